Context: an optimization exercise on an open-source flow, tuned for a short achievable clock period and few clock cycles. The choices shown serve that exercise and are no tape-out recipe. In this exercise RTL edits were held to simulation tests only and were not proved equivalent to the original. Runs are listed by start time; runs that overlapped did not see each other's results, and the first one shown may already differ from the original design. The series may have gaps, and a smaller design here may also do less where the tests do not look. Power figures rest on the tool's default switching activity, not on a simulated workload.

$ cat design/flow/run.sh
#!/bin/bash
# synth_recipe.tcl (not shown) runs the flow's synth.tcl, then flattens the netlist and writes it again
# the make line also repeats each setting of config.mk as NAME=value (left out here)
make -C /OpenROAD-flow-scripts/flow DESIGN_CONFIG=/design/flow/config.mk WORK_HOME=/design/flow/orfs CLKGATE_MAP_FILE= SYNTH_SCRIPT=/design/flow/synth_recipe.tcl finish
$ cat design/flow/config.mk
export PLATFORM = sky130hd
export DESIGN_NAME = mm_stream_engine
export DESIGN_NICKNAME = mm_stream_engine
export VERILOG_FILES = /design/flow/design.v
export SDC_FILE = /design/flow/constraint.sdc
export NUM_CORES = 4
export LEC_CHECK = 0
export ABC_CLOCK_PERIOD_IN_PS = 2700
export CAP_MARGIN = 20
export CORE_MARGIN = 2
export CORE_UTILIZATION = 30
export PLACE_DENSITY = 0.4
export SETUP_SLACK_MARGIN = 3.7
export SLEW_MARGIN = 20
export TNS_END_PERCENT = 20
$ cat design/flow/constraint.sdc
create_clock -name core_clock -period 6.5 [get_ports {clk}]
set_input_delay 1.3000 -clock core_clock [delete_from_list [all_inputs] [get_ports {clk}]]
set_output_delay 1.3000 -clock core_clock [all_outputs]
set_load 0.01 [all_outputs]
$ cat design/flow/design.v
module mm_stream_engine #(
    parameter int N          = 4,
    parameter int DW         = 8,
    parameter int BRAM_DEPTH = 32
) (
    input  logic                                      clk,
    input  logic                                      rst,
    input  logic                                      start,
    input  logic [$clog2(BRAM_DEPTH):0]               rows,
    output logic                                      busy,
    output logic                                      done,
    output logic                                      b_rd_en,
    output logic [$clog2(N)-1:0]                      b_rd_addr,
    input  logic [N*DW-1:0]                           b_rd_data,
    output logic                                      a_rd_en,
    output logic [$clog2(BRAM_DEPTH)-1:0]             a_rd_addr,
    input  logic [N*DW-1:0]                           a_rd_data,
    output logic                                      c_wr_en,
    output logic [$clog2(BRAM_DEPTH)-1:0]             c_wr_addr,
    output logic [N*(2*DW+$clog2(N))-1:0]             c_wr_data
);
    localparam int AW = $clog2(BRAM_DEPTH);
    localparam int NB = $clog2(N);
    localparam int RW = 2 * DW + NB;    
    localparam int MW = DW + 4;         
    logic          r_busy, r_done;
    logic [AW:0]   r_dc;        
    logic [AW:0]   r_left;      
    logic [AW-1:0] r_ra;
    logic [NB-1:0] r_rb;
    logic [2:0]    r_bcap;      
    logic          w_accept, w_hit, w_busy_nxt;
    logic [AW:0]   w_rows_c;
    assign w_accept   = !r_busy && !r_done && start;
    assign w_rows_c   = rows[AW] ? (AW+1)'(BRAM_DEPTH) : rows;
    assign w_hit      = (r_dc == (AW+1)'(2**(AW+1) - 4));
    assign w_busy_nxt = w_accept || (r_busy && !w_hit);
    always_ff @(posedge clk or posedge rst) begin
        if (rst) begin
            r_busy <= 1'b0;
            r_done <= 1'b0;
            r_ra   <= '0;
            r_rb   <= '0;
            r_bcap <= '0;
        end else begin
            r_busy <= w_busy_nxt;
            r_done <= r_busy && w_hit;
            r_ra   <= w_busy_nxt ? r_ra + AW'(1) : '0;
            r_rb   <= !w_busy_nxt ? '0 : (r_rb == NB'(N - 1)) ? r_rb : r_rb + NB'(1);
            r_bcap <= {r_bcap[1:0], w_accept};
        end
    end
    always_ff @(posedge clk) begin
        r_dc   <= w_accept ? w_rows_c : r_dc - (AW+1)'(1);
        r_left <= w_accept ? w_rows_c : (r_left != '0) ? r_left - (AW+1)'(1) : r_left;
    end
    assign busy      = r_busy;
    assign done      = r_done;
    assign a_rd_en   = 1'b1;
    assign b_rd_en   = 1'b1;
    assign a_rd_addr = r_ra;
    assign b_rd_addr = r_rb;
    logic [DW-1:0]   r_b0  [N];
    logic [DW+1:0]   r_b0x3[N];
    logic [DW-1:0]   r_b1  [N];
    logic [DW-1:0]   r_b2  [N];
    always_ff @(posedge clk) begin
        for (int j = 0; j < N; j++) begin
            if (r_bcap[0]) begin
                r_b0[j]   <= b_rd_data[j*DW +: DW];
                r_b0x3[j] <= (DW+2)'(b_rd_data[j*DW +: DW]) + {1'b0, b_rd_data[j*DW +: DW], 1'b0};
            end
            if (r_bcap[1]) r_b1[j] <= b_rd_data[j*DW +: DW];
            if (r_bcap[2]) r_b2[j] <= b_rd_data[j*DW +: DW];
        end
    end
    function automatic logic [MW-1:0] tsel(input logic [MW*8-1:0] t, input logic [3:0] m);
        logic [MW-1:0] e [16];
        e[0]  = '0;
        e[1]  = t[0*MW +: MW];
        e[2]  = t[0*MW +: MW] << 1;
        e[3]  = t[1*MW +: MW];
        e[4]  = t[0*MW +: MW] << 2;
        e[5]  = t[2*MW +: MW];
        e[6]  = t[1*MW +: MW] << 1;
        e[7]  = t[3*MW +: MW];
        e[8]  = t[0*MW +: MW] << 3;
        e[9]  = t[4*MW +: MW];
        e[10] = t[2*MW +: MW] << 1;
        e[11] = t[5*MW +: MW];
        e[12] = t[1*MW +: MW] << 2;
        e[13] = t[6*MW +: MW];
        e[14] = t[3*MW +: MW] << 1;
        e[15] = t[7*MW +: MW];
        tsel = m[3] ? (m[2] ? (m[1] ? (m[0] ? e[15] : e[14]) : (m[0] ? e[13] : e[12]))
                            : (m[1] ? (m[0] ? e[11] : e[10]) : (m[0] ? e[9]  : e[8])))
                    : (m[2] ? (m[1] ? (m[0] ? e[7]  : e[6])  : (m[0] ? e[5]  : e[4]))
                            : (m[1] ? (m[0] ? e[3]  : e[2])  : (m[0] ? e[1]  : e[0])));
    endfunction
    function automatic logic [MW*8-1:0] odd_mults(input logic [DW-1:0] a);
        logic [MW-1:0] x;
        x = MW'(a);
        odd_mults = {(x << 4) - x,               
                     (x << 3) + (x << 2) + x,    
                     (x << 3) + (x << 1) + x,    
                     (x << 3) + x,               
                     (x << 3) - x,               
                     (x << 2) + x,               
                     (x << 1) + x,               
                     x};                         
    endfunction
    function automatic logic [2*RW-1:0] csa(input logic [RW-1:0] x, input logic [RW-1:0] y,
                                            input logic [RW-1:0] z);
        logic [RW-1:0] cs, cc;
        cs  = x ^ y ^ z;
        cc  = ((x & y) | (x & z) | (y & z)) << 1;
        csa = {cc, cs};
    endfunction
    logic            r_v1;
    logic [AW-1:0]   r_ad1, r_ad0;
    logic [N*DW-1:0] r_a1;
    always_ff @(posedge clk or posedge rst) begin
        if (rst) r_v1 <= 1'b0;
        else     r_v1 <= r_busy && (r_left != '0);
    end
    always_ff @(posedge clk) begin
        r_ad0 <= r_ra;
        r_ad1 <= r_ad0;
        r_a1  <= a_rd_data;
    end
    logic [RW-1:0] w_s1_s[N], w_s1_c[N];
    always_comb begin
        logic [RW-1:0]   pp[4];
        logic [2*RW-1:0] t;
        logic [1:0]      d;
        for (int j = 0; j < N; j++) begin
            for (int i = 0; i < 4; i++) begin
                d = r_a1[2*i +: 2];
                case (d)
                    2'd0: pp[i] = '0;
                    2'd1: pp[i] = RW'(r_b0[j]) << (2*i);
                    2'd2: pp[i] = RW'({r_b0[j], 1'b0}) << (2*i);
                    default: pp[i] = RW'(r_b0x3[j]) << (2*i);
                endcase
            end
            t = csa(pp[0], pp[1], pp[2]);
            t = csa(t[RW-1:0], t[2*RW-1:RW], pp[3]);
            w_s1_s[j] = t[RW-1:0];
            w_s1_c[j] = t[2*RW-1:RW];
        end
    end
    logic            r_v2;
    logic [AW-1:0]   r_ad2;
    logic [RW-1:0]   r_s2_s[N], r_s2_c[N];
    logic [MW*8-1:0] r_t2a;        
    logic [MW*8-1:0] r_t2b;        
    logic [MW*8-1:0] r_t2c;        
    always_ff @(posedge clk or posedge rst) begin
        if (rst) r_v2 <= 1'b0;
        else     r_v2 <= r_v1;
    end
    always_ff @(posedge clk) begin
        r_ad2 <= r_ad1;
        for (int j = 0; j < N; j++) begin
            r_s2_s[j] <= w_s1_s[j];
            r_s2_c[j] <= w_s1_c[j];
        end
        r_t2a <= odd_mults(r_a1[1*DW +: DW]);
        r_t2b <= odd_mults(r_a1[2*DW +: DW]);
        r_t2c <= odd_mults(r_a1[3*DW +: DW]);
    end
    logic [MW-1:0] w_p1_lo[N], w_p1_hi[N], w_p2_lo[N], w_p2_hi[N];
    logic [DW-1:0] w_b2op[N];
    always_comb begin
        for (int j = 0; j < N; j++) begin
            w_p1_lo[j] = tsel(r_t2a, r_b1[j][3:0]);
            w_p1_hi[j] = tsel(r_t2a, r_b1[j][7:4]);
            w_b2op[j]  = r_bcap[2] ? b_rd_data[j*DW +: DW] : r_b2[j];
            w_p2_lo[j] = tsel(r_t2b, w_b2op[j][3:0]);
            w_p2_hi[j] = tsel(r_t2b, w_b2op[j][7:4]);
        end
    end
    logic            r_v3;
    logic [AW-1:0]   r_ad3;
    logic [RW-1:0]   r_s3_s[N], r_s3_c[N];
    logic [MW-1:0]   r_p1_lo[N], r_p1_hi[N], r_p2_lo[N], r_p2_hi[N];
    logic [MW*8-1:0] r_t3;         
    always_ff @(posedge clk or posedge rst) begin
        if (rst) r_v3 <= 1'b0;
        else     r_v3 <= r_v2;
    end
    always_ff @(posedge clk) begin
        r_ad3 <= r_ad2;
        for (int j = 0; j < N; j++) begin
            r_s3_s[j]  <= r_s2_s[j];
            r_s3_c[j]  <= r_s2_c[j];
            r_p1_lo[j] <= w_p1_lo[j];
            r_p1_hi[j] <= w_p1_hi[j];
            r_p2_lo[j] <= w_p2_lo[j];
            r_p2_hi[j] <= w_p2_hi[j];
        end
        r_t3 <= r_t2c;
    end
    logic [RW-1:0] w_s3_s[N], w_s3_c[N];
    logic [MW-1:0] w_q_lo[N], w_q_hi[N];
    always_comb begin
        logic [2*RW-1:0] t, u;
        for (int j = 0; j < N; j++) begin
            t = csa(r_s3_s[j], r_s3_c[j], RW'(r_p1_lo[j]));
            u = csa(RW'(r_p1_hi[j]) << 4, RW'(r_p2_lo[j]), RW'(r_p2_hi[j]) << 4);
            t = csa(t[RW-1:0], t[2*RW-1:RW], u[RW-1:0]);
            t = csa(t[RW-1:0], t[2*RW-1:RW], u[2*RW-1:RW]);
            w_s3_s[j] = t[RW-1:0];
            w_s3_c[j] = t[2*RW-1:RW];
            w_q_lo[j] = tsel(r_t3, b_rd_data[j*DW +: 4]);
            w_q_hi[j] = tsel(r_t3, b_rd_data[j*DW + 4 +: 4]);
        end
    end
    logic            r_v4;
    logic [AW-1:0]   r_ad4;
    logic [RW-1:0]   r_s4_s[N], r_s4_c[N];
    logic [MW-1:0]   r_q_lo[N], r_q_hi[N];
    always_ff @(posedge clk or posedge rst) begin
        if (rst) r_v4 <= 1'b0;
        else     r_v4 <= r_v3;
    end
    always_ff @(posedge clk) begin
        r_ad4 <= r_ad3;
        for (int j = 0; j < N; j++) begin
            r_s4_s[j] <= w_s3_s[j];
            r_s4_c[j] <= w_s3_c[j];
            r_q_lo[j] <= w_q_lo[j];
            r_q_hi[j] <= w_q_hi[j];
        end
    end
    logic [RW-1:0] w_s4_s[N], w_s4_c[N];
    always_comb begin
        logic [2*RW-1:0] t;
        for (int j = 0; j < N; j++) begin
            t = csa(r_s4_s[j], r_s4_c[j], RW'(r_q_lo[j]));
            t = csa(t[RW-1:0], t[2*RW-1:RW], RW'(r_q_hi[j]) << 4);
            w_s4_s[j] = t[RW-1:0];
            w_s4_c[j] = t[2*RW-1:RW];
        end
    end
    logic            r_v5;
    logic [AW-1:0]   r_ad5;
    logic [RW-1:0]   r_s5_s[N], r_s5_c[N];
    always_ff @(posedge clk or posedge rst) begin
        if (rst) r_v5 <= 1'b0;
        else     r_v5 <= r_v4;
    end
    always_ff @(posedge clk) begin
        r_ad5 <= r_ad4;
        for (int j = 0; j < N; j++) begin
            r_s5_s[j] <= w_s4_s[j];
            r_s5_c[j] <= w_s4_c[j];
        end
    end
    logic            r_v6;
    logic [AW-1:0]   r_ad6;
    logic [RW-1:0]   r_res[N];
    always_ff @(posedge clk or posedge rst) begin
        if (rst) r_v6 <= 1'b0;
        else     r_v6 <= r_v5;
    end
    always_ff @(posedge clk) begin
        r_ad6 <= r_ad5;
        for (int j = 0; j < N; j++) r_res[j] <= r_s5_s[j] + r_s5_c[j];
    end
    assign c_wr_en   = r_v6;
    assign c_wr_addr = r_ad6;
    always_comb begin
        for (int j = 0; j < N; j++) c_wr_data[j*RW +: RW] = r_res[j];
    end
endmodule
==> results.txt, run 1 <==
GP Congestion=0.909; initial antenna violation count=39; Netlist cell types=87; 1st-iter DRT viols=6,429; DRC viols=0; largest family of logic cells by synthesized area=multiplexers; actual slew at the worst max-slew pin=1.24 ns; CP top delay family=buffers and inverters; Met3 Wirelength=24,900 um; GRT overflow=0; max incr delay on CP=0.56 ns; Post-synth top cells=1,237 x dfxtp_1, 553 x mux4_2, 514 x o21ai_0, 437 x nand2_1, 432 x clkbuf_1; register area share after synthesis=0.359; CTS sink count=1,361; Hold WC Path Type=flop to flop; xor and xnor area share after synthesis=0.0260; Power Dens Cells=500 mW/mm2; total iterations of the first detailed-routing run=6; CORE AREA=0.262 mm2; uppermost layer routed=met5; Ports=162; Setup TNS=0 ns; RSZ-0062 raised after global routing=true; CP Launch Type=flop; worst-path cell chain=clkdlybuf4s50_1; share of cells above drive strength 1=0.217; CP required=5.20 ns; Final Hold Vio Count=0; DR WL met2=148,000 um; flops & latches, synth=1,361; Worst-Skew Late Latency=0.85 ns; pin count of the biggest net entering global routing=60; most numerous cell in the Yosys netlist=dfxtp_1; Worst Path Max Fanout=1; post-synthesis compound-gate area fraction=0.137; Mapped Area=0.0791 mm2; Die W=518 um; Setup CP Type=flop to output pin; WP buf/inv=1; I/O Buffers=159; die area=0.268 mm2; HPWL after DPL=233,000 um; CTS buffer count=167; Synth area leader=dfxtp_1; Clock Pin Slew Worst Setup and Hold Paths=0.06 ns; Syn Inst Count=6,983; leakage=0.0363 uW; Die Ht=518 um; Slew HR=0.172; Layout Skew=0.0682 ns; worst-case clock buffer depth=3; synthesized area per cell=11.3 um2; final net count=7,752; mean number of vias per cell=5.58; Cell Rows=188; maximum capacitance violations=0; Initial Util=0.302; M1 wire length=142,000 um; routed len/inst=31.7 um; simple-gate share of the synthesized area=0.0574; Post-synth EDFFs=106; Max Freq=0.334 GHz; top-area cell type share of the netlist area=0.313; adder-cell area share of the yosys netlist=0.154; Max VDD drop=0.000282 V; Final period util=0.460; Hold Buf Count CTS=0; yosys warns=58; GRT Total Usage=0.244; CP max stage cell=clkdlybuf4s50_1; asr flop ratio synth=0.0132; Arrival @ worst endpoint=1.69 ns; Final Hold Slack=0.283 ns; crit end category=output pin; Detail Route Antenna Nets=0; vias in the first global route=58,700; ys flop type=dfxtp_1; Area Growth Syn to Fin=14.9%; post-synthesis mux area share=0.214; Max Slew Vio Count=0; final worst path period need=2.99 ns; first-pass GRT wire length=468,000 um; synth top area cells=dfxtp_1 31%, mux4_2 16%, fa_1 9.2%, ha_1 6.2%, edfxtp_1 4.0%; Root Driver=clkbuf_16; final wirelength=336,000 um; TritonCTS clock tree=done; H-tree levels=4; total number of vias=59,100; outcome=complete, no violations; setup violation total in the final timing report=0
## layer usage
layer,GRT usage,vias to the layer above
met3,0.0483,654
met1,0.326,30300
li1,-,25400
met5,0,-
met2,0.373,2817
met4,0.127,4
## worst register-to-register path, cell delays in order, from the launching register on
cell	delay [ns]
edfxtp_1	0.32
buf_4	0.53
nor2b_1	1.01
a221oi_1	0.23
a21oi_1	0.61
## power breakdown
group	internal [uW]	total (uW)	leakage [uW]	switching [uW]
clock network	5780	9850	0.00285	4070
registers	11400	14600	0.0116	3200
logic	8880	21000	0.0219	12100
## repair_timing
item	4_1_cts	5_1_grt
resized for setup	83	84
gates cloned	11	0
endpoints found under the setup margin	314	246
setup buffers	42	11
pin swaps	1	2
## area by class of cell
class,count,area (um2)
repair buffers,399,3710
repair inverters,6,35.0
clock buffers,232,4830
diodes,9,22.5
multi-input cells,4588,46800
flip-flops and latches,1361,28500
clock inverters,77,1030
inverters,398,1570
fillers,26000,171000
well taps,3515,4400
## sequential cells by signal, indices dropped and copies added, names as in the netlist, 44 cells and up
register / flops
r_s2_c: 44
r_q_lo: 48
r_s3_c: 44
r_s2_s: 64
r_res: 72
r_p2_lo: 48
r_p1_lo: 48
r_p2_hi: 48
r_p1_hi: 48
r_s5_c: 64
r_q_hi: 48
r_s4_c: 64
r_t3: 72
r_t2b: 72
r_t2a: 72
r_t2c: 72
r_s5_s: 72
r_s3_s: 64
r_s4_s: 68
## metrics by stage
stage | worst slack, ns | power (uW) | cell area, um2 | util | cells
final | 3.51 | 45500 | 90900 | 0.347 | 10600
after floorplan | 3.53 | 25600 | 79200 | - | 6984
after global placement | 2.16 | 35000 | 83800 | 0.320 | 10200
after CTS | 3.38 | 45400 | 90500 | 0.345 | 10600
after detailed placement | 2.12 | 35000 | 83900 | 0.320 | 10200
after global routing | 3.44 | 47900 | 90900 | 0.347 | 10600
## cells in the final DEF, fill, tap and decap left out, drive strengths merged, types with 17 or more instances in the layout
cell,n
o21bai,38
mux2i,117
mux4,553
a211oi,44
inv,396
a31oi,42
and3,64
nand2,437
o211ai,111
buf,256
and2,45
clkdlybuf4s50,105
a21oi,325
a21o,66
nor3,25
ha,394
nor2b,77
dfrtp,18
a221oi,43
a22oi,112
clkinvlp,27
xor2,56
clkbuf,235
nand4,17
xnor2,179
fa,364
nand3,87
dlymetal6s2s,25
mux2,281
edfxtp,106
o21ai,520
nand2b,24
nor2,174
dfxtp,1237
a22o,214
clkinv,44
## cell families (layout without fill, tap and decap cells)
group,count (synthesis),after routing
flip-flops,1361,1361
XOR/XNOR,235,235
other,1,11
multiplexers,950,951
AO/OA/AOI/OAI,1658,1658
adder cells (fa/ha/maj),758,758
AND/OR/NAND/NOR,982,984
buffers and inverters,1038,1112
## worst paths after layout
check	from	cells past startpoint	slack [ns]	endpoint
worst min-delay path	r_s2_s[1][7]$_DFF_P_	0	0.28	r_s3_s[1][7]$_DFF_P_
worst min register to register	r_s2_s[1][7]$_DFF_P_	0	0.28	r_s3_s[1][7]$_DFF_P_
max in group asynchronous	rst	2	5.07	r_bcap[0]$_DFF_PP0_
worst max-delay path	r_res[1][14]$_DFF_P_	1	3.51	c_wr_data[32]
worst max register to register	r_b1[2][0]$_DFFE_PP_	4	3.65	r_p1_lo[2][2]$_DFF_P_
min in group asynchronous	rst	2	0.90	r_bcap[1]$_DFF_PP0_
Testbench counts, summed over its fixed seeds: cycles 2,878.
==> run 2, diff against run 1 <==
--- a/design/flow/config.mk
+++ b/design/flow/config.mk
@@ -9,7 +9,8 @@
 export CAP_MARGIN = 20
+export CELL_PAD_IN_SITES_DETAIL_PLACEMENT = 1
 export CORE_MARGIN = 2
-export CORE_UTILIZATION = 30
-export PLACE_DENSITY = 0.4
-export SETUP_SLACK_MARGIN = 3.7
+export CORE_UTILIZATION = 25
+export PLACE_DENSITY = 0.35
+export SETUP_SLACK_MARGIN = 3.6
 export SLEW_MARGIN = 20
-export TNS_END_PERCENT = 20
+export TNS_END_PERCENT = 10
==> results.txt, run 2 <==
Design Area, Final=0.0921 mm2 (was 0.0909 mm2); Setup CP Type=flop to output pin (unchanged); Root Driver=clkbuf_16 (unchanged); met1 GRT Util=0.304 (was 0.326); Sequential Power Share=0.317 (was 0.322); CTS sink count=1,361 (unchanged); synth top area cells=dfxtp_1 31%, mux4_2 16%, fa_1 9.2%, ha_1 6.2%, edfxtp_1 4.0% (unchanged); mean number of vias per cell=5.33 (was 5.58); CP Launch Type=flop (unchanged); DRC viols=0 (unchanged); GRT overflow=0 (unchanged); first-pass GRT wire length=511,000 um (was 468,000 um); Setup TNS=0 ns (unchanged); total iterations of the first detailed-routing run=5 (was 6); Post-synth top cells=1,237 x dfxtp_1, 553 x mux4_2, 514 x o21ai_0, 437 x nand2_1, 432 x clkbuf_1 (unchanged); 1st-iter DRT viols=5,536 (was 6,429); Final period util=0.473 (was 0.460); Worst-Skew Late Latency=0.91 ns (was 0.85 ns); die area=0.321 mm2 (was 0.268 mm2); synthesized area per cell=11.3 um2 (unchanged); Max VDD drop=0.000266 V (was 0.000282 V); Area Growth Syn to Fin=16.3% (was 14.9%); Slew HR=0.187 (was 0.172); most frequent cells in the layout=1,190 x dfxtp_1, 553 x mux4_2, 513 x o21ai_0 (was 1,192 x dfxtp_1, 553 x mux4_2, 510 x o21ai_0); Mapped Area=0.0791 mm2 (unchanged); Max Freq=0.325 GHz (was 0.334 GHz); Netlist cell types=87 (unchanged); Die Ht=567 um (was 518 um); M3 GR Usage=0.0339 (was 0.0483); register area share after synthesis=0.359 (unchanged); outcome=complete, no violations (unchanged); switching component of the power=20,200 uW (was 19,400 uW); WP buf/inv=1 (unchanged); Post-synth EDFFs=106 (unchanged); CP top delay family=buffers and inverters (unchanged); CP required=5.20 ns (about the same); share of cells above drive strength 1=0.218 (was 0.217); vias in the first global route=61,100 (was 58,700); routed len/inst=32.8 um (was 31.7 um); combinational share of power=0.455 (was 0.461); switching share of power=0.430 (was 0.426); worst reg2reg setup slack=3.45 ns (was 3.65 ns); pin count of the biggest net entering global routing=60 (unchanged); Layout Skew=0.0837 ns (was 0.0682 ns); leakage=0.0362 uW (was 0.0363 uW); final core utilization=0.292 (was 0.347); power share of the clock group=0.228 (was 0.217); busiest grt layer=met2 (unchanged); setup violation total in the final timing report=0 (unchanged); max incr delay on CP=0.60 ns (was 0.56 ns); Ports=162 (unchanged); initial antenna violation count=51 (was 39); met2 Usage GRT=0.349 (was 0.373); actual slew at the worst max-slew pin=1.22 ns (was 1.24 ns); # fillers=34,400 (was 26,000); TritonCTS clock tree=done (unchanged); total number of vias=60,000 (was 59,100); worst-path cell chain=clkdlybuf4s50_1 (unchanged); Detail Route Antenna Nets=0 (unchanged); Worst Path Max Fanout=1 (unchanged); flops & latches, synth=1,361 (unchanged); GRT Total Usage=0.224 (was 0.244); Max Slew Vio Count=0 (unchanged); CORE AREA=0.315 mm2 (was 0.262 mm2); worst-case clock buffer depth=4 (was 3); commonest non-fill, non-tap cell in the layout=dfxtp_1 (unchanged); Die W=567 um (was 518 um); final worst path period need=3.08 ns (was 2.99 ns); Arrival @ worst endpoint=1.78 ns (was 1.69 ns); final net count=7,755 (was 7,752); Power Dens Cells=512 mW/mm2 (was 500 mW/mm2); Cell Rows=206 (was 188); Synth area leader=dfxtp_1 (unchanged); RSZ-0062 raised after global routing=true (unchanged); yosys warns=58 (unchanged); H-tree levels=4 (unchanged); I/O Buffers=159 (unchanged); top-area cell type share of the netlist area=0.313 (unchanged); CP max stage cell=clkdlybuf4s50_1 (unchanged); footprint of the multi-input gates=0.0468 mm2 (about the same); crit end category=output pin (unchanged); Seq. cell area=0.0285 mm2 (about the same); GP Congestion=0.897 (was 0.909); Clock Pin Slew Worst Setup and Hold Paths=0.06 ns (about the same); CTS buffer count=174 (was 167); maximum capacitance violations=0 (unchanged); ys flop type=dfxtp_1 (unchanged); Power Internal=26,900 uW (was 26,100 uW); Final Hold Vio Count=0 (unchanged); Initial Util=0.251 (was 0.302); HPWL after DPL=258,000 um (was 233,000 um); final wirelength=369,000 um (was 336,000 um); placed cell area=0.0847 mm2 (was 0.0839 mm2); asr flop ratio synth=0.0132 (unchanged); most numerous cell in the Yosys netlist=dfxtp_1 (unchanged); Syn Inst Count=6,983 (unchanged); Hold WC Path Type=flop to flop (unchanged)
run 2: metal layers:
| layer | vias to the layer above | part of all wire |
|---|---|---|
| li1 | 25400 | - |
| met1 | 31600 | 0.44 |
| met2 | 2411 | 0.45 |
| met3 | 579 | 0.061 |
| met4 | 12 | 0.052 |
| met5 | - | 0.00023 |
run 2: path summary, 6_finish.rpt:
kind,start,to,depth (start not counted)
max in group asynchronous,rst,r_bcap[2]$_DFF_PP0_,2
min in group asynchronous,rst,r_rb[0]$_DFFE_PP0P_,2
worst max register to register,r_bcap[2]$_DFF_PP0_,r_p2_lo[3][9]$_DFF_P_,10
worst max-delay path,r_res[3][10]$_DFF_P_,c_wr_data[64],1
worst min-delay path,r_s2_c[0][7]$_DFF_P_,r_s3_c[0][7]$_DFF_P_,0
worst min register to register,r_s2_c[0][7]$_DFF_P_,r_s3_c[0][7]$_DFF_P_,0
run 2: final cells by class:
cell class / count / share of cell area
Clock inverter: 90 / 0.0133
Clock buffer: 229 / 0.0554
Tap cell: 4160 / 0.0565
Timing Repair inverter: 5 / 0.000408
Multi-Input combinational cell: 4588 / 0.508
Antenna cell: 33 / 0.000897
Timing Repair Buffer: 396 / 0.0390
Sequential cell: 1361 / 0.309
Inverter: 398 / 0.0167
run 2: cell families after synthesis:
group | after synthesis | synth area share
other cells | 1 | 0.0000474
xor+xnor | 235 | 0.0260
buf+inv | 1038 | 0.0529
flops | 1361 | 0.359
fa+ha+maj | 758 | 0.154
simple gates | 982 | 0.0574
compound gates | 1658 | 0.137
mux | 950 | 0.214
run 2: timing repair:
action                                  in CTS  in global routing
endpoints found under the setup margin     274                262
pin swaps                                    1                  3
setup buffers                               26                 30
cloned                                       7                  2
hold buffers                                 0                  0
resized for setup                           52                 63
run 2: power by group through the flow:
stage,clock network (uW),logic (uW),registers [uW]
final,10700,21400,14900
after detailed placement,0,20900,15100
after global routing,11400,23300,15100
after global placement,0,20700,15100
after CTS,11100,21300,14900
after floorplan,0,12700,12900
run 2: per-stage QoR:
stage	instances	hold WS (ns)	worst slack, ns	total power, uW
floorplan	6984	0.310	3.47	25600
global placement	10800	0.310	2.17	35800
global route	11200	0.319	3.33	49800
finish	11300	0.316	3.42	47100
CTS	11200	0.316	3.35	47300
detailed placement	10800	0.313	2.10	36000
==> run 3, diff against run 2 <==
--- a/design/flow/design.v
+++ b/design/flow/design.v
@@ -65,3 +65,5 @@
     logic [DW-1:0]   r_b1  [N];
+    logic [DW+1:0]   r_b1x3[N];
     logic [DW-1:0]   r_b2  [N];
+    logic [DW+1:0]   r_b2x3[N];
     always_ff @(posedge clk) begin
@@ -72,4 +74,10 @@
             end
-            if (r_bcap[1]) r_b1[j] <= b_rd_data[j*DW +: DW];
-            if (r_bcap[2]) r_b2[j] <= b_rd_data[j*DW +: DW];
+            if (r_bcap[1]) begin
+                r_b1[j]   <= b_rd_data[j*DW +: DW];
+                r_b1x3[j] <= (DW+2)'(b_rd_data[j*DW +: DW]) + {1'b0, b_rd_data[j*DW +: DW], 1'b0};
+            end
+            if (r_bcap[2]) begin
+                r_b2[j]   <= b_rd_data[j*DW +: DW];
+                r_b2x3[j] <= (DW+2)'(b_rd_data[j*DW +: DW]) + {1'b0, b_rd_data[j*DW +: DW], 1'b0};
+            end
         end
@@ -118,2 +126,11 @@
     endfunction
+    function automatic logic [RW-1:0] pp4(input logic [1:0] d, input logic [DW-1:0] b,
+                                          input logic [DW+1:0] b3, input int i);
+        case (d)
+            2'd0: pp4 = '0;
+            2'd1: pp4 = RW'(b) << (2*i);
+            2'd2: pp4 = RW'({b, 1'b0}) << (2*i);
+            default: pp4 = RW'(b3) << (2*i);
+        endcase
+    endfunction
     logic            r_v1;
@@ -134,13 +151,4 @@
         logic [2*RW-1:0] t;
-        logic [1:0]      d;
-        for (int j = 0; j < N; j++) begin
-            for (int i = 0; i < 4; i++) begin
-                d = r_a1[2*i +: 2];
-                case (d)
-                    2'd0: pp[i] = '0;
-                    2'd1: pp[i] = RW'(r_b0[j]) << (2*i);
-                    2'd2: pp[i] = RW'({r_b0[j], 1'b0}) << (2*i);
-                    default: pp[i] = RW'(r_b0x3[j]) << (2*i);
-                endcase
-            end
+        for (int j = 0; j < N; j++) begin
+            for (int i = 0; i < 4; i++) pp[i] = pp4(r_a1[2*i +: 2], r_b0[j], r_b0x3[j], i);
             t = csa(pp[0], pp[1], pp[2]);
@@ -154,5 +162,3 @@
     logic [RW-1:0]   r_s2_s[N], r_s2_c[N];
-    logic [MW*8-1:0] r_t2a;        
-    logic [MW*8-1:0] r_t2b;        
-    logic [MW*8-1:0] r_t2c;        
+    logic [3*DW-1:0] r_a2;         
     always_ff @(posedge clk or posedge rst) begin
@@ -167,16 +173,8 @@
         end
-        r_t2a <= odd_mults(r_a1[1*DW +: DW]);
-        r_t2b <= odd_mults(r_a1[2*DW +: DW]);
-        r_t2c <= odd_mults(r_a1[3*DW +: DW]);
-    end
-    logic [MW-1:0] w_p1_lo[N], w_p1_hi[N], w_p2_lo[N], w_p2_hi[N];
-    logic [DW-1:0] w_b2op[N];
-    always_comb begin
-        for (int j = 0; j < N; j++) begin
-            w_p1_lo[j] = tsel(r_t2a, r_b1[j][3:0]);
-            w_p1_hi[j] = tsel(r_t2a, r_b1[j][7:4]);
-            w_b2op[j]  = r_bcap[2] ? b_rd_data[j*DW +: DW] : r_b2[j];
-            w_p2_lo[j] = tsel(r_t2b, w_b2op[j][3:0]);
-            w_p2_hi[j] = tsel(r_t2b, w_b2op[j][7:4]);
-        end
+        r_a2 <= r_a1[N*DW-1:DW];
+    end
+    logic [RW-1:0] w_p1[N][4];
+    always_comb begin
+        for (int j = 0; j < N; j++)
+            for (int i = 0; i < 4; i++) w_p1[j][i] = pp4(r_a2[2*i +: 2], r_b1[j], r_b1x3[j], i);
     end
@@ -185,3 +183,4 @@
     logic [RW-1:0]   r_s3_s[N], r_s3_c[N];
-    logic [MW-1:0]   r_p1_lo[N], r_p1_hi[N], r_p2_lo[N], r_p2_hi[N];
+    logic [RW-1:0]   r_p1[N][4];
+    logic [DW-1:0]   r_a3;         
     logic [MW*8-1:0] r_t3;         
@@ -194,12 +193,11 @@
         for (int j = 0; j < N; j++) begin
-            r_s3_s[j]  <= r_s2_s[j];
-            r_s3_c[j]  <= r_s2_c[j];
-            r_p1_lo[j] <= w_p1_lo[j];
-            r_p1_hi[j] <= w_p1_hi[j];
-            r_p2_lo[j] <= w_p2_lo[j];
-            r_p2_hi[j] <= w_p2_hi[j];
-        end
-        r_t3 <= r_t2c;
+            r_s3_s[j] <= r_s2_s[j];
+            r_s3_c[j] <= r_s2_c[j];
+            for (int i = 0; i < 4; i++) r_p1[j][i] <= w_p1[j][i];
+        end
+        r_a3 <= r_a2[DW +: DW];
+        r_t3 <= odd_mults(r_a2[2*DW +: DW]);
     end
     logic [RW-1:0] w_s3_s[N], w_s3_c[N];
+    logic [RW-1:0] w_p2[N][4];
     logic [MW-1:0] w_q_lo[N], w_q_hi[N];
@@ -208,4 +206,4 @@
         for (int j = 0; j < N; j++) begin
-            t = csa(r_s3_s[j], r_s3_c[j], RW'(r_p1_lo[j]));
-            u = csa(RW'(r_p1_hi[j]) << 4, RW'(r_p2_lo[j]), RW'(r_p2_hi[j]) << 4);
+            t = csa(r_s3_s[j], r_s3_c[j], r_p1[j][0]);
+            u = csa(r_p1[j][1], r_p1[j][2], r_p1[j][3]);
             t = csa(t[RW-1:0], t[2*RW-1:RW], u[RW-1:0]);
@@ -214,2 +212,3 @@
             w_s3_c[j] = t[2*RW-1:RW];
+            for (int i = 0; i < 4; i++) w_p2[j][i] = pp4(r_a3[2*i +: 2], r_b2[j], r_b2x3[j], i);
             w_q_lo[j] = tsel(r_t3, b_rd_data[j*DW +: 4]);
@@ -221,2 +220,3 @@
     logic [RW-1:0]   r_s4_s[N], r_s4_c[N];
+    logic [RW-1:0]   r_p2[N][4];
     logic [MW-1:0]   r_q_lo[N], r_q_hi[N];
@@ -231,2 +231,3 @@
             r_s4_c[j] <= w_s3_c[j];
+            for (int i = 0; i < 4; i++) r_p2[j][i] <= w_p2[j][i];
             r_q_lo[j] <= w_q_lo[j];
@@ -237,8 +238,12 @@
     always_comb begin
-        logic [2*RW-1:0] t;
-        for (int j = 0; j < N; j++) begin
-            t = csa(r_s4_s[j], r_s4_c[j], RW'(r_q_lo[j]));
-            t = csa(t[RW-1:0], t[2*RW-1:RW], RW'(r_q_hi[j]) << 4);
-            w_s4_s[j] = t[RW-1:0];
-            w_s4_c[j] = t[2*RW-1:RW];
+        logic [2*RW-1:0] t, u, v;
+        for (int j = 0; j < N; j++) begin
+            t = csa(r_s4_s[j], r_s4_c[j], r_p2[j][0]);
+            u = csa(r_p2[j][1], r_p2[j][2], r_p2[j][3]);
+            v = csa(t[RW-1:0], t[2*RW-1:RW], u[RW-1:0]);
+            t = csa(u[2*RW-1:RW], RW'(r_q_lo[j]), RW'(r_q_hi[j]) << 4);
+            u = csa(v[RW-1:0], v[2*RW-1:RW], t[RW-1:0]);
+            v = csa(u[RW-1:0], u[2*RW-1:RW], t[2*RW-1:RW]);
+            w_s4_s[j] = v[RW-1:0];
+            w_s4_c[j] = v[2*RW-1:RW];
         end
==> design/flow/config.mk (replaced) <==
export PLATFORM = sky130hd
export DESIGN_NAME = mm_stream_engine
export DESIGN_NICKNAME = mm_stream_engine
export VERILOG_FILES = /design/flow/design.v
export SDC_FILE = /design/flow/constraint.sdc
export NUM_CORES = 4
export LEC_CHECK = 0
export ABC_CLOCK_PERIOD_IN_PS = 2600
export CAP_MARGIN = 20
export CORE_MARGIN = 2
export CORE_UTILIZATION = 30
export PLACE_DENSITY = 0.4
export SETUP_SLACK_MARGIN = 3.9
export SLEW_MARGIN = 20
==> results.txt, run 3 <==
Root Driver=clkbuf_16 (unchanged); first-pass GRT wire length=330,000 um (was 511,000 um); Max VDD drop=0.000450 V (was 0.000266 V); register area share after synthesis=0.437 (was 0.359); commonest non-fill, non-tap cell in the layout=dfxtp_1 (unchanged); Netlist cell types=80 (was 87); CP Launch Type=flop (unchanged); final wirelength=231,000 um (was 369,000 um); fin worst setup slack=3.82 ns (was 3.42 ns); synthesized area per cell=12.2 um2 (was 11.3 um2); Layout Skew=0.0362 ns (was 0.0837 ns); Die Ht=479 um (was 567 um); Post-synth EDFFs=210 (was 106); die area=0.230 mm2 (was 0.321 mm2); top-area cell type share of the netlist area=0.337 (was 0.313); H-tree levels=4 (unchanged); worst reg2reg setup slack=3.82 ns (was 3.45 ns); final net count=6,611 (was 7,755); Initial Util=0.302 (was 0.251); pre-CTS setup slack=2.24 ns (was 2.10 ns); CORE AREA=0.225 mm2 (was 0.315 mm2); RSZ-0062 raised after global routing=true (unchanged); Final Hold Vio Count=0 (unchanged); crit end category=flop (was output pin); setup violation total in the final timing report=0 (unchanged); Clock Pin Slew Worst Setup and Hold Paths=0.06 ns (about the same); Worst Path Max Fanout=1 (unchanged); initial antenna violation count=31 (was 51); Cell Rows=174 (was 206); 1st-iter DRT viols=2,990 (was 5,536); leakage=0.0335 uW (was 0.0362 uW); Final period util=0.412 (was 0.473); worst r2r dst=r_s5_s[1][9]$_DFF_P_ (was r_p2_lo[3][9]$_DFF_P_); most frequent cells in the layout=1,061 x dfxtp_1, 543 x inv_1, 440 x fa_1 (was 1,190 x dfxtp_1, 553 x mux4_2, 513 x o21ai_0); Power Dens Cells=452 mW/mm2 (was 512 mW/mm2); GRT Total Usage=0.198 (was 0.224); most numerous cell in the Yosys netlist=dfxtp_1 (unchanged); share of cells above drive strength 1=0.239 (was 0.218); asr flop ratio synth=0.0131 (was 0.0132); routed len/inst=26.0 um (was 32.8 um); I/O Buffers=159 (unchanged); mean number of vias per cell=4.92 (was 5.33); Synth area leader=dfxtp_1 (unchanged); Die W=479 um (was 567 um); hold_sp=r_s2_s[0][3]$_DFF_P_ (was r_s2_c[0][7]$_DFF_P_); outcome=complete, no violations (unchanged); worst-case clock buffer depth=3 (was 4); worst flop-to-flop path startpoint=r_s4_s[1][9]$_DFF_P_ (was r_bcap[2]$_DFF_PP0_); yosys warns=39 (was 58); Detail Route Antenna Nets=0 (unchanged); TritonCTS clock tree=done (unchanged); actual slew at the worst max-slew pin=1.25 ns (was 1.22 ns); Max Slew Vio Count=0 (unchanged); vias in the first global route=45,900 (was 61,100); Mapped Area=0.0678 mm2 (was 0.0791 mm2); CP required=7.25 ns (was 5.20 ns); total number of vias=43,600 (was 60,000); Worst-Skew Late Latency=0.83 ns (was 0.91 ns); ys flop type=dfxtp_1 (unchanged); HPWL after DPL=157,000 um (was 258,000 um); Post-synth top cells=1,141 x dfxtp_1, 561 x inv_1, 460 x fa_1, 419 x mux2_2, 403 x nand2_1 (was 1,237 x dfxtp_1, 553 x mux4_2, 514 x o21ai_0, 437 x nand2_1, 432 x clkbuf_1); Arrival @ worst endpoint=3.43 ns (was 1.78 ns); GRT overflow=0 (unchanged); Setup TNS=0 ns (unchanged); Syn Inst Count=5,533 (was 6,983); Area Growth Syn to Fin=17.7% (was 16.3%); R2R depth=8 (was 10); total iterations of the first detailed-routing run=5 (unchanged); Setup CP Type=flop to flop (was flop to output pin); final worst path period need=2.68 ns (was 3.08 ns); CTS sink count=1,369 (was 1,361); pin count of the biggest net entering global routing=69 (was 60); Max Freq=0.374 GHz (was 0.325 GHz); hold path cells=0 (unchanged); DRC viols=0 (unchanged); Ports=162 (unchanged); flops & latches, synth=1,369 (was 1,361); maximum capacitance violations=0 (unchanged); Slew HR=0.168 (was 0.187); synth top area cells=dfxtp_1 34%, fa_1 14%, edfxtp_1 9.3%, mux4_2 7.8%, mux2_2 7.0% (was dfxtp_1 31%, mux4_2 16%, fa_1 9.2%, ha_1 6.2%, edfxtp_1 4.0%); Largest regs=r_p1 x160, r_p2 x160; Hold EP=r_s3_s[0][3]$_DFF_P_ (was r_s3_c[0][7]$_DFF_P_); GP Congestion=0.821 (was 0.897); Hold WC Path Type=flop to flop (unchanged); CTS buffer count=167 (was 174)
==> run 3: area by class of cell <==
cell class	count	area, um2
clock inverter	48	546
antenna	14	35.0
multi-input combinational	3284	35300
inverter	563	2150
clock buffer	258	4960
tap	2992	3740
fill	22100	145000
sequential	1369	29700
timing repair buffer	335	3320
==> run 3: power by group <==
group          total, uW  switching, uW  internal, uW  leakage, uW
combinational      13900           7830          6090       0.0191
sequential         12800           1690         11100       0.0117
clock               9390           3820          5570      0.00272
==> run 3: worst max path at each step <==
stage | start | to | depth (start not counted)
after floorplan | b_rd_data[10] | r_b0x3[1][7]$_DFFE_PP_ | 8
after global placement | b_rd_data[2] | r_b1x3[0][7]$_DFFE_PP_ | 9
after detailed placement | b_rd_data[2] | r_b1x3[0][7]$_DFFE_PP_ | 9
after CTS | r_s4_s[1][9]$_DFF_P_ | r_s5_s[1][9]$_DFF_P_ | 8
after global routing | r_s4_s[1][9]$_DFF_P_ | r_s5_s[1][9]$_DFF_P_ | 8
final | r_s4_s[1][9]$_DFF_P_ | r_s5_s[1][9]$_DFF_P_ | 8
==> run 3: layer usage <==
metal	global-route usage	part of all wire	routed length (um)	vias up
met5	0	0.000074	17	-
met4	0.0628	0.034	7880	2
met3	0.0266	0.045	10400	383
met2	0.356	0.51	119000	1199
met1	0.243	0.41	93700	22400
li1	-	-	-	19500
==> run 3: logic make-up after synthesis <==
family | synth area share
mux | 0.159
fa+ha+maj | 0.202
xor+xnor | 0.0156
simple gates | 0.0572
compound gates | 0.0787
other cells | 0.0000553
buf+inv | 0.0507
flops | 0.437
==> run 3: timing repair <==
item | 4_1_cts | 5_1_grt
setup buffers | 68 | 16
pin swaps | 35 | 41
setup endpoints to repair | 350 | 171
cloned | 10 | 3
hold buffers | 0 | 0
gates resized for setup | 545 | 83
==> run 3: per-stage QoR <==
stage                     total power, uW  hold slack, ns  instance area, um2  utilization  cells
after global placement              27100           0.310               72600        0.323   8446
after CTS                           36900           0.307               79200        0.353   8830
after detailed placement            27200           0.312               72600        0.323   8446
after floorplan                     20400           0.310               68100            -   5534
final                               36100           0.305               79800        0.355   8863
after global routing                38600           0.318               79700        0.355   8853
==> run 3: worst max-delay path, cell delays in order, from the launching register on <==
cell     delay (ns)
dfxtp_2        0.32
inv_2          0.03
fa_1           0.55
inv_2          0.06
fa_1           0.53
inv_1          0.07
fa_1           0.49
inv_1          0.06
fa_2           0.51
Testbench counts for the RTL of run 3, summed over its fixed seeds: cycles 2,878.
==> run 4, diff against run 3 <==
--- a/design/flow/config.mk
+++ b/design/flow/config.mk
@@ -7,3 +7,3 @@
 export LEC_CHECK = 0
-export ABC_CLOCK_PERIOD_IN_PS = 2600
+export ABC_CLOCK_PERIOD_IN_PS = 2300
 export CAP_MARGIN = 20
@@ -12,3 +12,3 @@
 export PLACE_DENSITY = 0.4
-export SETUP_SLACK_MARGIN = 3.9
+export SETUP_SLACK_MARGIN = 4.15
 export SLEW_MARGIN = 20
==> results.txt, run 4 <==
most numerous cell in the Yosys netlist=dfxtp_1 (unchanged); RSZ-0062 raised after global routing=true (unchanged); GRT overflow=0 (unchanged); crit end category=flop (unchanged); die area=0.230 mm2 (unchanged); Max Slew Vio Count=0 (unchanged); max incr delay on CP=0.57 ns (was 0.55 ns); ys flop type=dfxtp_1 (unchanged); actual slew at the worst max-slew pin=1.15 ns (was 1.25 ns); leakage=0.0342 uW (was 0.0335 uW); HPWL after DPL=157,000 um (about the same); Worst-Skew Late Latency=0.81 ns (was 0.83 ns); # fillers=21,800 (was 22,100); Setup TNS=0 ns (unchanged); worst-case clock buffer depth=3 (unchanged); yosys warns=39 (unchanged); hold_sp=r_s2_s[0][6]$_DFF_P_ (was r_s2_s[0][3]$_DFF_P_); Layout Skew=0.0370 ns (was 0.0362 ns); vias in the first global route=46,000 (was 45,900); synth top area cells=dfxtp_1 34%, fa_1 14%, edfxtp_1 9.3%, mux4_2 7.8%, mux2_2 7.0% (unchanged); Hold WC Path Type=flop to flop (unchanged); Ports=162 (unchanged); Max VDD drop=0.000276 V (was 0.000450 V); Seq. cell area=0.0298 mm2 (was 0.0297 mm2); Setup CP Type=flop to flop (unchanged); TritonCTS clock tree=done (unchanged); Arrival @ worst endpoint=3.48 ns (was 3.43 ns); CORE AREA=0.225 mm2 (unchanged); Synth area leader=dfxtp_1 (unchanged); I/O Buffers=159 (unchanged); DRC viols=0 (unchanged); Detail Route Antenna Nets=0 (unchanged); placed cell area=0.0728 mm2 (was 0.0726 mm2); CTS buffer count=167 (unchanged); commonest non-fill, non-tap cell in the layout=dfxtp_1 (unchanged); asr flop ratio synth=0.0131 (unchanged); Slew HR=0.231 (was 0.168); CP required=7.24 ns (was 7.25 ns); Die W=479 um (unchanged); largest family of logic cells by synthesized area=adder cells (unchanged); GRT Total Usage=0.201 (was 0.198); 1st-iter DRT viols=2,995 (was 2,990); Post-synth top cells=1,141 x dfxtp_1, 561 x inv_1, 460 x fa_1, 419 x mux2_2, 403 x nand2_1 (unchanged); CP Launch Type=flop (unchanged); H-tree levels=4 (unchanged); final worst path period need=2.74 ns (was 2.68 ns); Cell Rows=174 (unchanged); register area share after synthesis=0.437 (unchanged); simple-gate share of the synthesized area=0.0572 (unchanged); maximum capacitance violations=0 (unchanged); flops & latches, synth=1,369 (unchanged); adder-cell area share of the yosys netlist=0.202 (unchanged); fin cells=8,914 (was 8,863); outcome=complete, no violations (unchanged); WP buf/inv=4 (unchanged); CP top delay family=adder cells (unchanged); critical path startpoint=r_s4_s[3][9]$_DFF_P_ (was r_s4_s[1][9]$_DFF_P_); footprint of the multi-input gates=0.0359 mm2 (was 0.0353 mm2); mean number of vias per cell=4.91 (was 4.92); post-synthesis compound-gate area fraction=0.0787 (unchanged); setup violation total in the final timing report=0 (unchanged); Area Growth Syn to Fin=20.7% (was 17.7%); final net count=6,662 (was 6,611); Final Hold Vio Count=0 (unchanged); Placed Cells=8,449 (was 8,446); Clock Pin Slew Worst Setup and Hold Paths=0.06 ns (about the same); xor and xnor area share after synthesis=0.0156 (unchanged); CTS sink count=1,369 (unchanged); Power Dens Cells=450 mW/mm2 (was 452 mW/mm2); Netlist cell types=80 (unchanged); Syn Inst Count=5,533 (unchanged); Root Driver=clkbuf_16 (unchanged); worst-path cell chain=inv_2 > fa_2 > inv_2 > fa_2 > inv_2 > fa_2 > inv_2 > fa_2 (was inv_2 > fa_1 > inv_2 > fa_1 > inv_1 > fa_1 > inv_1 > fa_2); GP Congestion=0.806 (was 0.821); Final period util=0.421 (was 0.412); Largest regs=r_p1 x160, r_p2 x160 (unchanged); most frequent cells in the layout=1,022 x dfxtp_1, 505 x inv_1, 402 x nand2_1, 402 x mux2_2, 386 x fa_1 (was 1,061 x dfxtp_1, 543 x inv_1, 440 x fa_1); Final Hold Slack=0.303 ns (was 0.305 ns); share of cells above drive strength 1=0.282 (was 0.239); Max Freq=0.365 GHz (was 0.374 GHz); total number of vias=43,700 (was 43,600); total iterations of the first detailed-routing run=6 (was 5); initial antenna violation count=23 (was 31); first-pass GRT wire length=334,000 um (was 330,000 um); synthesized area per cell=12.2 um2 (unchanged); routed len/inst=26.3 um (was 26.0 um); Post-synth EDFFs=210 (unchanged); Die Ht=479 um (unchanged); worst flop-to-flop path startpoint=r_s4_s[3][9]$_DFF_P_ (was r_s4_s[1][9]$_DFF_P_); Power Total=36,800 uW (was 36,100 uW); CP max stage cell=fa_2 (was fa_1); Worst Path Max Fanout=1 (unchanged); final wirelength=234,000 um (was 231,000 um); Mapped Area=0.0678 mm2 (unchanged); post-synthesis mux area share=0.159 (unchanged); top-area cell type share of the netlist area=0.337 (unchanged); Design Area, Final=0.0818 mm2 (was 0.0798 mm2); Initial Util=0.302 (unchanged); pin count of the biggest net entering global routing=65 (was 69)
[run 4: cell count changes in the layout (fill, tap and decap cells not counted), moves of 14 or more]
cell and change:
dfxtp_2 +30, mux2_4 +17, buf_12 +20, inv_1 -38
mux2_2 -17, fa_1 -54, buf_4 +22, o21ai_1 +14
o21ai_0 -18, dfxtp_1 -39, clkbuf_1 -17, fa_2 +54
inv_2 +34
[run 4: worst paths after layout]
check                                            end  slack, ns  cells past startpoint
worst min register to register  r_s3_s[0][6]$_DFF_P_       0.30                      0
worst max-delay path            r_s5_s[3][9]$_DFF_P_       3.76                      8
max in group asynchronous        r_bcap[0]$_DFF_PP0_       4.98                      2
worst max register to register  r_s5_s[3][9]$_DFF_P_       3.76                      8
worst min-delay path            r_s3_s[0][6]$_DFF_P_       0.30                      0
min in group asynchronous        r_bcap[2]$_DFF_PP0_       0.95                      2
[run 4: repair_timing]
item | 4_1_cts | 5_1_grt
setup endpoints to repair | 450 | 268
gates resized for setup | 748 | 175
pin swaps | 84 | 78
setup buffers | 91 | 29
hold buffers | 0 | 0
cloned | 19 | 6
[run 4: routing by layer]
metal | part of all wire | up-vias | GRT usage
met5 | 0.000030 | - | 0
met2 | 0.51 | 1204 | 0.354
li1 | - | 19600 | -
met4 | 0.034 | 2 | 0.0685
met3 | 0.043 | 366 | 0.0291
met1 | 0.42 | 22500 | 0.249
[run 4: cell families after synthesis]
family                   Yosys count
other                              1
AO/OA/AOI/OAI                    780
AND/OR/NAND/NOR                  830
adder cells (fa/ha/maj)          818
flip-flops                      1369
multiplexers                     729
buffers and inverters            885
XOR/XNOR                         121
[run 4: stage by stage]
stage | worst slack (ns) | util
after floorplan | 3.53 | -
after global placement | 2.36 | 0.324
after detailed placement | 2.33 | 0.324
after CTS | 3.74 | 0.359
after global routing | 3.71 | 0.364
final | 3.76 | 0.364
[run 4: final cells by class]
type,instances,share of cell area
Multi-Input combinational cell,3283,0.440
Tap cell,2992,0.0458
Clock inverter,68,0.0103
Antenna cell,9,0.000275
Inverter,563,0.0264
Clock buffer,243,0.0613
Timing Repair Buffer,387,0.0520
Sequential cell,1369,0.364
[run 4: report_power, final]
part	switching, uW	leakage (uW)	internal, uW	total (uW)
Sequential	1680	0.0117	11100	12800
Combinational	7830	0.0197	6330	14200
Clock	3880	0.00288	6000	9890
[run 4: worst register-to-register path, delay by kind of cell (launching register included)]
kind	cells	cell delay, ns
adder cells (fa/ha/maj)	4	2.17
buffers and inverters	4	0.19
flip-flops	1	0.32
==> run 5, diff against run 4 <==
--- a/design/flow/design.v
+++ b/design/flow/design.v
@@ -201,3 +201,3 @@
     logic [RW-1:0] w_s3_s[N], w_s3_c[N];
-    logic [RW-1:0] w_p2[N][4];
+    logic [RW-1:0] w_p2_s[N], w_p2_c[N];
     logic [MW-1:0] w_q_lo[N], w_q_hi[N];
@@ -205,2 +205,3 @@
         logic [2*RW-1:0] t, u;
+        logic [RW-1:0]   pp[4];
         for (int j = 0; j < N; j++) begin
@@ -212,3 +213,7 @@
             w_s3_c[j] = t[2*RW-1:RW];
-            for (int i = 0; i < 4; i++) w_p2[j][i] = pp4(r_a3[2*i +: 2], r_b2[j], r_b2x3[j], i);
+            for (int i = 0; i < 4; i++) pp[i] = pp4(r_a3[2*i +: 2], r_b2[j], r_b2x3[j], i);
+            t = csa(pp[0], pp[1], pp[2]);
+            t = csa(t[RW-1:0], t[2*RW-1:RW], pp[3]);
+            w_p2_s[j] = t[RW-1:0];
+            w_p2_c[j] = t[2*RW-1:RW];
             w_q_lo[j] = tsel(r_t3, b_rd_data[j*DW +: 4]);
@@ -220,3 +225,3 @@
     logic [RW-1:0]   r_s4_s[N], r_s4_c[N];
-    logic [RW-1:0]   r_p2[N][4];
+    logic [RW-1:0]   r_p2_s[N], r_p2_c[N];
     logic [MW-1:0]   r_q_lo[N], r_q_hi[N];
@@ -231,3 +236,4 @@
             r_s4_c[j] <= w_s3_c[j];
-            for (int i = 0; i < 4; i++) r_p2[j][i] <= w_p2[j][i];
+            r_p2_s[j] <= w_p2_s[j];
+            r_p2_c[j] <= w_p2_c[j];
             r_q_lo[j] <= w_q_lo[j];
@@ -238,12 +244,10 @@
     always_comb begin
-        logic [2*RW-1:0] t, u, v;
-        for (int j = 0; j < N; j++) begin
-            t = csa(r_s4_s[j], r_s4_c[j], r_p2[j][0]);
-            u = csa(r_p2[j][1], r_p2[j][2], r_p2[j][3]);
-            v = csa(t[RW-1:0], t[2*RW-1:RW], u[RW-1:0]);
-            t = csa(u[2*RW-1:RW], RW'(r_q_lo[j]), RW'(r_q_hi[j]) << 4);
-            u = csa(v[RW-1:0], v[2*RW-1:RW], t[RW-1:0]);
-            v = csa(u[RW-1:0], u[2*RW-1:RW], t[2*RW-1:RW]);
-            w_s4_s[j] = v[RW-1:0];
-            w_s4_c[j] = v[2*RW-1:RW];
+        logic [2*RW-1:0] t, u;
+        for (int j = 0; j < N; j++) begin
+            t = csa(r_s4_s[j], r_s4_c[j], r_p2_s[j]);
+            u = csa(r_p2_c[j], RW'(r_q_lo[j]), RW'(r_q_hi[j]) << 4);
+            t = csa(t[RW-1:0], t[2*RW-1:RW], u[RW-1:0]);
+            t = csa(t[RW-1:0], t[2*RW-1:RW], u[2*RW-1:RW]);
+            w_s4_s[j] = t[RW-1:0];
+            w_s4_c[j] = t[2*RW-1:RW];
         end
==> results.txt, run 5 <==
worst-path cell chain=buf_2 (was inv_2 > fa_2 > inv_2 > fa_2 > inv_2 > fa_2 > inv_2 > fa_2); Mapped Area=0.0650 mm2 (was 0.0678 mm2); synth top area cells=dfxtp_1 34%, fa_1 14%, edfxtp_1 9.7%, mux4_2 8.1%, mux2_2 7.2% (was dfxtp_1 34%, fa_1 14%, edfxtp_1 9.3%, mux4_2 7.8%, mux2_2 7.0%); Setup TNS=0 ns (unchanged); register area share after synthesis=0.439 (was 0.437); Clock Pin Slew Worst Setup and Hold Paths=0.05 ns (was 0.06 ns); Max Slew Vio Count=0 (unchanged); first-pass GRT wire length=330,000 um (was 334,000 um); Syn Inst Count=5,101 (was 5,533); final wirelength=236,000 um (was 234,000 um); Layout Skew=0.0279 ns (was 0.0370 ns); Cell Rows=170 (was 174); ys flop type=dfxtp_1 (unchanged); DRC viols=0 (unchanged); Synth area leader=dfxtp_1 (unchanged); power share of the clock group=0.264 (was 0.269); final core utilization=0.364 (about the same); Ports=162 (unchanged); CP required=5.20 ns (was 7.24 ns); vias in the first global route=43,900 (was 46,000); CP Launch Type=flop (unchanged); most numerous cell in the Yosys netlist=dfxtp_1 (unchanged); Worst-Skew Late Latency=0.81 ns (about the same); pin count of the biggest net entering global routing=69 (was 65); flops & latches, synth=1,317 (was 1,369); met2 Usage GRT=0.353 (was 0.354); 1st-iter DRT viols=3,599 (was 2,995); TritonCTS clock tree=done (unchanged); max incr delay on CP=0.40 ns (was 0.57 ns); Final Hold Vio Count=0 (unchanged); GRT Total Usage=0.208 (was 0.201); H-tree levels=4 (unchanged); mean number of vias per cell=5.05 (was 4.91); I/O Buffers=159 (unchanged); # fillers=20,900 (was 21,800); Area Growth Syn to Fin=20.4% (was 20.7%); Hold WC Path Type=flop to flop (unchanged); top-area cell type share of the netlist area=0.335 (was 0.337); switching share of power=0.365 (was 0.364); Post-synth EDFFs=210 (unchanged); routed len/inst=28.4 um (was 26.3 um); Sequential Power Share=0.369 (was 0.347); Die W=469 um (was 479 um); Largest register FFs=160; Detail Route Antenna Nets=0 (unchanged); pre-CTS setup slack=2.57 ns (was 2.33 ns); Die Ht=469 um (was 479 um); CP top delay family=flip-flops (was adder cells); Setup CP Type=flop to output pin (was flop to flop); final net count=6,210 (was 6,662); M3 GR Usage=0.0411 (was 0.0291); GP Congestion=0.834 (was 0.806); switching component of the power=12,600 uW (was 13,400 uW); combinational share of power=0.367 (was 0.385); Netlist cell types=65 (was 80); CORE AREA=0.215 mm2 (was 0.225 mm2); synthesized area per cell=12.7 um2 (was 12.2 um2); GRT overflow=0 (unchanged); busiest grt layer=met2 (unchanged); Arrival @ worst endpoint=1.36 ns (was 3.48 ns); CTS sink count=1,317 (was 1,369); most frequent cells in the layout=1,009 x dfxtp_1, 452 x fa_1, 392 x mux2_2 (was 1,022 x dfxtp_1, 505 x inv_1, 402 x nand2_1, 402 x mux2_2, 386 x fa_1); CP max stage cell=dfrtp_1 (was fa_2); Worst Path Max Fanout=3 (was 1); Final Hold Slack=0.320 ns (was 0.303 ns); asr flop ratio synth=0.0137 (was 0.0131); HPWL after DPL=153,000 um (was 157,000 um); setup violation total in the final timing report=0 (unchanged); Post-synth top cells=1,089 x dfxtp_1, 464 x fa_1, 418 x mux2_2, 376 x nand2_1, 335 x ha_1 (was 1,141 x dfxtp_1, 561 x inv_1, 460 x fa_1, 419 x mux2_2, 403 x nand2_1); Max Freq=0.376 GHz (was 0.365 GHz); Initial Util=0.302 (about the same); maximum capacitance violations=0 (unchanged); leakage=0.0326 uW (was 0.0342 uW); total iterations of the first detailed-routing run=6 (unchanged); Max VDD drop=0.000246 V (was 0.000276 V); total number of vias=42,000 (was 43,700); worst-case clock buffer depth=3 (unchanged); die area=0.220 mm2 (was 0.230 mm2); crit end category=output pin (was flop); commonest non-fill, non-tap cell in the layout=dfxtp_1 (unchanged); fin worst setup slack=3.84 ns (was 3.76 ns); RSZ-0062 raised after global routing=true (unchanged); actual slew at the worst max-slew pin=1.25 ns (was 1.15 ns); Power Total=34,600 uW (was 36,800 uW); outcome=complete, no violations (unchanged); Hold Buf Count CTS=0 (unchanged); share of cells above drive strength 1=0.270 (was 0.282); yosys warns=42 (was 39); Power Dens Cells=442 mW/mm2 (was 450 mW/mm2); Root Driver=clkbuf_16 (unchanged); CTS buffer count=155 (was 167); initial antenna violation count=28 (was 23); Final period util=0.409 (was 0.421); WP buf/inv=1 (was 4); Biggest register=r_p1; met1 GRT Util=0.261 (was 0.249); Slew HR=0.165 (was 0.231); final worst path period need=2.66 ns (was 2.74 ns); Power Internal=22,000 uW (was 23,400 uW)
==> run 5: cell type report <==
type                            count  area, um2  area share
Clock buffer                      234       4630      0.0592
Inverter                          293       1130      0.0144
Tap cell                         2838       3550      0.0454
Antenna cell                       11       27.5    0.000352
Clock inverter                     53        754     0.00964
Multi-Input combinational cell   3165      34800       0.445
Timing Repair Buffer              406       4630      0.0592
Sequential cell                  1317      28700       0.367
==> run 5: cells by family (layout without fill, tap and decap cells) <==
kind of cell    after synthesis  after routing  synth area share
simple gates                746            748            0.0534
flops                      1317           1317             0.439
compound gates              755            755            0.0788
mux                         725            725             0.165
other cells                   1             13         0.0000577
buf+inv                     622            986            0.0378
fa+ha+maj                   799            799             0.207
xor+xnor                    136            136            0.0183
==> run 5: final timing paths <==
path | start | to | slack, ns | cells after the start
worst max-delay path | r_rb[0]$_DFFE_PP0P_ | b_rd_addr[0] | 3.84 | 1
worst min-delay path | r_a1[29]$_DFF_P_ | r_a2[21]$_DFF_P_ | 0.32 | 0
worst max register to register | r_a3[4]$_DFF_P_ | r_p2_s[3][6]$_DFF_P_ | 4.10 | 6
worst min register to register | r_a1[29]$_DFF_P_ | r_a2[21]$_DFF_P_ | 0.32 | 0
max in group asynchronous | rst | r_bcap[2]$_DFF_PP0_ | 5.03 | 2
min in group asynchronous | rst | r_v1$_DFF_PP0_ | 0.92 | 2
==> run 5: routing by layer <==
metal	vias up	part of all wire
met5	-	0.00018
met4	8	0.038
met3	383	0.061
met2	1440	0.49
met1	21700	0.42
li1	18400	-
==> run 5: timing repair <==
action	4_1_cts	5_1_grt
endpoints found under the setup margin	410	203
endpoints found under the hold margin	0	0
resized for setup	632	125
setup buffers	88	48
pin swaps	38	83
cloned	22	11
==> run 5: power groups by stage <==
stage               clock [uW]  sequential, uW  combinational, uW
CTS                       9380           12800              12900
detailed placement           0           12900              12600
floorplan                    0           11900               7350
global placement             0           12900              12700
global route              9700           12900              14100
finish                    9120           12800              12700
==> run 5: through the flow <==
stage               area, um2  std cells
finish                  78200       8317
detailed placement      69700       7850
global placement        69700       7850
global route            78200       8306
floorplan               65900       5102
CTS                     77000       8247
Testbench counts for the RTL of run 5, summed over its fixed seeds: cycles 2,878.
==> run 6, diff against run 5 <==
--- a/design/flow/config.mk
+++ b/design/flow/config.mk
@@ -10,4 +10,4 @@
 export CORE_MARGIN = 2
-export CORE_UTILIZATION = 30
-export PLACE_DENSITY = 0.4
+export CORE_UTILIZATION = 40
+export PLACE_DENSITY = 0.5
 export SETUP_SLACK_MARGIN = 4.15
==> results.txt, run 6 <==
outcome=complete, no violations (unchanged); share of cells above drive strength 1=0.278 (was 0.270); ys flop type=dfxtp_1 (unchanged); flops & latches, synth=1,317 (unchanged); crit end category=output pin (unchanged); yosys warns=42 (unchanged); 1st-iter DRT viols=3,559 (was 3,599); Final period util=0.404 (was 0.409); Ports=162 (unchanged); final worst path period need=2.63 ns (was 2.66 ns); GP Congestion=0.838 (was 0.834); pin count of the biggest net entering global routing=69 (unchanged); CTS sink count=1,317 (unchanged); first-pass GRT wire length=304,000 um (was 330,000 um); Hold WC Path Type=flop to flop (unchanged); CP top delay family=flip-flops (unchanged); most numerous cell in the Yosys netlist=dfxtp_1 (unchanged); worst-case clock buffer depth=3 (unchanged); Post-synth top cells=1,089 x dfxtp_1, 464 x fa_1, 418 x mux2_2, 376 x nand2_1, 335 x ha_1 (unchanged); Mapped Area=0.0650 mm2 (unchanged); setup violation total in the final timing report=0 (unchanged); fin cells=7,651 (was 8,317); GRT Total Usage=0.257 (was 0.208); Clock Pin Slew Worst Setup and Hold Paths=0.06 ns (was 0.05 ns); Setup TNS=0 ns (unchanged); Root Driver=clkbuf_16 (unchanged); DRC viols=0 (unchanged); Biggest register=r_p1 (unchanged); asr flop ratio synth=0.0137 (unchanged); vias in the first global route=42,800 (was 43,900); Worst Path Max Fanout=2 (was 3); actual slew at the worst max-slew pin=1.16 ns (was 1.25 ns); Layout Skew=0.0350 ns (was 0.0279 ns); worst-path cell chain=buf_2 (unchanged); initial antenna violation count=15 (was 28); final core utilization=0.484 (was 0.364); Die W=407 um (was 469 um); commonest non-fill, non-tap cell in the layout=dfxtp_1 (unchanged); final wirelength=218,000 um (was 236,000 um); Post-synth EDFFs=210 (unchanged); max incr delay on CP=0.40 ns (about the same); synth top area cells=dfxtp_1 34%, fa_1 14%, edfxtp_1 9.7%, mux4_2 8.1%, mux2_2 7.2% (unchanged); Final Hold Vio Count=0 (unchanged); RSZ-0062 raised after global routing=true (unchanged); top-area cell type share of the netlist area=0.335 (unchanged); routed len/inst=28.5 um (was 28.4 um); CORE AREA=0.161 mm2 (was 0.215 mm2); HPWL after DPL=141,000 um (was 153,000 um); Cell Rows=147 (was 170); most frequent cells in the layout=996 x dfxtp_1, 447 x fa_1, 380 x mux2_2 (was 1,009 x dfxtp_1, 452 x fa_1, 392 x mux2_2); maximum capacitance violations=0 (unchanged); WP buf/inv=1 (unchanged); H-tree levels=4 (unchanged); Initial Util=0.404 (was 0.302); CP required=5.20 ns (about the same); synthesized area per cell=12.7 um2 (unchanged); Netlist cell types=65 (unchanged); leakage=0.0329 uW (was 0.0326 uW); CP max stage cell=dfrtp_1 (unchanged); die area=0.166 mm2 (was 0.220 mm2); Detail Route Antenna Nets=0 (unchanged); Slew HR=0.225 (was 0.165); Power Dens Cells=435 mW/mm2 (was 442 mW/mm2); mean number of vias per cell=5.50 (was 5.05); Max VDD drop=0.000306 V (was 0.000246 V); GRT overflow=0 (unchanged); register area share after synthesis=0.439 (unchanged); total iterations of the first detailed-routing run=5 (was 6); final net count=6,229 (was 6,210); Placed Cells=7,178 (was 7,850); Largest register FFs=160 (unchanged); Max Slew Vio Count=0 (unchanged); TritonCTS clock tree=done (unchanged); Die Ht=407 um (was 469 um); Arrival @ worst endpoint=1.33 ns (was 1.36 ns); Setup CP Type=flop to output pin (unchanged); Worst-Skew Late Latency=0.79 ns (was 0.81 ns); total number of vias=42,100 (was 42,000); Max Freq=0.381 GHz (was 0.376 GHz); Area Growth Syn to Fin=19.7% (was 20.4%); Synth area leader=dfxtp_1 (unchanged); CTS buffer count=153 (was 155); CP Launch Type=flop (unchanged); I/O Buffers=159 (unchanged); Syn Inst Count=5,101 (unchanged)
-- run 6: cell counts after synthesis --
Identical to the previous run, type by type.
-- run 6: per-stage QoR --
step / total power [uW] / hold WS (ns) / worst slack [ns] / instance area (um2)
4_1_cts: 34100 / 0.315 / 3.78 / 76400
3_3_place_gp: 24400 / 0.310 / 2.45 / 68900
3_5_place_dp: 24500 / 0.312 / 2.45 / 68900
5_1_grt: 36100 / 0.322 / 3.82 / 77800
2_1_floorplan: 19300 / 0.309 / 3.70 / 65900
6_report: 33900 / 0.313 / 3.87 / 77800
-- run 6: per-layer routing --
layer	share of wire	global-route usage	vias to the layer above
met5	0.00023	0	-
met4	0.041	0.0934	8
met3	0.069	0.0475	417
met2	0.47	0.417	1688
met1	0.42	0.342	21500
li1	-	-	18400
-- run 6: layout make-up --
type                       count  area (um2)
fill                       14300       83100
inverter                     293        1110
clock buffer                 211        4470
multi-input combinational   3165       34900
timing repair buffer         427        4970
sequential                  1317       28700
clock inverter                74         916
antenna                        4        10.0
tap                         2160        2700
-- run 6: kinds of logic after synthesis --
kind of cell             count (synthesis)  synth area share
flip-flops                            1317             0.439
adder cells (fa/ha/maj)                799             0.207
AO/OA/AOI/OAI                          755            0.0788
AND/OR/NAND/NOR                        746            0.0534
multiplexers                           725             0.165
buffers and inverters                  622            0.0378
XOR/XNOR                               136            0.0183
other                                    1         0.0000577
-- run 6: path summary, 6_finish.rpt --
kind,from,to,slack (ns),depth (start not counted)
setup / recovery,r_ra[3]$_DFF_PP0_,a_rd_addr[3],3.87,1
hold / removal,r_a1[23]$_DFF_P_,r_a2[15]$_DFF_P_,0.31,0
setup reg to reg,r_a3[4]$_DFF_P_,r_p2_s[0][8]$_DFF_P_,4.09,6
hold reg to reg,r_a1[23]$_DFF_P_,r_a2[15]$_DFF_P_,0.31,0
max in group asynchronous,rst,r_bcap[0]$_DFF_PP0_,5.03,2
min in group asynchronous,rst,r_rb[1]$_DFFE_PP0P_,0.94,2
-- run 6: power breakdown --
part,switching (uW),internal [uW]
combinational,6480,5640
clock,3640,5490
sequential,1840,10800
-- run 6: repair_timing --
action                     CTS  global route
gates resized for setup    689           157
hold buffers                 0             0
cloned                      22            15
pin swaps                   47            99
setup endpoints to repair  412           231
setup buffers               93            54
==> run 7, diff against run 6 <==
--- a/design/flow/design.v
+++ b/design/flow/design.v
@@ -56,8 +56,26 @@
     end
-    assign busy      = r_busy;
-    assign done      = r_done;
+    logic          r_busy_o, r_done_o;
+    logic [AW-1:0] r_ra_o;
+    logic [NB-1:0] r_rb_o;
+    logic          w_busy_o_nxt;
+    assign w_busy_o_nxt = (!r_busy_o && !r_done_o && start) || (r_busy_o && !w_hit);
+    always_ff @(posedge clk or posedge rst) begin
+        if (rst) begin
+            r_busy_o <= 1'b0;
+            r_done_o <= 1'b0;
+            r_ra_o   <= '0;
+            r_rb_o   <= '0;
+        end else begin
+            r_busy_o <= w_busy_o_nxt;
+            r_done_o <= r_busy_o && w_hit;
+            r_ra_o   <= w_busy_o_nxt ? r_ra_o + AW'(1) : '0;
+            r_rb_o   <= !w_busy_o_nxt ? '0 : (r_rb_o == NB'(N - 1)) ? r_rb_o : r_rb_o + NB'(1);
+        end
+    end
+    assign busy      = r_busy_o;
+    assign done      = r_done_o;
     assign a_rd_en   = 1'b1;
     assign b_rd_en   = 1'b1;
-    assign a_rd_addr = r_ra;
-    assign b_rd_addr = r_rb;
+    assign a_rd_addr = r_ra_o;
+    assign b_rd_addr = r_rb_o;
     logic [DW-1:0]   r_b0  [N];
--- a/design/flow/config.mk
+++ b/design/flow/config.mk
@@ -10,4 +10,4 @@
 export CORE_MARGIN = 2
-export CORE_UTILIZATION = 40
-export PLACE_DENSITY = 0.5
+export CORE_UTILIZATION = 30
+export PLACE_DENSITY = 0.4
 export SETUP_SLACK_MARGIN = 4.15
==> results.txt, run 7 <==
outcome=complete, no violations (unchanged); Netlist cell types=73 (was 65); Final Hold Vio Count=0 (unchanged); I/O Buffers=159 (unchanged); CTS buffer count=159 (was 153); Setup TNS=0 ns (unchanged); synthesized area per cell=12.9 um2 (was 12.7 um2); CTS sink count=1,324 (was 1,317); placed cell area=0.0701 mm2 (was 0.0689 mm2); Placed Cells=7,831 (was 7,178); Layout Skew=0.0382 ns (was 0.0350 ns); mean number of vias per cell=5.03 (was 5.50); Die Ht=470 um (was 407 um); post-synthesis compound-gate area fraction=0.0798 (was 0.0788); Power Dens Cells=436 mW/mm2 (was 435 mW/mm2); worst reg2reg setup slack=3.93 ns (was 4.09 ns); setup violation total in the final timing report=0 (unchanged); DRC viols=0 (unchanged); GRT overflow=0 (unchanged); critical path startpoint=r_v6$_DFF_PP0_ (was r_ra[3]$_DFF_PP0_); Clock Pin Slew Worst Setup and Hold Paths=0.06 ns (about the same); H-tree levels=4 (unchanged); Biggest register=r_p1 (unchanged); Max VDD drop=0.000290 V (was 0.000306 V); pin count of the biggest net entering global routing=62 (was 69); Synth area leader=dfxtp_1 (unchanged); register area share after synthesis=0.441 (was 0.439); Max Freq=0.376 GHz (was 0.381 GHz); Mapped Area=0.0651 mm2 (was 0.0650 mm2); largest family of logic cells by synthesized area=adder cells (unchanged); final net count=6,204 (was 6,229); CORE AREA=0.217 mm2 (was 0.161 mm2); commonest non-fill, non-tap cell in the layout=dfxtp_1 (unchanged); max incr delay on CP=0.41 ns (was 0.40 ns); HPWL after DPL=154,000 um (was 141,000 um); Largest register FFs=160 (unchanged); fin cells=8,350 (was 7,651); first-pass GRT wire length=336,000 um (was 304,000 um); asr flop ratio synth=0.0189 (was 0.0137); 1st-iter DRT viols=2,725 (was 3,559); leakage=0.0331 uW (was 0.0329 uW); Max Slew Vio Count=0 (unchanged); final worst path period need=2.66 ns (was 2.63 ns); worst-path cell chain=buf_6 (was buf_2); Post-synth EDFFs=210 (unchanged); vias in the first global route=44,300 (was 42,800); xor and xnor area share after synthesis=0.0183 (about the same); most numerous cell in the Yosys netlist=dfxtp_1 (unchanged); Post-synth top cells=1,089 x dfxtp_1, 464 x fa_1, 423 x mux2_2, 335 x ha_1, 305 x nand2_1 (was 1,089 x dfxtp_1, 464 x fa_1, 418 x mux2_2, 376 x nand2_1, 335 x ha_1); pre-CTS setup slack=2.67 ns (was 2.45 ns); post-synthesis mux area share=0.165 (about the same); CP required=5.20 ns (about the same); Final period util=0.409 (was 0.404); Area Growth Syn to Fin=22.0% (was 19.7%); TritonCTS clock tree=done (unchanged); Setup CP Type=flop to output pin (unchanged); Worst-Skew Late Latency=0.82 ns (was 0.79 ns); crit end category=output pin (unchanged); adder-cell area share of the yosys netlist=0.207 (about the same); hold_sp=r_s2_c[1][13]$_DFF_P_ (was r_a1[23]$_DFF_P_); Initial Util=0.301 (was 0.404); Design Area, Final=0.0794 mm2 (was 0.0778 mm2); flops & latches, synth=1,324 (was 1,317); die area=0.221 mm2 (was 0.166 mm2); Ports=162 (unchanged); Worst Path Max Fanout=1 (was 2); WP buf/inv=1 (unchanged); share of cells above drive strength 1=0.288 (was 0.278); Hold Buf Count CTS=0 (unchanged); Cell Rows=171 (was 147); GP Congestion=0.845 (was 0.838); synth top area cells=dfxtp_1 33%, fa_1 14%, edfxtp_1 9.7%, mux4_2 8.2%, mux2_2 7.3% (was dfxtp_1 34%, fa_1 14%, edfxtp_1 9.7%, mux4_2 8.1%, mux2_2 7.2%); CP top delay family=flip-flops (unchanged); ys flop type=dfxtp_1 (unchanged); worst flop-to-flop path startpoint=r_a3[3]$_DFF_P_ (was r_a3[4]$_DFF_P_); Hold WC Path Type=flop to flop (unchanged); actual slew at the worst max-slew pin=1.26 ns (was 1.16 ns); Die W=470 um (was 407 um); yosys warns=42 (unchanged); fin worst setup slack=3.84 ns (was 3.87 ns); initial antenna violation count=28 (was 15); final wirelength=239,000 um (was 218,000 um); CP max stage cell=dfrtp_1 (unchanged); Final Hold Slack=0.318 ns (was 0.313 ns); routed len/inst=28.6 um (was 28.5 um); simple-gate share of the synthesized area=0.0520 (was 0.0534); total number of vias=42,000 (was 42,100); maximum capacitance violations=0 (unchanged); total iterations of the first detailed-routing run=5 (unchanged); Root Driver=clkbuf_16 (unchanged); top-area cell type share of the netlist area=0.335 (about the same); Detail Route Antenna Nets=0 (unchanged); Syn Inst Count=5,046 (was 5,101); GRT Total Usage=0.212 (was 0.257); RSZ-0062 raised after global routing=true (unchanged); most frequent cells in the layout=1,007 x dfxtp_1, 438 x fa_1, 389 x mux2_2 (was 996 x dfxtp_1, 447 x fa_1, 380 x mux2_2); worst-case clock buffer depth=3 (unchanged); Arrival @ worst endpoint=1.36 ns (was 1.33 ns); CP Launch Type=flop (unchanged); Slew HR=0.157 (was 0.225)
## run 7: cells by family after synthesis
| family | after synthesis |
|---|---|
| AO/OA/AOI/OAI | 739 |
| buffers and inverters | 619 |
| flip-flops | 1324 |
| adder cells (fa/ha/maj) | 799 |
| other | 1 |
| multiplexers | 725 |
| AND/OR/NAND/NOR | 703 |
| XOR/XNOR | 136 |
## run 7: final cells by class
type	count	area, um2
flip-flops and latches	1324	28900
diodes	26	65.1
clock inverters	90	1070
multi-input cells	3107	35100
inverters	297	1160
clock buffers	209	4500
well taps	2854	3570
fillers	21000	137000
repair buffers	443	5040
## run 7: path summary, 6_finish.rpt
kind                       depth (start not counted)                     to
max in group asynchronous                          3    r_bcap[0]$_DFF_PP0_
setup / recovery                                   1                c_wr_en
min in group asynchronous                          3      r_ra[3]$_DFF_PP0_
hold / removal                                     0  r_s3_c[1][13]$_DFF_P_
hold reg to reg                                    0  r_s3_c[1][13]$_DFF_P_
setup reg to reg                                   9   r_p2_s[1][6]$_DFF_P_
## run 7: per-layer routing
layer	track usage	routed length [um]	vias to the layer above
met3	0.0393	13200	409
met5	0	45	-
met4	0.0825	10100	6
met2	0.368	119000	1384
met1	0.261	96500	21800
li1	-	-	18400
## run 7: power breakdown
group | internal (uW) | total (uW) | switching (uW)
Sequential | 10900 | 12700 | 1810
Combinational | 5770 | 12500 | 6760
Clock | 5570 | 9430 | 3860
## run 7: timing repair
item	in CTS	in global routing
cloned	26	9
gates resized for setup	682	151
setup endpoints to repair	437	241
setup buffers	95	64
pin swaps	59	87
## run 7: per-stage QoR
stage	total power, uW	util
6_report	34600	0.367
5_1_grt	37000	0.367
4_1_cts	35000	0.360
2_1_floorplan	19300	-
3_3_place_gp	25100	0.324
3_5_place_dp	25000	0.324
Testbench counts for the RTL of run 7, summed over its fixed seeds: cycles 2,878.
==> run 8, diff against run 7 <==
--- a/design/flow/design.v
+++ b/design/flow/design.v
@@ -56,26 +56,8 @@
     end
-    logic          r_busy_o, r_done_o;
-    logic [AW-1:0] r_ra_o;
-    logic [NB-1:0] r_rb_o;
-    logic          w_busy_o_nxt;
-    assign w_busy_o_nxt = (!r_busy_o && !r_done_o && start) || (r_busy_o && !w_hit);
-    always_ff @(posedge clk or posedge rst) begin
-        if (rst) begin
-            r_busy_o <= 1'b0;
-            r_done_o <= 1'b0;
-            r_ra_o   <= '0;
-            r_rb_o   <= '0;
-        end else begin
-            r_busy_o <= w_busy_o_nxt;
-            r_done_o <= r_busy_o && w_hit;
-            r_ra_o   <= w_busy_o_nxt ? r_ra_o + AW'(1) : '0;
-            r_rb_o   <= !w_busy_o_nxt ? '0 : (r_rb_o == NB'(N - 1)) ? r_rb_o : r_rb_o + NB'(1);
-        end
-    end
-    assign busy      = r_busy_o;
-    assign done      = r_done_o;
+    assign busy      = r_busy;
+    assign done      = r_done;
     assign a_rd_en   = 1'b1;
     assign b_rd_en   = 1'b1;
-    assign a_rd_addr = r_ra_o;
-    assign b_rd_addr = r_rb_o;
+    assign a_rd_addr = r_ra;
+    assign b_rd_addr = r_rb;
     logic [DW-1:0]   r_b0  [N];
--- a/design/flow/config.mk
+++ b/design/flow/config.mk
@@ -10,5 +10,5 @@
 export CORE_MARGIN = 2
-export CORE_UTILIZATION = 30
-export PLACE_DENSITY = 0.4
-export SETUP_SLACK_MARGIN = 4.15
+export CORE_UTILIZATION = 45
+export PLACE_DENSITY = 0.55
+export SETUP_SLACK_MARGIN = 4.0
 export SLEW_MARGIN = 20
==> results.txt, run 8 <==
Biggest register=r_p1 (unchanged); Post-synth top cells=1,089 x dfxtp_1, 464 x fa_1, 418 x mux2_2, 376 x nand2_1, 335 x ha_1 (was 1,089 x dfxtp_1, 464 x fa_1, 423 x mux2_2, 335 x ha_1, 305 x nand2_1); setup violation total in the final timing report=0 (unchanged); Worst-Skew Late Latency=0.81 ns (was 0.82 ns); Sequential Power Share=0.379 (was 0.366); Cell Rows=139 (was 171); first-pass GRT wire length=289,000 um (was 336,000 um); Detail Route Antenna Nets=0 (unchanged); Mapped Area=0.0650 mm2 (was 0.0651 mm2); final worst path period need=2.69 ns (was 2.66 ns); worst flop-to-flop path startpoint=r_a2[16]$_DFF_P_ (was r_a3[3]$_DFF_P_); CTS sink count=1,317 (was 1,324); Setup CP Type=flop to output pin (unchanged); Setup TNS=0 ns (unchanged); hold_sp=r_ad4[3]$_DFF_P_ (was r_s2_c[1][13]$_DFF_P_); final core utilization=0.523 (was 0.367); Netlist cell types=65 (was 73); Met3 Wirelength=13,300 um (was 13,200 um); H-tree levels=4 (unchanged); Ports=162 (unchanged); Die W=384 um (was 470 um); outcome=complete, no violations (unchanged); Power Internal=21,400 uW (was 22,200 uW); GP Congestion=0.850 (was 0.845); register area share after synthesis=0.439 (was 0.441); DRC viols=0 (unchanged); Max VDD drop=0.000305 V (was 0.000290 V); WP buf/inv=1 (unchanged); Initial Util=0.453 (was 0.301); pin count of the biggest net entering global routing=69 (was 62); final wirelength=198,000 um (was 239,000 um); vias in the first global route=42,100 (was 44,300); Area Growth Syn to Fin=15.4% (was 22.0%); routed len/inst=27.2 um (was 28.6 um); share of cells above drive strength 1=0.249 (was 0.288); asr flop ratio synth=0.0137 (was 0.0189); most numerous cell in the Yosys netlist=dfxtp_1 (unchanged); Placed Cells=6,913 (was 7,831); Post-synth EDFFs=210 (unchanged); CP required=5.20 ns (about the same); CP max stage cell=dfrtp_1 (unchanged); final net count=6,113 (was 6,204); commonest non-fill, non-tap cell in the layout=dfxtp_1 (unchanged); Die Ht=384 um (was 470 um); worst-path cell chain=buf_2 (was buf_6); max incr delay on CP=0.42 ns (was 0.41 ns); top-area cell type share of the netlist area=0.335 (about the same); fin cells=7,276 (was 8,350); total number of vias=41,100 (was 42,000); GRT overflow=0 (unchanged); DR WL met2=95,500 um (was 119,000 um); hold path cells=0 (unchanged); Final period util=0.414 (was 0.409); ys flop type=dfxtp_1 (unchanged); Power Dens Cells=443 mW/mm2 (was 436 mW/mm2); Hold WC Path Type=flop to flop (unchanged); M1 wire length=82,200 um (was 96,500 um); Arrival @ worst endpoint=1.39 ns (was 1.36 ns); combinational share of power=0.360 (was 0.362); worst reg2reg setup slack=4.03 ns (was 3.93 ns); uppermost layer routed=met5 (unchanged); I/O Buffers=159 (unchanged); Hold Buf Count CTS=0 (unchanged); worst r2r dst=r_t3[83]$_DFF_P_ (was r_p2_s[1][6]$_DFF_P_); Clock Pin Slew Worst Setup and Hold Paths=0.06 ns (about the same); Max Freq=0.372 GHz (was 0.376 GHz); synth top area cells=dfxtp_1 34%, fa_1 14%, edfxtp_1 9.7%, mux4_2 8.1%, mux2_2 7.2% (was dfxtp_1 33%, fa_1 14%, edfxtp_1 9.7%, mux4_2 8.2%, mux2_2 7.3%); 1st-iter DRT viols=3,615 (was 2,725); Root Driver=clkbuf_16 (unchanged); switching share of power=0.355 (was 0.359); crit end category=output pin (unchanged); Largest register FFs=160 (unchanged); Synth area leader=dfxtp_1 (unchanged); Slew HR=0.163 (was 0.157); worst-case clock buffer depth=3 (unchanged); leakage=0.0316 uW (was 0.0331 uW); R2R depth=9 (unchanged); total iterations of the first detailed-routing run=7 (was 5); CP Launch Type=flop (unchanged); actual slew at the worst max-slew pin=1.25 ns (was 1.26 ns); initial antenna violation count=13 (was 28); Layout Skew=0.0248 ns (was 0.0382 ns); power share of the clock group=0.261 (was 0.272); switching component of the power=11,800 uW (was 12,400 uW); mean number of vias per cell=5.65 (was 5.03); maximum capacitance violations=0 (unchanged); most frequent cells in the layout=1,010 x dfxtp_1, 458 x fa_1, 417 x mux2_2 (was 1,007 x dfxtp_1, 438 x fa_1, 389 x mux2_2); CTS buffer count=149 (was 159); RSZ-0062 raised after global routing=true (unchanged); TritonCTS clock tree=done (unchanged); CP top delay family=flip-flops (unchanged); GRT Total Usage=0.268 (was 0.212); Worst Path Max Fanout=5 (was 1); yosys warns=42 (unchanged); synthesized area per cell=12.7 um2 (was 12.9 um2); HPWL after DPL=135,000 um (was 154,000 um); Max Slew Vio Count=0 (unchanged); Syn Inst Count=5,101 (was 5,046); CORE AREA=0.143 mm2 (was 0.217 mm2); flops & latches, synth=1,317 (was 1,324); Hold EP=r_ad5[3]$_DFF_P_ (was r_s3_c[1][13]$_DFF_P_); Final Hold Vio Count=0 (unchanged); die area=0.147 mm2 (was 0.221 mm2)
-- run 8: changes by cell type after synthesis, sizes merged, moves of 20 or more --
| cell | previous run | this run |
|---|---|---|
| a22o | 238 | 212 |
| buf | 76 | 103 |
| nand2 | 305 | 376 |
| clkbuf | 246 | 226 |
| o21ai | 192 | 233 |
| a21oi | 107 | 133 |
-- run 8: per-layer routing --
layer	GRT usage	up-vias
li1	-	18200
met1	0.354	21000
met2	0.443	1590
met3	0.0497	370
met4	0.0911	4
met5	0	-
-- run 8: per-stage QoR --
stage	power (uW)	hold slack (ns)	setup slack (ns)	cell area, um2
after floorplan	19200	0.309	3.70	65500
after global placement	24600	0.310	2.41	68400
after detailed placement	24700	0.312	2.38	68400
after CTS	33500	0.306	3.75	74200
after global routing	35400	0.315	3.75	75000
final	33200	0.309	3.81	75000
-- run 8: area by class of cell --
class,instances,area [um2]
clock inverters,66,847
fillers,12300,68500
multi-input cells,3165,34400
diodes,8,20.0
inverters,293,1110
flip-flops and latches,1317,28700
clock buffers,209,4300
repair buffers,315,3220
well taps,1903,2380
-- run 8: worst max path at each step --
stage / to / slack [ns] / startpoint / cells past startpoint
after floorplan: r_b0x3[0][9]$_DFFE_PP_ / 3.70 / b_rd_data[0] / 8
after global placement: r_b0x3[3][9]$_DFFE_PP_ / 2.41 / b_rd_data[26] / 8
after detailed placement: r_b0x3[3][9]$_DFFE_PP_ / 2.38 / b_rd_data[26] / 8
after CTS: a_rd_addr[0] / 3.75 / r_ra[0]$_DFF_PP0_ / 1
after global routing: a_rd_addr[0] / 3.75 / r_ra[0]$_DFF_PP0_ / 1
final: a_rd_addr[0] / 3.81 / r_ra[0]$_DFF_PP0_ / 1
-- run 8: power by group through the flow --
stage	combinational, uW	sequential [uW]	clock, uW
after floorplan	7310	11900	0
after global placement	11900	12700	0
after detailed placement	12000	12700	0
after CTS	12100	12600	8860
after global routing	13400	12800	9200
final	12000	12600	8680
-- run 8: repair_timing --
action / 4_1_cts / 5_1_grt
setup buffers: 40 / 25
endpoints found under the setup margin: 355 / 187
pin swaps: 7 / 23
resized for setup: 558 / 116
gates cloned: 7 / 8
-- run 8: logic make-up after synthesis --
family	count (synthesis)	synth area share
AOI/OAI and AO/OA	755	0.0788
xor gates and xnor gates	136	0.0183
adders and majority gates	799	0.207
buffers and inverters	622	0.0378
DFF	1317	0.439
muxes	725	0.165
other	1	0.0000577
and+or+nand+nor	746	0.0534
Testbench counts for the RTL of run 8, summed over its fixed seeds: cycles 2,878.
==> run 9, diff against run 8 <==
--- a/design/flow/config.mk
+++ b/design/flow/config.mk
@@ -10,5 +10,5 @@
 export CORE_MARGIN = 2
-export CORE_UTILIZATION = 45
-export PLACE_DENSITY = 0.55
-export SETUP_SLACK_MARGIN = 4.0
+export CORE_UTILIZATION = 50
+export PLACE_DENSITY = 0.6
+export SETUP_SLACK_MARGIN = 4.15
 export SLEW_MARGIN = 20
==> results.txt, run 9 <==
outcome=complete, no violations (unchanged); GP Congestion=0.894 (was 0.850); actual slew at the worst max-slew pin=1.26 ns (was 1.25 ns); 1st-iter DRT viols=4,778 (was 3,615); most frequent cells in the layout=1,003 x dfxtp_1, 453 x fa_1, 391 x mux2_2 (was 1,010 x dfxtp_1, 458 x fa_1, 417 x mux2_2); die area=0.133 mm2 (was 0.147 mm2); Worst Path Max Fanout=2 (was 5); Initial Util=0.503 (was 0.453); routed len/inst=29.5 um (was 27.2 um); commonest non-fill, non-tap cell in the layout=dfxtp_1 (unchanged); DRC viols=0 (unchanged); Max Freq=0.381 GHz (was 0.372 GHz); register area share after synthesis=0.439 (unchanged); synthesized area per cell=12.7 um2 (unchanged); CP top delay family=flip-flops (unchanged); leakage=0.0327 uW (was 0.0316 uW); final core utilization=0.596 (was 0.523); HPWL after DPL=129,000 um (was 135,000 um); hold path cells=0 (unchanged); worst-case clock buffer depth=3 (unchanged); vias in the first global route=42,900 (was 42,100); Detail Route Antenna Nets=0 (unchanged); total iterations of the first detailed-routing run=5 (was 7); most numerous cell in the Yosys netlist=dfxtp_1 (unchanged); Largest register FFs=160 (unchanged); fin cells=7,224 (was 7,276); yosys warns=42 (unchanged); I/O Buffers=159 (unchanged); asr flop ratio synth=0.0137 (unchanged); Setup CP Type=flop to output pin (unchanged); Synth area leader=dfxtp_1 (unchanged); Hold Buf Count CTS=0 (unchanged); GRT Total Usage=0.315 (was 0.268); Ports=162 (unchanged); crit end category=output pin (unchanged); top-area cell type share of the netlist area=0.335 (unchanged); total number of vias=43,100 (was 41,100); CTS sink count=1,317 (unchanged); CP max stage cell=dfrtp_1 (unchanged); Slew HR=0.159 (was 0.163); RSZ-0062 raised after global routing=true (unchanged); worst reg2reg setup slack=4.09 ns (was 4.03 ns); max incr delay on CP=0.39 ns (was 0.42 ns); WP buf/inv=1 (unchanged); final worst path period need=2.63 ns (was 2.69 ns); Clock Pin Slew Worst Setup and Hold Paths=0.06 ns (about the same); H-tree levels=4 (unchanged); Netlist cell types=65 (unchanged); R2R depth=6 (was 9); Layout Skew=0.0309 ns (was 0.0248 ns); Die Ht=365 um (was 384 um); Seq. cell area=0.0287 mm2 (about the same); first-pass GRT wire length=299,000 um (was 289,000 um); TritonCTS clock tree=done (unchanged); fin worst setup slack=3.87 ns (was 3.81 ns); ys flop type=dfxtp_1 (unchanged); footprint of the multi-input gates=0.0348 mm2 (was 0.0344 mm2); Worst-Skew Late Latency=0.80 ns (was 0.81 ns); Final period util=0.404 (was 0.414); Die W=365 um (was 384 um); worst flop-to-flop path startpoint=r_a3[4]$_DFF_P_ (was r_a2[16]$_DFF_P_); Arrival @ worst endpoint=1.33 ns (was 1.39 ns); Mapped Area=0.0650 mm2 (unchanged); Max Slew Vio Count=0 (unchanged); mean number of vias per cell=5.97 (was 5.65); Hold EP=r_s3_c[0][4]$_DFF_P_ (was r_ad5[3]$_DFF_P_); Root Driver=clkbuf_16 (unchanged); initial antenna violation count=12 (was 13); GRT overflow=0 (unchanged); synth top area cells=dfxtp_1 34%, fa_1 14%, edfxtp_1 9.7%, mux4_2 8.1%, mux2_2 7.2% (unchanged); flops & latches, synth=1,317 (unchanged); Area Growth Syn to Fin=18.5% (was 15.4%); final wirelength=213,000 um (was 198,000 um); final net count=6,216 (was 6,113); worst r2r dst=r_p2_s[1][9]$_DFF_P_ (was r_t3[83]$_DFF_P_); Final Hold Vio Count=0 (unchanged); CTS buffer count=147 (was 149); share of cells above drive strength 1=0.271 (was 0.249); hold_sp=r_s2_c[0][4]$_DFF_P_ (was r_ad4[3]$_DFF_P_); Power Dens Cells=435 mW/mm2 (was 443 mW/mm2); CORE AREA=0.129 mm2 (was 0.143 mm2); Final Hold Slack=0.311 ns (was 0.309 ns); Post-synth top cells=1,089 x dfxtp_1, 464 x fa_1, 418 x mux2_2, 376 x nand2_1, 335 x ha_1 (unchanged); Max VDD drop=0.000290 V (was 0.000305 V); Hold WC Path Type=flop to flop (unchanged); CP Launch Type=flop (unchanged); pre-CTS setup slack=2.44 ns (was 2.38 ns); Biggest register=r_p1 (unchanged); worst-path cell chain=buf_2 (unchanged); Cell Rows=132 (was 139); pin count of the biggest net entering global routing=69 (unchanged); CP required=5.20 ns (about the same); maximum capacitance violations=0 (unchanged); # fillers=10,200 (was 12,300); Setup TNS=0 ns (unchanged); Placed Cells=6,746 (was 6,913); Syn Inst Count=5,101 (unchanged); Post-synth EDFFs=210 (unchanged); setup violation total in the final timing report=0 (unchanged)
==> run 9: metal layers <==
metal	vias up	share of wire	track usage
met3	695	0.087	0.0686
met5	-	0.00032	0.00145
met2	2323	0.45	0.497
met1	21700	0.39	0.406
met4	8	0.067	0.167
li1	18400	-	-
==> run 9: logic make-up (layout without fill, tap and decap cells) <==
family	after synthesis	in the layout	synth area share
other cells	1	14	0.0000577
compound gates	755	755	0.0788
mux	725	725	0.165
flops	1317	1317	0.439
xor+xnor	136	136	0.0183
buf+inv	622	987	0.0378
simple gates	746	749	0.0534
fa+ha+maj	799	799	0.207
==> run 9: through the flow <==
stage               cell area, um2  total power, uW
finish                       77000            33500
global placement             68200            24300
global route                 77000            35300
detailed placement           68300            24400
CTS                          75800            33400
floorplan                    65900            19300
==> run 9: layout make-up <==
type,count,area share
Clock buffer,212,0.0553
Sequential cell,1317,0.373
Clock inverter,63,0.0111
Timing Repair Buffer,419,0.0658
Inverter,293,0.0145
Tap cell,1742,0.0283
Antenna cell,12,0.000390
Multi-Input combinational cell,3166,0.452
==> run 9: repair_timing <==
| action | in CTS | in global routing |
|---|---|---|
| setup endpoints to repair | 392 | 210 |
| gates cloned | 33 | 12 |
| pin swaps | 42 | 89 |
| gates resized for setup | 665 | 135 |
| setup buffers | 98 | 48 |
==> run 9: power breakdown <==
part / total (uW) / internal [uW] / switching (uW)
combinational: 12200 / 5670 / 6520
sequential: 12600 / 10800 / 1840
clock: 8690 / 5160 / 3520
total: 33500 / 21600 / 11900
==> run 9: how the worst max path moves through the flow <==
stage,from,end,depth (start not counted)
after global placement,b_rd_data[22],r_b0x3[2][8]$_DFFE_PP_,7
after global routing,r_ra[4]$_DFF_PP0_,a_rd_addr[4],1
after CTS,r_ra[4]$_DFF_PP0_,a_rd_addr[4],1
final,r_ra[2]$_DFF_PP0_,a_rd_addr[2],1
after detailed placement,b_rd_data[22],r_b0x3[2][8]$_DFFE_PP_,7
after floorplan,b_rd_data[0],r_b0x3[0][9]$_DFFE_PP_,8
==> run 10, diff against run 9 <==
--- a/design/flow/config.mk
+++ b/design/flow/config.mk
@@ -10,4 +10,6 @@
 export CORE_MARGIN = 2
-export CORE_UTILIZATION = 50
-export PLACE_DENSITY = 0.6
+export CORE_UTILIZATION = 45
+export CTS_CLUSTER_DIAMETER = 300
+export CTS_CLUSTER_SIZE = 20
+export PLACE_DENSITY = 0.55
 export SETUP_SLACK_MARGIN = 4.15
==> results.txt, run 10 <==
HPWL after DPL=137,000 um (was 129,000 um); Power Internal=18,700 uW (was 21,600 uW); Setup CP Type=flop to output pin (unchanged); Max VDD drop=0.000357 V (was 0.000290 V); CP max stage cell=dfrtp_2 (was dfrtp_1); Synth area leader=dfxtp_1 (unchanged); vias in the first global route=42,400 (was 42,900); CP Launch Type=flop (unchanged); maximum capacitance violations=0 (unchanged); top-area cell type share of the netlist area=0.335 (unchanged); GP Congestion=0.849 (was 0.894); CTS sink count=1,317 (unchanged); CTS buffer count=75 (was 147); crit end category=output pin (unchanged); DRC viols=0 (unchanged); Max Slew Vio Count=0 (unchanged); Power Dens Cells=399 mW/mm2 (was 435 mW/mm2); final worst path period need=2.56 ns (was 2.63 ns); Layout Skew=0.0414 ns (was 0.0309 ns); Biggest register=r_p1 (unchanged); pin count of the biggest net entering global routing=69 (unchanged); CP top delay family=flip-flops (unchanged); outcome=complete, no violations (unchanged); Syn Inst Count=5,101 (unchanged); total iterations of the first detailed-routing run=5 (unchanged); RSZ-0062 raised after global routing=true (unchanged); Arrival @ worst endpoint=1.26 ns (was 1.33 ns); DR WL met2=98,700 um (was 97,000 um); register area share after synthesis=0.439 (unchanged); uppermost layer routed=met5 (unchanged); share of cells above drive strength 1=0.253 (was 0.271); Detail Route Antenna Nets=0 (unchanged); flops & latches, synth=1,317 (unchanged); routed len/inst=29.0 um (was 29.5 um); GRT Total Usage=0.280 (was 0.315); first-pass GRT wire length=299,000 um (about the same); Met3 Wirelength=14,300 um (was 18,600 um); Ports=162 (unchanged); Clock Pin Slew Worst Setup and Hold Paths=0.09 ns (was 0.06 ns); final net count=6,155 (was 6,216); asr flop ratio synth=0.0137 (unchanged); Sequential Power Share=0.424 (was 0.377); CORE AREA=0.143 mm2 (was 0.129 mm2); Setup TNS=0 ns (unchanged); worst reg2reg setup slack=4.08 ns (was 4.09 ns); TritonCTS clock tree=done (unchanged); leakage=0.0313 uW (was 0.0327 uW); mean number of vias per cell=5.76 (was 5.97); Hold Buf Count CTS=0 (unchanged); Post-synth top cells=1,089 x dfxtp_1, 464 x fa_1, 418 x mux2_2, 376 x nand2_1, 335 x ha_1 (unchanged); synthesized area per cell=12.7 um2 (unchanged); yosys warns=42 (unchanged); Final period util=0.394 (was 0.404); CP required=5.20 ns (about the same); Mapped Area=0.0650 mm2 (unchanged); # fillers=12,300 (was 10,200); Largest register FFs=160 (unchanged); Final Hold Vio Count=0 (unchanged); Root Driver=clkbuf_16 (unchanged); setup violation total in the final timing report=0 (unchanged); Worst-Skew Late Latency=0.73 ns (was 0.80 ns); M1 wire length=87,500 um (was 83,600 um); final core utilization=0.519 (was 0.596); Post-synth EDFFs=210 (unchanged); switching share of power=0.372 (was 0.355); GRT overflow=0 (unchanged); I/O Buffers=159 (unchanged); Max Freq=0.391 GHz (was 0.381 GHz); switching component of the power=11,100 uW (was 11,900 uW); die area=0.147 mm2 (was 0.133 mm2); combinational share of power=0.406 (was 0.364); max incr delay on CP=0.43 ns (was 0.39 ns); total number of vias=41,700 (was 43,100); Hold WC Path Type=flop to flop (unchanged); power share of the clock group=0.170 (was 0.259); ys flop type=dfxtp_1 (unchanged); most numerous cell in the Yosys netlist=dfxtp_1 (unchanged); Cell Rows=139 (was 132); H-tree levels=3 (was 4); WP buf/inv=1 (unchanged); initial antenna violation count=16 (was 12); Netlist cell types=65 (unchanged); worst-path cell chain=buf_6 (was buf_2); Area Growth Syn to Fin=14.6% (was 18.5%); actual slew at the worst max-slew pin=1.14 ns (was 1.26 ns); final wirelength=210,000 um (was 213,000 um); Worst Path Max Fanout=2 (unchanged); Initial Util=0.453 (was 0.503); Die W=384 um (was 365 um); synth top area cells=dfxtp_1 34%, fa_1 14%, edfxtp_1 9.7%, mux4_2 8.1%, mux2_2 7.2% (unchanged); Die Ht=384 um (was 365 um); Slew HR=0.242 (was 0.159); 1st-iter DRT viols=3,585 (was 4,778); worst-case clock buffer depth=3 (unchanged); most frequent cells in the layout=998 x dfxtp_1, 452 x fa_1, 396 x mux2_2 (was 1,003 x dfxtp_1, 453 x fa_1, 391 x mux2_2); commonest non-fill, non-tap cell in the layout=dfxtp_1 (unchanged)
[run 10: cell count changes in the layout (fill, tap and decap cells not counted), moves of 5 or more]
cell	change
clkbuf_16	-79
clkinv_8	-6
dfxtp_1	-5
mux2_2	+5
buf_6	+7
mux2_4	-5
buf_2	-6
bufinv_16	-14
clkbuf_8	-25
clkinvlp_4	-5
clkinv_2	-22
buf_4	+10
xnor2_1	-6
clkbuf_1	+5
[run 10: cell type report]
| class | instances | area, um2 | share of cell area |
|---|---|---|---|
| Multi-Input combinational cell | 3165 | 34900 | 0.468 |
| Sequential cell | 1317 | 28700 | 0.386 |
| Timing Repair Buffer | 431 | 5210 | 0.0700 |
| Tap cell | 1903 | 2380 | 0.0320 |
| Clock buffer | 117 | 2060 | 0.0276 |
| Inverter | 293 | 1110 | 0.0149 |
| Clock inverter | 7 | 113 | 0.00151 |
| Antenna cell | 8 | 20.0 | 0.000269 |
[run 10: routing by layer]
metal  GRT usage  vias to the layer above
met1       0.375                    21300
li1            -                    18200
met5           0                        -
met4       0.116                        4
met3      0.0453                      446
met2       0.452                     1778
[run 10: cells by family (layout without fill, tap and decap cells)]
family                     Yosys count  count (layout)  share of synthesized area
buffers and inverters              622             848                     0.0378
other                                1              10                  0.0000577
AOI/OAI and AO/OA                  755             755                     0.0788
adders and majority gates          799             799                      0.207
DFF                               1317            1317                      0.439
muxes                              725             725                      0.165
and+or+nand+nor                    746             748                     0.0534
xor gates and xnor gates           136             136                     0.0183
[run 10: what timing repair did]
item	4_1_cts	5_1_grt
endpoints found under the setup margin	428	214
pin swaps	43	84
gates resized for setup	709	131
cloned	32	8
setup buffers	99	54
[run 10: per-stage QoR]
step	instances	setup slack [ns]	hold WS [ns]	instance area, um2	power [uW]
3_5_place_dp	6916	2.75	0.312	68500	24500
5_1_grt	7235	3.88	0.325	74500	31700
2_1_floorplan	5102	3.70	0.309	65900	19300
6_report	7241	3.94	0.320	74500	29800
4_1_cts	7171	3.88	0.311	73300	29900
3_3_place_gp	6916	2.85	0.310	68500	24300
[run 10: power by group through the flow]
| stage | logic (uW) | registers, uW | clock network (uW) |
|---|---|---|---|
| finish | 12100 | 12600 | 5050 |
| global route | 13500 | 12800 | 5460 |
| CTS | 12100 | 12600 | 5190 |
| detailed placement | 11800 | 12700 | 0 |
| global placement | 11600 | 12700 | 0 |
| floorplan | 7350 | 11900 | 0 |
[run 10: worst paths after layout]
check                                           start               endpoint  depth (start not counted)
worst max-delay path                r_ra[2]$_DFF_PP0_           a_rd_addr[2]                          1
worst min-delay path            r_s2_s[3][11]$_DFF_P_  r_s3_s[3][11]$_DFF_P_                          0
min in group asynchronous                         rst      r_ra[4]$_DFF_PP0_                          2
worst max register to register        r_a3[3]$_DFF_P_   r_p2_s[1][6]$_DFF_P_                          7
worst min register to register  r_s2_s[3][11]$_DFF_P_  r_s3_s[3][11]$_DFF_P_                          0
max in group asynchronous                         rst    r_bcap[0]$_DFF_PP0_                          2
==> run 11, diff against run 10 <==
--- a/design/flow/config.mk
+++ b/design/flow/config.mk
@@ -10,6 +10,6 @@
 export CORE_MARGIN = 2
-export CORE_UTILIZATION = 45
+export CORE_UTILIZATION = 40
 export CTS_CLUSTER_DIAMETER = 300
 export CTS_CLUSTER_SIZE = 20
-export PLACE_DENSITY = 0.55
+export PLACE_DENSITY = 0.5
 export SETUP_SLACK_MARGIN = 4.15
==> results.txt, run 11 <==
Synth area leader=dfxtp_1 (unchanged); yosys warns=42 (unchanged); die area=0.166 mm2 (was 0.147 mm2); maximum capacitance violations=0 (unchanged); routed len/inst=28.5 um (was 29.0 um); adder-cell area share of the yosys netlist=0.207 (unchanged); simple-gate share of the synthesized area=0.0534 (unchanged); CTS sink count=1,317 (unchanged); final worst path period need=2.55 ns (was 2.56 ns); Max Slew Vio Count=0 (unchanged); Worst-Skew Late Latency=0.72 ns (was 0.73 ns); Cell Rows=147 (was 139); total iterations of the first detailed-routing run=5 (unchanged); Ports=162 (unchanged); combinational share of power=0.406 (about the same); Final period util=0.392 (was 0.394); power share of the clock group=0.172 (was 0.170); Setup CP Type=flop to output pin (unchanged); Hold EP=r_s3_s[1][12]$_DFF_P_ (was r_s3_s[3][11]$_DFF_P_); share of cells above drive strength 1=0.253 (about the same); ys flop type=dfxtp_1 (unchanged); switching component of the power=11,100 uW (about the same); top-area cell type share of the netlist area=0.335 (unchanged); worst r2r dst=r_p2_s[0][8]$_DFF_P_ (was r_p2_s[1][6]$_DFF_P_); # fillers=14,600 (was 12,300); Clock Pin Slew Worst Setup and Hold Paths=0.09 ns (about the same); final net count=6,145 (was 6,155); largest family of logic cells by synthesized area=adder cells (unchanged); fin cells=7,494 (was 7,241); initial antenna violation count=22 (was 16); outcome=complete, no violations (unchanged); synth top area cells=dfxtp_1 34%, fa_1 14%, edfxtp_1 9.7%, mux4_2 8.1%, mux2_2 7.2% (unchanged); Power Dens Cells=400 mW/mm2 (was 399 mW/mm2); Hold WC Path Type=flop to flop (unchanged); first-pass GRT wire length=301,000 um (was 299,000 um); crit end category=output pin (unchanged); register area share after synthesis=0.439 (unchanged); total number of vias=41,300 (was 41,700); Arrival @ worst endpoint=1.25 ns (was 1.26 ns); CP max stage cell=dfrtp_1 (was dfrtp_2); TritonCTS clock tree=done (unchanged); Syn Inst Count=5,101 (unchanged); Mapped Area=0.0650 mm2 (unchanged); Area Growth Syn to Fin=14.7% (was 14.6%); commonest non-fill, non-tap cell in the layout=dfxtp_1 (unchanged); GRT overflow=0 (unchanged); GRT Total Usage=0.254 (was 0.280); synthesized area per cell=12.7 um2 (unchanged); Max Freq=0.392 GHz (was 0.391 GHz); Worst Path Max Fanout=3 (was 2); hold path cells=0 (unchanged); pin count of the biggest net entering global routing=69 (unchanged); Sequential Power Share=0.423 (was 0.424); R2R depth=6 (was 7); post-synthesis mux area share=0.165 (unchanged); actual slew at the worst max-slew pin=1.15 ns (was 1.14 ns); H-tree levels=3 (unchanged); CP top delay family=flip-flops (unchanged); CORE AREA=0.161 mm2 (was 0.143 mm2); xor and xnor area share after synthesis=0.0183 (unchanged); vias in the first global route=41,700 (was 42,400); Largest register FFs=160 (unchanged); leakage=0.0312 uW (was 0.0313 uW); Max VDD drop=0.000275 V (was 0.000357 V); setup violation total in the final timing report=0 (unchanged); switching share of power=0.373 (was 0.372); 1st-iter DRT viols=3,728 (was 3,585); DRC viols=0 (unchanged); final wirelength=214,000 um (was 210,000 um); worst-path cell chain=buf_2 (was buf_6); I/O Buffers=159 (unchanged); Root Driver=clkbuf_16 (unchanged); Final Hold Vio Count=0 (unchanged); Die Ht=407 um (was 384 um); Power Internal=18,700 uW (about the same); asr flop ratio synth=0.0137 (unchanged); Initial Util=0.404 (was 0.453); Setup TNS=0 ns (unchanged); CTS buffer count=75 (unchanged); Detail Route Antenna Nets=0 (unchanged); Hold Buf Count CTS=0 (unchanged); Placed Cells=7,178 (was 6,916); post-synthesis compound-gate area fraction=0.0788 (unchanged); Biggest register=r_p1 (unchanged); Slew HR=0.230 (was 0.242); hold_sp=r_s2_s[1][12]$_DFF_P_ (was r_s2_s[3][11]$_DFF_P_); worst-case clock buffer depth=3 (unchanged); worst flop-to-flop path startpoint=r_a3[4]$_DFF_P_ (was r_a3[3]$_DFF_P_); worst reg2reg setup slack=4.04 ns (was 4.08 ns); flops & latches, synth=1,317 (unchanged); most frequent cells in the layout=997 x dfxtp_1, 452 x fa_1, 388 x mux2_2 (was 998 x dfxtp_1, 452 x fa_1, 396 x mux2_2); mean number of vias per cell=5.51 (was 5.76); RSZ-0062 raised after global routing=true (unchanged); Post-synth EDFFs=210 (unchanged); Post-synth top cells=1,089 x dfxtp_1, 464 x fa_1, 418 x mux2_2, 376 x nand2_1, 335 x ha_1 (unchanged); Layout Skew=0.0341 ns (was 0.0414 ns); WP buf/inv=1 (unchanged); CP Launch Type=flop (unchanged); GP Congestion=0.838 (was 0.849); max incr delay on CP=0.40 ns (was 0.43 ns); most numerous cell in the Yosys netlist=dfxtp_1 (unchanged); Netlist cell types=65 (unchanged); HPWL after DPL=141,000 um (was 137,000 um); CP required=5.20 ns (about the same); Die W=407 um (was 384 um)
==> run 11: stage by stage <==
stage / worst slack, ns / area [um2] / hold slack [ns] / util / power, uW
after global routing: 3.88 / 74500 / 0.326 / 0.463 / 31900
final: 3.95 / 74500 / 0.321 / 0.463 / 29800
after CTS: 3.85 / 73400 / 0.319 / 0.456 / 30000
after detailed placement: 2.45 / 68900 / 0.312 / 0.428 / 24500
after floorplan: 3.70 / 65900 / 0.309 / - / 19300
after global placement: 2.45 / 68900 / 0.310 / 0.428 / 24400
==> run 11: timing repair <==
action / in CTS / in global routing
setup buffers: 106 / 40
pin swaps: 56 / 90
resized for setup: 716 / 131
cloned: 22 / 10
endpoints found under the setup margin: 429 / 232
==> run 11: cell type report <==
class	instances	area (um2)	share of cell area
inverter	293	1110	0.0149
multi-input combinational	3165	34900	0.468
clock buffer	121	2130	0.0286
tap	2160	2700	0.0363
clock inverter	4	60.1	0.000806
antenna	13	32.5	0.000437
timing repair buffer	421	4840	0.0650
sequential	1317	28700	0.385
==> run 11: power by group through the flow <==
| stage | Combinational [uW] | Clock, uW | Sequential (uW) |
|---|---|---|---|
| 2_1_floorplan | 7350 | 0 | 11900 |
| 3_3_place_gp | 11700 | 0 | 12700 |
| 3_5_place_dp | 11800 | 0 | 12700 |
| 4_1_cts | 12200 | 5290 | 12600 |
| 5_1_grt | 13600 | 5550 | 12800 |
| 6_report | 12100 | 5120 | 12600 |
==> run 11: how the worst max path moves through the flow <==
stage	start	endpoint	depth (start not counted)
floorplan	b_rd_data[0]	r_b0x3[0][9]$_DFFE_PP_	8
global placement	b_rd_data[11]	r_b0x3[1][9]$_DFFE_PP_	7
detailed placement	b_rd_data[11]	r_b0x3[1][9]$_DFFE_PP_	7
CTS	r_ra[2]$_DFF_PP0_	a_rd_addr[2]	1
global route	r_ra[2]$_DFF_PP0_	a_rd_addr[2]	1
finish	r_ra[2]$_DFF_PP0_	a_rd_addr[2]	1
==> run 11: layer usage <==
metal | wire length (um) | GRT usage
met4 | 8260 | 0.0906
met5 | 91 | 0
met2 | 101000 | 0.414
met1 | 90300 | 0.343
met3 | 14200 | 0.0372
==> run 11: cells by family (layout without fill, tap and decap cells) <==
family / count (synthesis) / after routing
muxes: 725 / 725
buffers and inverters: 622 / 839
other: 1 / 15
AOI/OAI and AO/OA: 755 / 755
DFF: 1317 / 1317
and+or+nand+nor: 746 / 748
xor gates and xnor gates: 136 / 136
adders and majority gates: 799 / 799
==> run 12, diff against run 11 <==
--- a/design/flow/config.mk
+++ b/design/flow/config.mk
@@ -11,3 +11,3 @@
 export CORE_UTILIZATION = 40
-export CTS_CLUSTER_DIAMETER = 300
+export CTS_CLUSTER_DIAMETER = 400
 export CTS_CLUSTER_SIZE = 20
==> results.txt, run 12 <==
switching share of power=0.373 (unchanged); die area=0.166 mm2 (unchanged); Max VDD drop=0.000275 V (unchanged); asr flop ratio synth=0.0137 (unchanged); Biggest register=r_p1 (unchanged); final wirelength=214,000 um (unchanged); Layout Skew=0.0341 ns (unchanged); setup violation total in the final timing report=0 (unchanged); worst-path cell chain=buf_2 (unchanged); Worst-Skew Late Latency=0.72 ns (about the same); leakage=0.0312 uW (unchanged); outcome=complete, no violations (unchanged); ys flop type=dfxtp_1 (unchanged); Synth area leader=dfxtp_1 (unchanged); Final period util=0.392 (unchanged); Cell Rows=147 (unchanged); pin count of the biggest net entering global routing=69 (unchanged); final worst path period need=2.55 ns (unchanged); Setup CP Type=flop to output pin (unchanged); TritonCTS clock tree=done (unchanged); CTS sink count=1,317 (unchanged); Worst Path Max Fanout=3 (unchanged); Power Total=29,800 uW (unchanged); Max Freq=0.392 GHz (unchanged); combinational share of power=0.406 (about the same); maximum capacitance violations=0 (unchanged); CORE AREA=0.161 mm2 (unchanged); register area share after synthesis=0.439 (unchanged); max incr delay on CP=0.40 ns (about the same); RSZ-0062 raised after global routing=true (unchanged); top-area cell type share of the netlist area=0.335 (unchanged); Root Driver=clkbuf_16 (unchanged); commonest non-fill, non-tap cell in the layout=dfxtp_1 (unchanged); Power Dens Cells=400 mW/mm2 (unchanged); vias in the first global route=41,700 (unchanged); Die Ht=407 um (unchanged); Hold WC Path Type=flop to flop (unchanged); CP required=5.20 ns (about the same); Syn Inst Count=5,101 (unchanged); flops & latches, synth=1,317 (unchanged); H-tree levels=3 (unchanged); first-pass GRT wire length=301,000 um (unchanged); most frequent cells in the layout=997 x dfxtp_1, 452 x fa_1, 388 x mux2_2 (unchanged); Power Internal=18,700 uW (unchanged); share of cells above drive strength 1=0.253 (unchanged); WP buf/inv=1 (unchanged); CP Launch Type=flop (unchanged); switching component of the power=11,100 uW (unchanged); fin cells=7,494 (unchanged); Sequential Power Share=0.423 (about the same); initial antenna violation count=22 (unchanged); GRT Total Usage=0.254 (unchanged); Area Growth Syn to Fin=14.7% (unchanged); Ports=162 (unchanged); Post-synth top cells=1,089 x dfxtp_1, 464 x fa_1, 418 x mux2_2, 376 x nand2_1, 335 x ha_1 (unchanged); Setup TNS=0 ns (unchanged); yosys warns=42 (unchanged); # fillers=14,600 (unchanged); Clock Pin Slew Worst Setup and Hold Paths=0.09 ns (about the same); CP top delay family=flip-flops (unchanged); Seq. cell area=0.0287 mm2 (unchanged); Largest register FFs=160 (unchanged); GP Congestion=0.838 (unchanged); actual slew at the worst max-slew pin=1.15 ns (unchanged); Mapped Area=0.0650 mm2 (unchanged); final net count=6,145 (unchanged); most numerous cell in the Yosys netlist=dfxtp_1 (unchanged); CTS buffer count=75 (unchanged); total iterations of the first detailed-routing run=5 (unchanged); Netlist cell types=65 (unchanged); worst-case clock buffer depth=3 (unchanged); GRT overflow=0 (unchanged); placed cell area=0.0689 mm2 (unchanged); Max Slew Vio Count=0 (unchanged); synth top area cells=dfxtp_1 34%, fa_1 14%, edfxtp_1 9.7%, mux4_2 8.1%, mux2_2 7.2% (unchanged); Design Area, Final=0.0745 mm2 (unchanged); crit end category=output pin (unchanged); HPWL after DPL=141,000 um (unchanged); total number of vias=41,300 (unchanged); Arrival @ worst endpoint=1.25 ns (about the same); power share of the clock group=0.172 (about the same); Hold Buf Count CTS=0 (unchanged); DRC viols=0 (unchanged); Placed Cells=7,178 (unchanged); Die W=407 um (unchanged); Final Hold Slack=0.321 ns (unchanged); Post-synth EDFFs=210 (unchanged); I/O Buffers=159 (unchanged); routed len/inst=28.5 um (unchanged); 1st-iter DRT viols=3,728 (unchanged); Detail Route Antenna Nets=0 (unchanged); CP max stage cell=dfrtp_1 (unchanged); Final Hold Vio Count=0 (unchanged); Slew HR=0.230 (unchanged); synthesized area per cell=12.7 um2 (unchanged); footprint of the multi-input gates=0.0349 mm2 (unchanged); mean number of vias per cell=5.51 (unchanged); Initial Util=0.404 (unchanged)
## run 12: timing repair
action / 4_1_cts / 5_1_grt
gates cloned: 22 / 10
pin swaps: 56 / 90
setup buffers: 106 / 40
endpoints found under the setup margin: 429 / 232
gates resized for setup: 716 / 131
## run 12: power groups by stage
stage / combinational, uW / sequential [uW] / clock (uW)
3_5_place_dp: 11800 / 12700 / 0
2_1_floorplan: 7350 / 11900 / 0
5_1_grt: 13600 / 12800 / 5550
3_3_place_gp: 11700 / 12700 / 0
6_report: 12100 / 12600 / 5120
4_1_cts: 12200 / 12600 / 5290
## run 12: final timing paths
path	from	end	slack, ns	depth (start not counted)
setup / recovery	r_ra[2]$_DFF_PP0_	a_rd_addr[2]	3.95	1
min in group asynchronous	rst	r_bcap[2]$_DFF_PP0_	1.00	2
max in group asynchronous	rst	r_bcap[1]$_DFF_PP0_	4.96	2
hold / removal	r_s2_s[1][12]$_DFF_P_	r_s3_s[1][12]$_DFF_P_	0.32	0
setup reg to reg	r_a3[4]$_DFF_P_	r_p2_s[0][8]$_DFF_P_	4.04	6
hold reg to reg	r_s2_s[1][12]$_DFF_P_	r_s3_s[1][12]$_DFF_P_	0.32	0
## run 12: worst register-to-register path: stages (launching register included)
cell	delay, ns
dfxtp_4	0.47
buf_12	0.16
buf_16	0.16
mux2_4	0.34
a22o_1	0.20
fa_2	0.58
fa_1	0.44
## run 12: routing by layer
| layer | part of all wire | track usage |
|---|---|---|
| met1 | 0.42 | 0.343 |
| met4 | 0.039 | 0.0906 |
| met2 | 0.47 | 0.414 |
| met5 | 0.00043 | 0 |
| met3 | 0.067 | 0.0372 |
## run 12: cell families after synthesis
logic type,Yosys count,share of synthesized area
flip-flops,1317,0.439
XOR/XNOR,136,0.0183
adder cells (fa/ha/maj),799,0.207
AND/OR/NAND/NOR,746,0.0534
buffers and inverters,622,0.0378
multiplexers,725,0.165
other,1,0.0000577
AO/OA/AOI/OAI,755,0.0788
## run 12: cell type report
class	instances	share of cell area
multi-input cells	3165	0.468
flip-flops and latches	1317	0.385
repair buffers	421	0.0650
well taps	2160	0.0363
clock buffers	121	0.0286
inverters	293	0.0149
clock inverters	4	0.000806
diodes	13	0.000437
## run 12: metrics by stage
stage	util	setup slack [ns]
after floorplan	-	3.70
after global placement	0.428	2.45
after detailed placement	0.428	2.45
after CTS	0.456	3.85
after global routing	0.463	3.88
final	0.463	3.95
==> run 13, diff against run 12 <==
--- a/design/flow/config.mk
+++ b/design/flow/config.mk
@@ -11,4 +11,4 @@
 export CORE_UTILIZATION = 40
-export CTS_CLUSTER_DIAMETER = 400
-export CTS_CLUSTER_SIZE = 20
+export CTS_CLUSTER_DIAMETER = 300
+export CTS_CLUSTER_SIZE = 16
 export PLACE_DENSITY = 0.5
==> results.txt, run 13 <==
GRT Total Usage=0.255 (was 0.254); hold path cells=0 (unchanged); Initial Util=0.404 (unchanged); worst-path cell chain=buf_2 (unchanged); GP Congestion=0.838 (unchanged); Area Growth Syn to Fin=15.8% (was 14.7%); register area share after synthesis=0.439 (unchanged); pre-CTS setup slack=2.45 ns (unchanged); Ports=162 (unchanged); Die W=407 um (unchanged); Netlist cell types=65 (unchanged); CORE AREA=0.161 mm2 (unchanged); leakage=0.0315 uW (was 0.0312 uW); max incr delay on CP=0.40 ns (about the same); Worst Path Max Fanout=2 (was 3); footprint of the multi-input gates=0.0349 mm2 (about the same); Final period util=0.396 (was 0.392); switching share of power=0.372 (was 0.373); final wirelength=216,000 um (was 214,000 um); actual slew at the worst max-slew pin=1.12 ns (was 1.15 ns); power share of the clock group=0.186 (was 0.172); switching component of the power=11,300 uW (was 11,100 uW); CP Launch Type=flop (unchanged); fin worst setup slack=3.93 ns (was 3.95 ns); outcome=complete, no violations (unchanged); Max Freq=0.389 GHz (was 0.392 GHz); worst flop-to-flop path startpoint=r_a3[4]$_DFF_P_ (unchanged); # fillers=14,500 (was 14,600); Layout Skew=0.0354 ns (was 0.0341 ns); R2R depth=7 (was 6); critical path startpoint=r_ra[3]$_DFF_PP0_ (was r_ra[2]$_DFF_PP0_); Placed Cells=7,178 (unchanged); total iterations of the first detailed-routing run=8 (was 5); Max VDD drop=0.000284 V (was 0.000275 V); HPWL after DPL=141,000 um (unchanged); RSZ-0062 raised after global routing=true (unchanged); Hold WC Path Type=flop to flop (unchanged); Clock Pin Slew Worst Setup and Hold Paths=0.08 ns (was 0.09 ns); pin count of the biggest net entering global routing=69 (unchanged); total number of vias=41,500 (was 41,300); Post-synth top cells=1,089 x dfxtp_1, 464 x fa_1, 418 x mux2_2, 376 x nand2_1, 335 x ha_1 (unchanged); Worst-Skew Late Latency=0.74 ns (was 0.72 ns); Setup CP Type=flop to output pin (unchanged); hold_sp=r_a1[26]$_DFF_P_ (was r_s2_s[1][12]$_DFF_P_); WP buf/inv=1 (unchanged); H-tree levels=3 (unchanged); Root Driver=clkbuf_16 (unchanged); Final Hold Vio Count=0 (unchanged); share of cells above drive strength 1=0.260 (was 0.253); final net count=6,183 (was 6,145); initial antenna violation count=18 (was 22); fin cells=7,536 (was 7,494); Seq. cell area=0.0287 mm2 (about the same); commonest non-fill, non-tap cell in the layout=dfxtp_1 (unchanged); worst r2r dst=r_p2_s[1][6]$_DFF_P_ (was r_p2_s[0][8]$_DFF_P_); worst-case clock buffer depth=3 (unchanged); Post-synth EDFFs=210 (unchanged); top-area cell type share of the netlist area=0.335 (unchanged); flops & latches, synth=1,317 (unchanged); Power Dens Cells=404 mW/mm2 (was 400 mW/mm2); CTS sink count=1,317 (unchanged); crit end category=output pin (unchanged); Syn Inst Count=5,101 (unchanged); combinational share of power=0.399 (was 0.406); CTS buffer count=92 (was 75); setup violation total in the final timing report=0 (unchanged); 1st-iter DRT viols=3,582 (was 3,728); worst reg2reg setup slack=4.02 ns (was 4.04 ns); Max Slew Vio Count=0 (unchanged); Slew HR=0.250 (was 0.230); Sequential Power Share=0.415 (was 0.423); maximum capacitance violations=0 (unchanged); final worst path period need=2.57 ns (was 2.55 ns); GRT overflow=0 (unchanged); CP max stage cell=dfrtp_1 (unchanged); mean number of vias per cell=5.51 (about the same); first-pass GRT wire length=302,000 um (was 301,000 um); Cell Rows=147 (unchanged); I/O Buffers=159 (unchanged); Arrival @ worst endpoint=1.27 ns (was 1.25 ns); yosys warns=42 (unchanged); Detail Route Antenna Nets=0 (unchanged); Synth area leader=dfxtp_1 (unchanged); Hold EP=r_a2[18]$_DFF_P_ (was r_s3_s[1][12]$_DFF_P_); asr flop ratio synth=0.0137 (unchanged); Setup TNS=0 ns (unchanged); die area=0.166 mm2 (unchanged); DRC viols=0 (unchanged); routed len/inst=28.6 um (was 28.5 um); vias in the first global route=42,000 (was 41,700); Die Ht=407 um (unchanged); Mapped Area=0.0650 mm2 (unchanged); CP top delay family=flip-flops (unchanged); Power Internal=19,100 uW (was 18,700 uW); Biggest register=r_p1 (unchanged); TritonCTS clock tree=done (unchanged); Largest register FFs=160 (unchanged); synth top area cells=dfxtp_1 34%, fa_1 14%, edfxtp_1 9.7%, mux4_2 8.1%, mux2_2 7.2% (unchanged); ys flop type=dfxtp_1 (unchanged); most numerous cell in the Yosys netlist=dfxtp_1 (unchanged); CP required=5.20 ns (about the same); most frequent cells in the layout=996 x dfxtp_1, 447 x fa_1, 379 x mux2_2 (was 997 x dfxtp_1, 452 x fa_1, 388 x mux2_2); synthesized area per cell=12.7 um2 (unchanged)
## run 13: routing by layer
metal / up-vias / wire length, um / global-route usage
li1: 18300 / - / -
met1: 21400 / 90500 / 0.339
met2: 1528 / 102000 / 0.416
met3: 361 / 14700 / 0.0448
met4: 8 / 8260 / 0.0912
met5: - / 53 / 0
## run 13: repair_timing
action / 4_1_cts / 5_1_grt
pin swaps: 60 / 94
hold buffers: 0 / 0
setup buffers: 105 / 58
setup endpoints to repair: 415 / 238
cloned: 23 / 13
resized for setup: 704 / 150
## run 13: area by class of cell
cell class | instances | share of cell area
Tap cell | 2160 | 0.0359
Inverter | 293 | 0.0148
Clock buffer | 142 | 0.0331
Antenna cell | 9 | 0.000299
Timing Repair Buffer | 442 | 0.0683
Clock inverter | 8 | 0.00156
Multi-Input combinational cell | 3165 | 0.464
Sequential cell | 1317 | 0.382
## run 13: how the worst max path moves through the flow
stage / endpoint / slack [ns] / depth (start not counted)
global route: a_rd_addr[2] / 3.85 / 1
floorplan: r_b0x3[0][9]$_DFFE_PP_ / 3.70 / 8
CTS: a_rd_addr[2] / 3.82 / 1
finish: a_rd_addr[3] / 3.93 / 1
global placement: r_b0x3[1][9]$_DFFE_PP_ / 2.45 / 7
detailed placement: r_b0x3[1][9]$_DFFE_PP_ / 2.45 / 7
## run 13: metrics by stage
| step | total power [uW] | util | area [um2] | hold WS (ns) |
|---|---|---|---|---|
| final | 30400 | 0.468 | 75200 | 0.312 |
| after global routing | 32600 | 0.467 | 75200 | 0.321 |
| after CTS | 30600 | 0.459 | 73800 | 0.316 |
| after detailed placement | 24500 | 0.428 | 68900 | 0.312 |
| after global placement | 24400 | 0.428 | 68900 | 0.310 |
| after floorplan | 19300 | - | 65900 | 0.309 |
## run 13: power groups by stage
stage	combinational, uW	clock, uW	sequential, uW
2_1_floorplan	7350	0	11900
3_3_place_gp	11700	0	12700
3_5_place_dp	11800	0	12700
4_1_cts	12200	5830	12600
5_1_grt	13700	6110	12800
6_report	12100	5650	12600
## run 13: cell families after synthesis
group | count (synthesis) | synth area share
flip-flops | 1317 | 0.439
adder cells (fa/ha/maj) | 799 | 0.207
AO/OA/AOI/OAI | 755 | 0.0788
AND/OR/NAND/NOR | 746 | 0.0534
multiplexers | 725 | 0.165
buffers and inverters | 622 | 0.0378
XOR/XNOR | 136 | 0.0183
other | 1 | 0.0000577

==> port drivers added, routing unchanged <==
The results above use ideal ports. As a check the final layouts listed here were re-extracted and re-timed, cells and wires unchanged. Step 1, drivers: a clkbuf_16 drives clk and a buf_2 each remaining input, both assumed. Step 2 moves the port delays by t, midway between the first and last clock arrival at a register: inputs arrive t later, outputs are due t later. That takes back most of the time a late clock gives input paths. Three values: ideal ports, drivers, drivers and shift; two values: the first two.
run	t (ns)	slack for setup (ns)	worst hold slack (ns)	worst register clock-pin slew, ns	pins driven straight from the clock port
run 1	0.909	3.509 / 3.413 / 2.672	0.283 / 0.283 / 0.283	0.07 / 0.07	1
run 2	0.958	3.422 / 3.326 / 2.580	0.316 / 0.316 / 0.316	0.07 / 0.07	1
run 3	0.897	3.824 / 3.777 / 3.074	0.305 / 0.305 / 0.305	0.06 / 0.06	1
run 4	0.892	3.761 / 3.735 / 3.187	0.303 / 0.303 / 0.303	0.07 / 0.07	1
run 5	0.885	3.842 / 3.756 / 3.230	0.320 / 0.320 / 0.320	0.07 / 0.07	1
run 6	0.855	3.874 / 3.793 / 3.264	0.313 / 0.313 / 0.313	0.06 / 0.06	1
run 7	0.892	3.839 / 3.753 / 3.181	0.318 / 0.318 / 0.318	0.07 / 0.07	1
run 8	0.881	3.812 / 3.730 / 3.150	0.309 / 0.309 / 0.309	0.07 / 0.07	1
run 9	0.871	3.875 / 3.791 / 3.250	0.311 / 0.311 / 0.311	0.07 / 0.07	1
run 10	0.794	3.940 / 3.857 / 3.294	0.320 / 0.320 / 0.320	0.11 / 0.11	1
run 11	0.784	3.950 / 3.869 / 3.291	0.321 / 0.321 / 0.321	0.11 / 0.11	1
run 12	0.784	3.950 / 3.869 / 3.291	0.321 / 0.321 / 0.321	0.11 / 0.11	1
run 13	0.803	3.928 / 3.846 / 3.290	0.312 / 0.312 / 0.312	0.09 / 0.09	1
After both steps every run listed still meets setup and hold. The setup slack of run 2, which loses most, moves by -0.096 ns with the drivers and by -0.842 ns with both steps.
